This design comes from an exercise in tuning for small area, a short achievable clock period and few clock cycles per item on the open sky130 flow, not from production work. In this exercise RTL edits were held to simulation tests only and were not proved equivalent to the original. Runs are listed by start time; runs that overlapped did not see each other's results, and the first one shown may already differ from the original design. Some runs may be left out. An edit can pass the tests and still lose a function that they never use. Power figures rest on the tool's default switching activity, not on a simulated workload.

**flow/run.sh**
```bash
#!/bin/bash
# synth_recipe.tcl (not shown) runs the flow's synth.tcl, then flattens the netlist and writes it again
# the make line also repeats each setting of config.mk as NAME=value (left out here)
make -C /OpenROAD-flow-scripts/flow DESIGN_CONFIG=/design/flow/config.mk WORK_HOME=/design/flow/orfs CLKGATE_MAP_FILE= SYNTH_SCRIPT=/design/flow/synth_recipe.tcl finish
```
**flow/config.mk**
```make
export PLATFORM = sky130hd
export DESIGN_NAME = data_cache
export DESIGN_NICKNAME = data_cache
export VERILOG_FILES = /design/flow/design.v
export SDC_FILE = /design/flow/constraint.sdc
export NUM_CORES = 4
export LEC_CHECK = 0
export CAP_MARGIN = 20
export CORE_MARGIN = 2
export CORE_UTILIZATION = 25
export PLACE_DENSITY = 0.5
export SLEW_MARGIN = 20
```
**flow/constraint.sdc**
```tcl
create_clock -name core_clock -period 5.5 [get_ports {CLK}]
set_input_delay 1.1000 -clock core_clock [delete_from_list [all_inputs] [get_ports {CLK}]]
set_output_delay 1.1000 -clock core_clock [all_outputs]
set_load 0.01 [all_outputs]
```
**flow/design.v**
```verilog
module data_cache #(
    parameter int INDEX_BITS = 3
) (
    input  logic         CLK,
    input  logic         RESET,
    input  logic [3:0]   READ,
    input  logic [2:0]   WRITE,
    input  logic [31:0]  ADDRESS,
    input  logic [31:0]  WRITEDATA,
    output logic [31:0]  READDATA,
    output logic         BUSY_WAIT,
    output logic         MEM_READ,
    output logic         MEM_WRITE,
    output logic [27:0]  MEM_ADDRESS,
    output logic [127:0] MEM_WRITEDATA,
    input  logic [127:0] MEM_READDATA,
    input  logic         MEM_BUSYWAIT
);
    localparam int TAG_BITS = 28 - INDEX_BITS;
    localparam int LINES = 1 << INDEX_BITS;
    typedef enum logic [1:0] {IDLE, EVICT, FETCH, UPDATE} state_t;
    state_t state, state_next;
    logic [127:0] data_arr [LINES];
    logic [TAG_BITS-1:0] tag_arr [LINES];
    logic [LINES-1:0] valid, dirty;
    logic [127:0] fetch_buf;
    logic [INDEX_BITS-1:0] idx;
    logic [TAG_BITS-1:0] tag;
    logic [127:0] line, merged;
    logic [31:0] word, store_word, load_word;
    logic [7:0] byte_v;
    logic [15:0] half_v;
    logic wr_req, rd_req, req, hit, served;
    assign idx = ADDRESS[4 +: INDEX_BITS];
    assign tag = ADDRESS[31 -: TAG_BITS];
    assign line = data_arr[idx];
    assign word = line[{ADDRESS[3:2], 5'b0} +: 32];
    assign byte_v = word[{ADDRESS[1:0], 3'b0} +: 8];
    assign half_v = word[{ADDRESS[1], 4'b0} +: 16];
    assign wr_req = WRITE[2];
    assign rd_req = READ[3] & ~wr_req;
    assign req = rd_req | wr_req;
    assign hit = valid[idx] && (tag_arr[idx] == tag);
    assign served = !RESET && (state == IDLE) && hit;
    assign BUSY_WAIT = !RESET && req && !served;
    assign READDATA = (served && rd_req) ? load_word : '0;
    always_comb begin
        load_word = (READ[2:0] == 3'b000) ? {{24{byte_v[7]}}, byte_v} :
                    (READ[2:0] == 3'b001) ? {{16{half_v[15]}}, half_v} :
                    (READ[2:0] == 3'b100) ? {24'b0, byte_v} :
                    (READ[2:0] == 3'b101) ? {16'b0, half_v} : word;
    end
    always_comb begin
        store_word = word;
        if (WRITE[1:0] == 2'b00)
            store_word[{ADDRESS[1:0], 3'b0} +: 8] = WRITEDATA[7:0];
        else if (WRITE[1:0] == 2'b01)
            store_word[{ADDRESS[1], 4'b0} +: 16] = WRITEDATA[15:0];
        else
            store_word = WRITEDATA;
        merged = line;
        merged[{ADDRESS[3:2], 5'b0} +: 32] = store_word;
    end
    always_comb begin
        state_next = state;
        case (state)
            IDLE:    if (req && !hit) state_next = dirty[idx] ? EVICT : FETCH;
            EVICT:   if (!MEM_BUSYWAIT) state_next = FETCH;
            FETCH:   if (!MEM_BUSYWAIT) state_next = UPDATE;
            default: state_next = IDLE;
        endcase
        MEM_READ = (state == FETCH);
        MEM_WRITE = (state == EVICT);
        MEM_ADDRESS = (state == EVICT) ? {tag_arr[idx], idx} : ADDRESS[31:4];
        MEM_WRITEDATA = line;
    end
    always_ff @(posedge CLK) begin
        if (RESET) begin
            state <= IDLE;
            valid <= '0;
            dirty <= '0;
        end else begin
            state <= state_next;
            if (state == UPDATE) begin
                valid[idx] <= 1'b1;
                dirty[idx] <= 1'b0;
            end else if (served && wr_req) begin
                dirty[idx] <= 1'b1;
            end
        end
    end
    always_ff @(posedge CLK) begin
        if (!RESET) begin
            if (state == FETCH && !MEM_BUSYWAIT) fetch_buf <= MEM_READDATA;
            if (state == UPDATE) begin
                data_arr[idx] <= fetch_buf;
                tag_arr[idx] <= tag;
            end else if (served && wr_req) begin
                data_arr[idx] <= merged;
            end
        end
    end
endmodule
```
==> impl_metrics.py, run 1 <==
metrics = {
    "yosys": {
        "synth_top_area_share_pct": 69.9,
        "synthArstFlopShare_pct": 0,
        "synthFlopType": "edfxtp_1",
        "synth_top_area_cell": "edfxtp_1",
        "synth_area_mm2": 0.0581,
        "synth_commonest_cells": "edfxtp_1, nand2_1, nor2_1",
        "synth_area_leaders": "edfxtp_1, mux4_2, mux2_2",
        "synth-edff-count": 1352,
        "synth_warnings": 1,
        "synth_cell_types": 87,
        "synthCells": 3504,
        "synth.most_common_cell": "edfxtp_1",
        "ys_seq_area_share_pct": 70.5,
        "syn_avg_cell_area_um2": 16.6,
        "ys_seq_elements": 1370,
    },
    "layout": {
        "drive_gt1_share_pct": 28.5,
        "nNetsFinal": 4639,
        "fill_cells": 22245,
        "ff_latch_area_mm2": 0.0410,
        "fin_cells": 7567,
        "multiInputGateArea_mm2": 0.0160,
        "fin_util_pct": 32.8,
        "syn_to_final_growth_pct": 30.3,
    },
    "clocking": {
        "h-tree-depth": 4,
        "clkSinkCount": 1370,
        "cts_buffer_depth": 3,
        "cts_made_buffers": 149,
        "tritoncts": "done",
        "cts_hold_buf": 0,
        "insertion_delay_ns": 0.80,
        "clkTransAtPathRegs_ns": 0.07,
        "root_buffer": "clkbuf_16",
    },
    "placed_design": {
        "gp_congestion": 0.923,
        "place_ws_ns": -0.814,
        "dp_cells": 7280,
        "port_buffers": 392,
        "dp_hpwl_um": 169000,
    },
    "timing": {
        "slew_headroom_pct": 30.0,
        "skew_ns": 0.0626,
        "tightest_slew_ns": 1.05,
        "setup_ws_ns": 0.133,
        "slew_viol_final": 0,
        "setup_viol_count_final": 0,
        "max_freq_mhz": 186,
        "hold_violations": 0,
        "hold_slack_ns": 0.480,
        "fin_crit_ns": 5.37,
        "rsz0062_at_grt": "no",
        "fin_crit_sh_pct": 97.6,
    },
    "setup_path": {
        "cp-start-kind": "primary input",
        "rrSetupSlack_ns": 1.67,
        "reg2regPathDepth": 13,
        "r2r_end": "data_arr[7][66]",
        "crit_arrival_ns": 4.27,
        "worstSetupEndpointType": "primary output",
        "criticalPathCategory": "primary input to primary output",
        "critical_path_required_ns": 4.40,
        "r2r_start": "tag_arr[5][10]",
        "worst-path-max-fanout": 15,
    },
    "power_and_ir_drop": {
        "fin_total_pwr_mw": 25.2,
        "vdd_drop_max_v": 0.000231,
        "p_leak_nw": 26.0,
        "p_per_area_mw_per_mm2": 333,
    },
    "floorplan": {
        "rows": 176,
        "die_area_mm2": 0.236,
        "io_pins": 393,
        "initial_core_util_pct": 25.2,
        "die_h_um": 486,
        "die_w_um": 486,
        "core_area_mm2": 0.231,
    },
    "flow_run": {
        "max_cap_violations": 0,
    },
    "drt": {
        "firstDrtPassIters": 9,
        "vias_per_cell": 5.18,
        "num_vias": 39216,
        "wire_per_inst_um": 31.6,
        "drt_iter0_markers": 4986,
        "ant_nets": 0,
        "drc": 0,
        "drt-total-wl_um": 239000,
    },
    "global_routing": {
        "grt_pass1_wl_um": 322000,
        "grt_pass1_vias": 37535,
        "grt_overflow": 0,
        "antenna_found_initial": 15,
        "track_usage_pct": 19.6,
        "grt_max_degree": 92,
    },
    "hold_path": {
        "min_from": "valid[6]",
        "min_to": "valid[6]",
        "hold_path_class": "flop to flop",
        "holdPathStages": 2,
    },
    "outcome": {
        "status": "no timing/DRC/antenna violations",
    },
}
==> power by group <==
part	switching (mW)	internal (mW)	leakage (nW)
registers	0.0891	11.7	12.3
clock network	4.31	5.68	2.34
logic	2.04	1.38	11.3
total	6.44	18.8	26.0
==> logic make-up after synthesis <==
group           share of synthesized area (%)
buf+inv                                  2.89
mux                                      11.8
xor+xnor                                0.392
compound gates                           9.78
simple gates                             4.29
flops                                    70.5
fa+ha+maj                               0.345
==> through the flow <==
step	cell area (um2)	setup TNS, ns
2_1_floorplan	58300	-222.66
3_3_place_gp	70400	-18.65
3_5_place_dp	70400	-17.39
4_1_cts	75600	-0.0629
5_1_grt	75700	0
6_report	75700	0
==> placed cells by master (no fill, tap or decap), types with 14 or more instances in the layout <==
| cell type | n |
|---|---|
| o21ai_0 | 102 |
| ha_1 | 15 |
| mux2_1 | 21 |
| a221oi_1 | 89 |
| mux4_2 | 102 |
| clkbuf_1 | 24 |
| mux2_4 | 101 |
| nand3_1 | 41 |
| buf_4 | 515 |
| inv_1 | 67 |
| clkdlybuf4s50_1 | 339 |
| a221o_1 | 44 |
| mux2i_1 | 116 |
| a31oi_1 | 16 |
| clkinv_1 | 33 |
| and3_1 | 16 |
| a22o_1 | 54 |
| o211ai_1 | 17 |
| nor3_1 | 32 |
| o22a_1 | 15 |
| clkinv_2 | 25 |
| xnor2_1 | 20 |
| buf_12 | 107 |
| dlymetal6s2s_1 | 18 |
| nand2_1 | 177 |
| dfxtp_1 | 18 |
| a22oi_1 | 102 |
| a21oi_1 | 97 |
| a222oi_1 | 21 |
| nor2_1 | 135 |
| mux2_2 | 140 |
| clkbuf_16 | 152 |
| edfxtp_1 | 1352 |
| o2bb2ai_1 | 32 |
| o22ai_1 | 53 |
| dlygate4sd2_1 | 14 |
==> worst max-delay path, cell delays in order <==
cell and delay (ns):
buf_12 0.14, buf_6 0.17, inv_1 0.16, buf_4 0.23, mux2i_2 0.26, xor2_1 0.26
nand4_1 0.22, nor4_2 0.23, and4_4 0.30, nand4b_4 0.11, buf_12 0.18, a2111oi_4 0.50
buf_4 0.19, dlymetal6s2s_1 0.15
==> final cells by class <==
| class | instances | area share, % |
|---|---|---|
| Timing Repair Buffer | 1003 | 13.1 |
| Multi-Input combinational cell | 1825 | 21.1 |
| Clock inverter | 90 | 1.21 |
| Antenna cell | 5 | 0.0165 |
| Sequential cell | 1370 | 54.1 |
| Tap cell | 3026 | 5.00 |
| Inverter | 72 | 0.360 |
| Clock buffer | 176 | 5.13 |
==> how the worst max path moves through the flow <==
stage | start | end | slack, ns | cells past startpoint
4_1_cts | ADDRESS[4] | READDATA[6] | -0.06 | 13
5_1_grt | ADDRESS[6] | READDATA[29] | 0.03 | 17
3_5_place_dp | ADDRESS[3] | READDATA[6] | -0.81 | 13
6_report | ADDRESS[6] | READDATA[6] | 0.13 | 14
2_1_floorplan | ADDRESS[4] | data_arr[1][0] | -0.26 | 11
3_3_place_gp | ADDRESS[3] | READDATA[6] | -1.08 | 13
==> metal layers <==
metal	GRT usage, %	wire, um
met1	26.4	98600
met2	31.6	112000
met3	3.30	18800
met4	7.67	10500
met5	0	69
==> registers in the layout, indices dropped and copies added, names as in the netlist, named ones only <==
register,flops
data_arr,1024
fetch_buf,128
state,2
tag_arr,200
valid,8
==> timing repair <==
item                                    CTS  global route
setup buffers                            13             2
resized for setup                        70            22
endpoints found under the setup margin   32            18
pin swaps                                 9             5
gates cloned                              1             0
Testbench counts, summed over its fixed seeds: cycles 103,378, accesses 24,000.
==> run 2, diff against run 1 <==
==> flow/design.v (replaced) <==
module data_cache #(
    parameter int INDEX_BITS = 3
) (
    input  logic         CLK,
    input  logic         RESET,
    input  logic [3:0]   READ,
    input  logic [2:0]   WRITE,
    input  logic [31:0]  ADDRESS,
    input  logic [31:0]  WRITEDATA,
    output logic [31:0]  READDATA,
    output logic         BUSY_WAIT,
    output logic         MEM_READ,
    output logic         MEM_WRITE,
    output logic [27:0]  MEM_ADDRESS,
    output logic [127:0] MEM_WRITEDATA,
    input  logic [127:0] MEM_READDATA,
    input  logic         MEM_BUSYWAIT
);
    localparam int TAG_BITS = 28 - INDEX_BITS;
    localparam int LINES = 1 << INDEX_BITS;
    logic [127:0] data_arr [LINES];
    logic [TAG_BITS-1:0] tag_arr [LINES];
    logic [LINES-1:0] valid, dirty;
    logic [INDEX_BITS-1:0] idx;
    logic [TAG_BITS-1:0] tag;
    logic [127:0] line;
    logic [31:0] word, mem_word;
    logic [31:0] store_lanes;
    logic [15:0] byte_sel;
    logic wr_req, req, hit, victim_dirty, fill, wb_done;
    assign idx = ADDRESS[4 +: INDEX_BITS];
    assign tag = ADDRESS[31 -: TAG_BITS];
    assign line = data_arr[idx];
    assign word = line[{ADDRESS[3:2], 5'b0} +: 32];
    assign mem_word = MEM_READDATA[{ADDRESS[3:2], 5'b0} +: 32];
    assign wr_req = WRITE[2];
    assign req = READ[3] | WRITE[2];
    assign hit = valid[idx] && (tag_arr[idx] == tag);
    assign victim_dirty = valid[idx] && dirty[idx];
    assign MEM_WRITE = req && !hit && victim_dirty;
    assign MEM_READ = req && !hit && !victim_dirty;
    assign MEM_ADDRESS = victim_dirty ? {tag_arr[idx], idx} : ADDRESS[31:4];
    assign MEM_WRITEDATA = line;
    assign fill = MEM_READ && !MEM_BUSYWAIT;
    assign wb_done = MEM_WRITE && !MEM_BUSYWAIT;
    assign BUSY_WAIT = !hit && (victim_dirty || MEM_BUSYWAIT);
    function automatic logic [31:0] load_ext(input logic [31:0] w, input logic [2:0] f,
                                             input logic [1:0] a);
        logic [7:0] b;
        logic [15:0] h;
        b = w[{a, 3'b0} +: 8];
        h = w[{a[1], 4'b0} +: 16];
        load_ext = (f == 3'b000) ? {{24{b[7]}}, b} :
                   (f == 3'b001) ? {{16{h[15]}}, h} :
                   (f == 3'b100) ? {24'b0, b} :
                   (f == 3'b101) ? {16'b0, h} : w;
    endfunction
    assign READDATA = hit ? load_ext(word, READ[2:0], ADDRESS[1:0])
                          : load_ext(mem_word, READ[2:0], ADDRESS[1:0]);
    always_comb begin
        for (int k = 0; k < 4; k++) begin
            if (WRITE[1])
                store_lanes[8*k +: 8] = WRITEDATA[8*k +: 8];
            else if (WRITE[0])
                store_lanes[8*k +: 8] = WRITEDATA[8*(k%2) +: 8];
            else
                store_lanes[8*k +: 8] = WRITEDATA[7:0];
        end
        for (int j = 0; j < 16; j++)
            byte_sel[j] = wr_req && (ADDRESS[3:2] == 2'(j/4)) &&
                          (WRITE[1] || (WRITE[0] ? (ADDRESS[1] == 1'((j%4)/2))
                                                 : (ADDRESS[1:0] == 2'(j%4))));
    end
    always_ff @(posedge CLK) begin
        if (RESET) begin
            valid <= '0;
            dirty <= '0;
        end else if (fill) begin
            valid[idx] <= 1'b1;
            dirty[idx] <= wr_req;
        end else if (wb_done) begin
            dirty[idx] <= 1'b0;
        end else if (hit && wr_req) begin
            dirty[idx] <= 1'b1;
        end
    end
    always_ff @(posedge CLK) begin
        if (fill) tag_arr[idx] <= tag;
        for (int j = 0; j < 16; j++)
            if (fill || (hit && byte_sel[j]))
                data_arr[idx][8*j +: 8] <= byte_sel[j] ? store_lanes[8*(j%4) +: 8]
                                                       : MEM_READDATA[8*j +: 8];
    end
endmodule
==> run 2 against run 1 <==
Against the previous run: now fails the layout checks on setup timing; synthesized cell count increased by 0.51%; hold slack worse by 0.0046 ns; wire length is 1.6% lower; critical path depth is 1 higher; register-to-register slack got worse by 0.69 ns; largest cell class unchanged; highest routed layer is now met4.
==> impl_metrics.py, run 2 <==
metrics = {
    "timing": {
        "skew_ns": 0.0552,
        "tightest_slew_ns": 1.09,
        "fin_crit_ns": 5.67,
        "hold_slack_ns": 0.476,
        "rsz0062_at_grt": "yes",
        "slew_viol_final": 0,
        "setup_viol_count_final": 27,
        "hold_violations": 0,
        "fin_crit_sh_pct": 103,
        "max_freq_mhz": 176,
        "fin_tns_setup_ns": -2.35,
        "setup_ws_ns": -0.172,
        "slew_headroom_pct": 27.4,
    },
    "floorplan": {
        "die_area_mm2": 0.217,
        "rows": 169,
        "die_w_um": 466,
        "die_h_um": 466,
        "io_pins": 393,
        "core_area_mm2": 0.212,
        "initial_core_util_pct": 25.2,
    },
    "global_routing": {
        "grt_overflow": 0,
        "antenna_found_initial": 11,
        "grt_pass1_wl_um": 318000,
        "track_usage_pct": 21.1,
        "grt_pass1_vias": 37707,
        "grt_max_degree": 72,
    },
    "yosys": {
        "synth.most_common_cell": "edfxtp_1",
        "ys_seq_area_share_pct": 69.4,
        "synth_cell_types": 78,
        "synth_commonest_cells": "edfxtp_1, a21oi_1, nor2_1",
        "synth-edff-count": 1224,
        "syn_avg_cell_area_um2": 15.2,
        "synth_area_mm2": 0.0534,
        "synthCells": 3522,
        "synthArstFlopShare_pct": 0,
        "ys_seq_elements": 1240,
        "synthFlopType": "edfxtp_1",
        "synth_top_area_share_pct": 68.8,
        "synth_warnings": 1,
        "synth_top_area_cell": "edfxtp_1",
        "synth_area_leaders": "edfxtp_1, mux4_2, mux2_2",
    },
    "clocking": {
        "clkTransAtPathRegs_ns": 0.06,
        "cts_buffer_depth": 3,
        "cts_made_buffers": 135,
        "root_buffer": "clkbuf_16",
        "clkSinkCount": 1240,
        "h-tree-depth": 4,
        "tritoncts": "done",
        "insertion_delay_ns": 0.79,
    },
    "hold_path": {
        "hold_path_class": "flop to flop",
        "holdPathStages": 2,
    },
    "setup_path": {
        "cp-start-kind": "primary input",
        "critical_path_required_ns": 4.40,
        "reg2regPathDepth": 15,
        "crit_arrival_ns": 4.57,
        "rrSetupSlack_ns": 0.98,
        "criticalPathCategory": "primary input to primary output",
        "worstSetupEndpointType": "primary output",
        "worst-path-max-fanout": 17,
    },
    "drt": {
        "vias_per_cell": 5.13,
        "wire_per_inst_um": 31.2,
        "drc": 0,
        "ant_nets": 0,
        "drt_iter0_markers": 4268,
        "num_vias": 38724,
        "firstDrtPassIters": 8,
        "drt-total-wl_um": 236000,
    },
    "layout": {
        "largest_reg_flops": 1024,
        "drive_gt1_share_pct": 30.8,
        "final_common_cell": "edfxtp_1",
        "syn_to_final_growth_pct": 34.8,
        "top_register": "data_arr",
        "final_cell_mix": "edfxtp_1, buf_4, clkdlybuf4s50_1, a21oi_1, nand2_1",
        "fin_cells": 7555,
        "nNetsFinal": 4834,
        "top_regs": "data_arr: 1024 flops, tag_arr: 200 flops",
        "fin_util_pct": 33.9,
    },
    "placed_design": {
        "dp_hpwl_um": 175000,
        "port_buffers": 392,
        "dp_cells": 7267,
        "gp_congestion": 0.967,
    },
    "power_and_ir_drop": {
        "fin_total_pwr_mw": 23.2,
        "p_per_area_mw_per_mm2": 322,
        "vdd_drop_max_v": 0.000224,
        "p_leak_nw": 25.0,
    },
    "flow_run": {
        "max_cap_violations": 0,
    },
    "outcome": {
        "status": "failed layout checks",
        "failed_checks": "setup timing",
    },
}
## run 2: final timing paths
path / startpoint / to
worst max-delay path: ADDRESS[6] / READDATA[11]
worst min-delay path: valid[7] / valid[7]
worst max register to register: tag_arr[0][7] / data_arr[4][89]
worst min register to register: valid[7] / valid[7]
## run 2: repair_timing
item                       in CTS  in global routing
setup endpoints to repair      35                 35
setup buffers                  33                 13
hold buffers                    0                  0
cloned                          4                  0
pin swaps                      18                 13
resized for setup             214                 63
## run 2: stage by stage
stage               cell area, um2  setup slack [ns]
floorplan                    53400             0.370
global placement             66800            -0.853
detailed placement           66800            -0.853
CTS                          71700            -0.137
global route                 72000            -0.198
finish                       72000            -0.172
## run 2: layout make-up
| class | instances | area (um2) |
|---|---|---|
| multi-input cells | 1989 | 15600 |
| repair buffers | 1224 | 11400 |
| clock inverters | 77 | 712 |
| diodes | 4 | 10.0 |
| clock buffers | 161 | 3540 |
| fillers | 20766 | 140000 |
| flip-flops and latches | 1240 | 37100 |
| well taps | 2821 | 3530 |
| inverters | 39 | 149 |
## run 2: worst max-delay path: stages
cell	delay, ns
buf_8	0.16
buf_4	0.22
buf_6	0.23
mux2_2	0.36
a221oi_1	0.32
o21ai_0	0.25
buf_4	0.20
mux4_2	0.66
nand2_1	0.19
buf_4	0.12
o21ai_0	0.09
a22oi_1	0.22
a21oi_2	0.12
buf_6	0.16
buf_6	0.12
## run 2: power by group
| group | leakage (nW) | internal (mW) | total [mW] | switching (mW) |
|---|---|---|---|---|
| Combinational | 11.7 | 1.43 | 3.51 | 2.08 |
| Clock | 2.08 | 5.04 | 8.89 | 3.85 |
| Sequential | 11.2 | 10.7 | 10.8 | 0.0609 |
## run 2: cell families (layout without fill, tap and decap cells)
| family | Yosys count | in the layout | share of synthesized area (%) |
|---|---|---|---|
| muxes | 428 | 428 | 10.9 |
| DFF | 1240 | 1240 | 69.4 |
| AOI/OAI and AO/OA | 931 | 931 | 11.5 |
| buffers and inverters | 293 | 1501 | 2.67 |
| and+or+nand+nor | 608 | 608 | 5.17 |
| adders and majority gates | 3 | 3 | 0.0703 |
| other | 0 | 4 | 0 |
| xor gates and xnor gates | 19 | 19 | 0.311 |
## run 2: per-layer routing
| metal | GRT usage [%] | wire length [um] | up-vias |
|---|---|---|---|
| met5 | 0 | 0 | - |
| met2 | 34.1 | 111000 | 1803 |
| met3 | 2.97 | 14800 | 436 |
| met4 | 12.8 | 17000 | 0 |
| li1 | - | - | 16361 |
| met1 | 26.7 | 93400 | 20124 |
Testbench counts for the RTL of run 2, summed over its fixed seeds: cycles 66,184, accesses 24,000.
==> run 3, diff against run 2 <==
--- a/flow/design.v
+++ b/flow/design.v
@@ -23,20 +23,30 @@
     logic [LINES-1:0] valid, dirty;
     logic [INDEX_BITS-1:0] idx;
     logic [TAG_BITS-1:0] tag;
+    logic [LINES-1:0] dec, match;
     logic [127:0] line;
-    logic [31:0] word, mem_word;
     logic [31:0] store_lanes;
-    logic [15:0] byte_sel;
+    logic [15:0] byte_sel, rsel0, rsel1;
+    logic [3:0] wsel;
+    logic is_b, is_h, is_w;
     logic wr_req, req, hit, victim_dirty, fill, wb_done;
     assign idx = ADDRESS[4 +: INDEX_BITS];
     assign tag = ADDRESS[31 -: TAG_BITS];
-    assign line = data_arr[idx];
-    assign word = line[{ADDRESS[3:2], 5'b0} +: 32];
-    assign mem_word = MEM_READDATA[{ADDRESS[3:2], 5'b0} +: 32];
     assign wr_req = WRITE[2];
     assign req = READ[3] | WRITE[2];
-    assign hit = valid[idx] && (tag_arr[idx] == tag);
-    assign victim_dirty = valid[idx] && dirty[idx];
+    always_comb begin
+        for (int i = 0; i < LINES; i++) begin
+            dec[i] = (idx == INDEX_BITS'(i));
+            match[i] = valid[i] && (tag_arr[i] == tag);
+        end
+    end
+    assign hit = |(dec & match);
+    assign victim_dirty = |(dec & valid & dirty);
+    always_comb begin
+        line = '0;
+        for (int i = 0; i < LINES; i++)
+            line = line | (data_arr[i] & {128{dec[i]}});
+    end
     assign MEM_WRITE = req && !hit && victim_dirty;
     assign MEM_READ = req && !hit && !victim_dirty;
     assign MEM_ADDRESS = victim_dirty ? {tag_arr[idx], idx} : ADDRESS[31:4];
@@ -44,19 +54,37 @@
     assign fill = MEM_READ && !MEM_BUSYWAIT;
     assign wb_done = MEM_WRITE && !MEM_BUSYWAIT;
     assign BUSY_WAIT = !hit && (victim_dirty || MEM_BUSYWAIT);
-    function automatic logic [31:0] load_ext(input logic [31:0] w, input logic [2:0] f,
-                                             input logic [1:0] a);
-        logic [7:0] b;
-        logic [15:0] h;
-        b = w[{a, 3'b0} +: 8];
-        h = w[{a[1], 4'b0} +: 16];
-        load_ext = (f == 3'b000) ? {{24{b[7]}}, b} :
-                   (f == 3'b001) ? {{16{h[15]}}, h} :
-                   (f == 3'b100) ? {24'b0, b} :
-                   (f == 3'b101) ? {16'b0, h} : w;
+    assign is_b = (READ[1:0] == 2'b00);
+    assign is_h = (READ[1:0] == 2'b01);
+    assign is_w = READ[1];
+    always_comb begin
+        for (int k = 0; k < 4; k++)
+            wsel[k] = (ADDRESS[3:2] == 2'(k));
+        for (int j = 0; j < 16; j++) begin
+            rsel0[j] = wsel[j/4] && (is_b ? (ADDRESS[1:0] == 2'(j%4)) :
+                                     is_h ? (ADDRESS[1] == 1'((j%4)/2) && (j%2 == 0)) :
+                                            (j%4 == 0));
+            rsel1[j] = wsel[j/4] && (is_h ? (ADDRESS[1] == 1'((j%4)/2) && (j%2 == 1)) :
+                                            (j%4 == 1));
+        end
+    end
+    function automatic logic [31:0] load_pick(input logic [127:0] l);
+        logic [7:0] b0, b1;
+        logic [15:0] up;
+        logic sgn;
+        b0 = '0;
+        b1 = '0;
+        up = '0;
+        for (int j = 0; j < 16; j++) begin
+            b0 = b0 | (l[8*j +: 8] & {8{rsel0[j]}});
+            b1 = b1 | (l[8*j +: 8] & {8{rsel1[j]}});
+        end
+        for (int k = 0; k < 4; k++)
+            up = up | (l[32*k+16 +: 16] & {16{wsel[k]}});
+        sgn = !READ[2] && (is_b ? b0[7] : b1[7]);
+        load_pick = {is_w ? up : {16{sgn}}, is_b ? {8{sgn}} : b1, b0};
     endfunction
-    assign READDATA = hit ? load_ext(word, READ[2:0], ADDRESS[1:0])
-                          : load_ext(mem_word, READ[2:0], ADDRESS[1:0]);
+    assign READDATA = hit ? load_pick(line) : load_pick(MEM_READDATA);
     always_comb begin
         for (int k = 0; k < 4; k++) begin
             if (WRITE[1])
@@ -67,7 +95,7 @@
                 store_lanes[8*k +: 8] = WRITEDATA[7:0];
         end
         for (int j = 0; j < 16; j++)
-            byte_sel[j] = wr_req && (ADDRESS[3:2] == 2'(j/4)) &&
+            byte_sel[j] = wr_req && wsel[j/4] &&
                           (WRITE[1] || (WRITE[0] ? (ADDRESS[1] == 1'((j%4)/2))
                                                  : (ADDRESS[1:0] == 2'(j%4))));
     end
==> flow/flow/run.sh (new file) <==
#!/bin/bash
# The standard ORFS layout with two changes to how it is made: the port buffers are a
# plain buffer cell (buf_2) instead of the delay cell buffer_ports picks by default, and
# the resizer may swap a cell for any cell of the same function, not only one with the
# same footprint. Synthesis is the standard one, run unchanged.
set -uo pipefail
bash standard.sh synth > flow_synth.log 2>&1 || exit 1
bash standard.sh MATCH_CELL_FOOTPRINT=0 \
    "BUFFER_PORTS_ARGS=-buffer_cell sky130_fd_sc_hd__buf_2" finish > flow_layout.log 2>&1 || exit 1
==> flow/standard.sh (new file) <==
#!/bin/bash
# synth_recipe.tcl (not shown) runs the flow's synth.tcl, then flattens the netlist and writes it again
# the make line also repeats each setting of config.mk as NAME=value (left out here)
make -C /OpenROAD-flow-scripts/flow DESIGN_CONFIG=/design/flow/config.mk WORK_HOME=/design/flow/orfs CLKGATE_MAP_FILE= SYNTH_SCRIPT=/design/flow/synth_recipe.tcl "${@:-finish}"
--- a/flow/config.mk
+++ b/flow/config.mk
@@ -7,6 +7,7 @@
 export LEC_CHECK = 0
 export CAP_MARGIN = 20
 export CORE_MARGIN = 2
-export CORE_UTILIZATION = 25
-export PLACE_DENSITY = 0.5
+export CORE_UTILIZATION = 40
+export PLACE_DENSITY = 0.6
+export SETUP_SLACK_MARGIN = 1.2
 export SLEW_MARGIN = 20
removed: flow/run.sh
==> run 3 against run 2 <==
Against the previous run: still fails the layout checks on setup timing; sequential power barely moved; total power fell by 1.8%; cell area fell by 5.9%; clock power barely moved; global-route usage rose by 9.8 points; utilization rose by 17 points; final cell count fell by 17%.
==> impl_metrics.py, run 3 <==
metrics = {
    "setup_path": {
        "criticalPathCategory": "primary input to primary output",
        "reg2regPathDepth": 13,
        "worst-path-max-fanout": 6,
        "crit_cells": 15,
        "crit_start": "ADDRESS[4]",
        "cp_cell_sequence": "buf_12, inv_8, ha_4, ha_4, buf_8, clkbuf_16, a222oi_1, nand3b_1, buf_6, mux4_2, a22oi_2, buf_4, nand4_1, o21a_2, buf_6",
        "crit_arrival_ns": 4.42,
        "worstSetupEndpointType": "primary output",
        "cp-start-kind": "primary input",
        "slowest_stage": "a222oi_1",
        "r2r_start": "tag_arr[7][6]",
        "rrSetupSlack_ns": 1.28,
        "slowest_delay_ns": 0.66,
        "crit_family": "compound AO/OA/AOI/OAI gates",
        "cp.buffers_inverters": 7,
        "setup.worst_path.end": "READDATA[2]",
        "r2r_end": "data_arr[7][10]",
        "critical_path_required_ns": 4.40,
    },
    "power_and_ir_drop": {
        "p_leak_nw": 23.8,
        "p_per_area_mw_per_mm2": 336,
        "vdd_drop_max_v": 0.000306,
    },
    "floorplan": {
        "rows": 134,
        "die_h_um": 369,
        "io_pins": 393,
        "die_area_mm2": 0.136,
        "core_area_mm2": 0.133,
        "initial_core_util_pct": 40.2,
        "die_w_um": 369,
    },
    "hold_path": {
        "hold_path_class": "flop to flop",
    },
    "yosys": {
        "synth_area_leaders": "edfxtp_1, xor2_1, a22oi_1",
        "synth_top_area_share_pct": 68.8,
        "syn_avg_cell_area_um2": 14.7,
        "ys_seq_elements": 1240,
        "synth-edff-count": 1224,
        "synth_commonest_cells": "edfxtp_1, nor2_1, nand2_1",
        "synth_cell_types": 71,
        "synthFlopType": "edfxtp_1",
        "synth.most_common_cell": "edfxtp_1",
        "synthArstFlopShare_pct": 0,
        "ys_seq_area_share_pct": 69.4,
        "synth_top_area_cell": "edfxtp_1",
        "synth_warnings": 1,
        "synthCells": 3632,
        "synth_area_mm2": 0.0534,
    },
    "timing": {
        "skew_ns": 0.0408,
        "max_freq_mhz": 181,
        "hold_violations": 0,
        "fin_crit_sh_pct": 100,
        "slew_viol_final": 0,
        "setup_ws_ns": -0.0224,
        "fin_crit_ns": 5.52,
        "tightest_slew_ns": 1.25,
        "slew_headroom_pct": 16.7,
        "rsz0062_at_grt": "yes",
        "setup_viol_count_final": 1,
    },
    "drt": {
        "drt-total-wl_um": 219000,
        "vias_per_cell": 6.35,
        "wire_per_inst_um": 34.7,
        "drc": 0,
        "num_vias": 40029,
        "firstDrtPassIters": 8,
        "drt_iter0_markers": 6386,
        "ant_nets": 0,
    },
    "outcome": {
        "status": "failed layout checks",
        "failed_checks": "setup timing",
    },
    "clocking": {
        "insertion_delay_ns": 0.79,
        "root_buffer": "clkbuf_16",
        "clkTransAtPathRegs_ns": 0.06,
        "cts_buffer_depth": 3,
        "clkSinkCount": 1240,
        "h-tree-depth": 4,
        "cts_made_buffers": 131,
        "tritoncts": "done",
    },
    "global_routing": {
        "grt_overflow": 0,
        "grt_max_degree": 65,
        "grt_pass1_wl_um": 293000,
        "track_usage_pct": 30.9,
        "antenna_found_initial": 27,
        "grt_pass1_vias": 37218,
    },
    "placed_design": {
        "placed_area_mm2": 0.0602,
        "place_ws_ns": -0.486,
        "port_buffers": 392,
        "gp_congestion": 0.957,
        "dp_hpwl_um": 152000,
    },
    "layout": {
        "largest_reg_flops": 1024,
        "top_regs": "data_arr: 1024 flops, tag_arr: 200 flops",
        "top_register": "data_arr",
        "syn_to_final_growth_pct": 26.8,
        "final_area_mm2": 0.0678,
        "drive_gt1_share_pct": 32.8,
        "nNetsFinal": 4627,
        "final_cell_mix": "edfxtp_1, buf_4, buf_2, nand2_1, a22oi_1",
        "final_common_cell": "edfxtp_1",
    },
    "flow_run": {
        "max_cap_violations": 0,
    },
}
run 3: changes by cell type in the layout (fill, tap and decap cells not counted), sizes merged, moves of 51 or more:
cell and delta:
nand3b +51, nor4 +51, a22oi +57, a222oi +155
mux4 -67, nor2 +66, a221oi -86, a21oi -232
mux2 -94, xor2 +185, clkdlybuf4s50 -340
run 3: power breakdown:
part	leakage [nW]	internal (mW)	switching, mW
registers	11.2	10.7	0.0857
logic	10.6	1.10	2.00
clock network	2.07	5.10	3.75
run 3: timing repair:
action / CTS / global route
resized for setup: 251 / 144
setup endpoints to repair: 1155 / 977
pin swaps: 78 / 64
gates cloned: 10 / 8
hold buffers: 0 / 0
setup buffers: 107 / 35
run 3: layout make-up:
class	instances	area, um2
flip-flops and latches	1240	37100
repair buffers	918	7620
inverters	44	198
well taps	1768	2210
clock inverters	75	724
clock buffers	163	3500
diodes	9	22.5
fillers	11223	65200
multi-input cells	2083	16400
run 3: kinds of logic after synthesis:
kind of cell / synth area share, %
AO/OA/AOI/OAI: 11.7
XOR/XNOR: 3.28
adder cells (fa/ha/maj): 0.164
buffers and inverters: 2.60
flip-flops: 69.4
multiplexers: 5.74
AND/OR/NAND/NOR: 7.15
run 3: routing by layer:
layer	global-route usage, %	routed length, um	up-vias
met5	0	207	-
met4	14.2	11700	24
met3	9.91	29800	531
met2	46.0	96100	2926
met1	41.0	80900	20339
li1	-	-	16209
run 3: worst min path at each step:
stage / to / slack [ns] / startpoint / cells past startpoint
2_1_floorplan: valid[6] / 0.44 / valid[6] / 2
3_3_place_gp: valid[6] / 0.45 / valid[6] / 2
3_5_place_dp: valid[2] / 0.46 / valid[2] / 2
4_1_cts: valid[6] / 0.48 / valid[6] / 2
5_1_grt: valid[6] / 0.51 / valid[6] / 2
6_report: valid[6] / 0.48 / valid[6] / 2
run 3: worst register-to-register path, stage by stage, from the launching register on:
cell and delay (ns):
edfxtp_1 0.40, xor2_1 0.46, nor4_1 0.22, nand3_1 0.21, o32ai_2 0.13, nor4_4 0.42, buf_4 0.21, buf_4 0.11
buf_12 0.11, buf_4 0.16, and3_2 0.22, buf_12 0.24, nor2_2 0.18, nor2_1 0.74
run 3: through the flow:
| step | util (%) | instances | TNS, ns | hold slack [ns] | power (mW) |
|---|---|---|---|---|---|
| finish | 51.0 | 6300 | -0.0224 | 0.477 | 22.8 |
| CTS | 50.2 | 6247 | 0 | 0.476 | 22.6 |
| global route | 50.9 | 6291 | -0.0257 | 0.512 | 23.3 |
| floorplan | - | 3632 | 0 | 0.436 | 12.2 |
| global placement | 45.3 | 5892 | -6.07 | 0.452 | 13.7 |
| detailed placement | 45.3 | 5892 | -6.52 | 0.462 | 13.7 |
Testbench counts for the RTL of run 3, summed over its fixed seeds: cycles 66,184, accesses 24,000.
==> run 4, diff against run 3 <==
==> flow/design.v (replaced) <==
module data_cache #(
    parameter int INDEX_BITS = 3
) (
    input  logic         CLK,
    input  logic         RESET,
    input  logic [3:0]   READ,
    input  logic [2:0]   WRITE,
    input  logic [31:0]  ADDRESS,
    input  logic [31:0]  WRITEDATA,
    output logic [31:0]  READDATA,
    output logic         BUSY_WAIT,
    output logic         MEM_READ,
    output logic         MEM_WRITE,
    output logic [27:0]  MEM_ADDRESS,
    output logic [127:0] MEM_WRITEDATA,
    input  logic [127:0] MEM_READDATA,
    input  logic         MEM_BUSYWAIT
);
    localparam int TAG_BITS = 28 - INDEX_BITS;
    localparam int LINES = 1 << INDEX_BITS;
    logic [127:0] data_arr [LINES];
    logic [TAG_BITS-1:0] tag_arr [LINES];
    logic [LINES-1:0] valid, dirty;
    logic [INDEX_BITS-1:0] idx;
    logic [TAG_BITS-1:0] tag, victim_tag;
    logic [31:0] pick_line, pick_mem;
    logic [3:0] upsel;
    logic [LINES-1:0] dec, match;
    logic [127:0] line;
    logic [31:0] store_lanes;
    logic [15:0] byte_sel, rsel0, rsel1;
    logic [3:0] wsel;
    logic [15:0] sx0, sx1;
    logic is_b, is_h, is_w, sgnd;
    logic [LINES-1:0] fill_l, wb_l, store_l;
    logic wr_req, req, hit, victim_dirty;
    assign idx = ADDRESS[4 +: INDEX_BITS];
    assign tag = ADDRESS[31 -: TAG_BITS];
    assign wr_req = WRITE[2];
    assign req = READ[3] | WRITE[2];
    dc_decode u_dec (.a(idx), .y(dec));
    for (genvar i = 0; i < LINES; i++) begin : g_match
        dc_tag_match u_match (.stored(tag_arr[i]), .valid(valid[i]), .tag(tag), .match(match[i]));
    end
    assign hit = |(dec & match);
    assign victim_dirty = |(dec & valid & dirty);
    dc_select #(.W(128)) u_line (.d({data_arr[7], data_arr[6], data_arr[5], data_arr[4],
                                     data_arr[3], data_arr[2], data_arr[1], data_arr[0]}),
                                 .sel(dec), .y(line));
    dc_select #(.W(TAG_BITS)) u_vtag (.d({tag_arr[7], tag_arr[6], tag_arr[5], tag_arr[4],
                                          tag_arr[3], tag_arr[2], tag_arr[1], tag_arr[0]}),
                                      .sel(dec), .y(victim_tag));
    assign MEM_WRITE = req && !hit && victim_dirty;
    assign MEM_READ = req && !hit && !victim_dirty;
    assign MEM_ADDRESS = victim_dirty ? {victim_tag, idx} : ADDRESS[31:4];
    assign MEM_WRITEDATA = line;
    assign BUSY_WAIT = !hit && (victim_dirty || MEM_BUSYWAIT);
    assign is_b = (READ[1:0] == 2'b00);
    assign is_h = (READ[1:0] == 2'b01);
    assign is_w = READ[1];
    assign sgnd = !READ[2];
    always_comb begin
        for (int k = 0; k < 4; k++)
            wsel[k] = (ADDRESS[3:2] == 2'(k));
        for (int j = 0; j < 16; j++) begin
            rsel0[j] = wsel[j/4] && (is_b ? (ADDRESS[1:0] == 2'(j%4)) :
                                     is_h ? (ADDRESS[1] == 1'((j%4)/2) && (j%2 == 0)) :
                                            (j%4 == 0));
            rsel1[j] = wsel[j/4] && !is_b && (is_h ? (ADDRESS[1] == 1'((j%4)/2) && (j%2 == 1)) :
                                                     (j%4 == 1));
        end
    end
    assign sx0 = rsel0 & {16{sgnd && is_b}};
    assign sx1 = rsel1 & {16{sgnd && is_h}};
    assign upsel = wsel & {4{is_w}};
    dc_pick u_pick_line (.l(line), .s0(rsel0), .s1(rsel1), .sx(sx0 | sx1), .su(upsel),
                         .eb(sgnd && is_b), .y(pick_line));
    dc_pick u_pick_mem (.l(MEM_READDATA), .s0(rsel0), .s1(rsel1), .sx(sx0 | sx1), .su(upsel),
                        .eb(sgnd && is_b), .y(pick_mem));
    assign READDATA = hit ? pick_line : pick_mem;
    always_comb begin
        for (int k = 0; k < 4; k++) begin
            if (WRITE[1])
                store_lanes[8*k +: 8] = WRITEDATA[8*k +: 8];
            else if (WRITE[0])
                store_lanes[8*k +: 8] = WRITEDATA[8*(k%2) +: 8];
            else
                store_lanes[8*k +: 8] = WRITEDATA[7:0];
        end
        for (int j = 0; j < 16; j++)
            byte_sel[j] = wr_req && wsel[j/4] &&
                          (WRITE[1] || (WRITE[0] ? (ADDRESS[1] == 1'((j%4)/2))
                                                 : (ADDRESS[1:0] == 2'(j%4))));
    end
    always_comb begin
        for (int i = 0; i < LINES; i++) begin
            fill_l[i] = dec[i] && req && !match[i] && !(valid[i] && dirty[i]) && !MEM_BUSYWAIT;
            wb_l[i] = dec[i] && req && !match[i] && valid[i] && dirty[i] && !MEM_BUSYWAIT;
            store_l[i] = dec[i] && match[i] && wr_req;
        end
    end
    always_ff @(posedge CLK) begin
        for (int i = 0; i < LINES; i++) begin
            if (RESET) begin
                valid[i] <= 1'b0;
                dirty[i] <= 1'b0;
            end else if (fill_l[i]) begin
                valid[i] <= 1'b1;
                dirty[i] <= wr_req;
            end else if (wb_l[i]) begin
                dirty[i] <= 1'b0;
            end else if (store_l[i]) begin
                dirty[i] <= 1'b1;
            end
        end
    end
    always_ff @(posedge CLK) begin
        for (int i = 0; i < LINES; i++) begin
            if (fill_l[i]) tag_arr[i] <= tag;
            for (int j = 0; j < 16; j++)
                if (fill_l[i] || (store_l[i] && byte_sel[j]))
                    data_arr[i][8*j +: 8] <= byte_sel[j] ? store_lanes[8*(j%4) +: 8]
                                                         : MEM_READDATA[8*j +: 8];
        end
    end
endmodule
module dc_decode (
    input  logic [2:0] a,
    output logic [7:0] y
);
    always_comb
        for (int i = 0; i < 8; i++)
            y[i] = (a == 3'(i));
endmodule
module dc_tag_match (
    input  logic [24:0] stored,
    input  logic        valid,
    input  logic [24:0] tag,
    output logic        match
);
    assign match = valid && (stored == tag);
endmodule
module dc_select #(
    parameter int W = 128
) (
    input  logic [8*W-1:0] d,
    input  logic [7:0]     sel,
    output logic [W-1:0]   y
);
    always_comb begin
        y = '0;
        for (int i = 0; i < 8; i++)
            y = y | (d[W*i +: W] & {W{sel[i]}});
    end
endmodule
module dc_pick (
    input  logic [127:0] l,
    input  logic [15:0]  s0,
    input  logic [15:0]  s1,
    input  logic [15:0]  sx,
    input  logic [3:0]   su,
    input  logic         eb,
    output logic [31:0]  y
);
    always_comb begin
        logic [7:0] b0, b1;
        logic [15:0] up;
        logic sgn;
        b0 = '0;
        b1 = '0;
        up = '0;
        sgn = 1'b0;
        for (int j = 0; j < 16; j++) begin
            b0 = b0 | (l[8*j +: 8] & {8{s0[j]}});
            b1 = b1 | (l[8*j +: 8] & {8{s1[j]}});
            sgn = sgn | (l[8*j+7] & sx[j]);
        end
        for (int k = 0; k < 4; k++)
            up = up | (l[32*k+16 +: 16] & {16{su[k]}});
        y = {up | {16{sgn}}, b1 | {8{sgn && eb}}, b0};
    end
endmodule
--- a/flow/config.mk
+++ b/flow/config.mk
@@ -11,3 +11,4 @@
 export PLACE_DENSITY = 0.6
 export SETUP_SLACK_MARGIN = 1.2
 export SLEW_MARGIN = 20
+export SYNTH_HIERARCHICAL = 1
==> run 4 against run 3 <==
Against the previous run: the run now finishes clean; setup slack better by 0.37 ns; register-to-register slack better by 0.50 ns; non-clock buffer count is 115 higher; synthesized cell count is 0.69% lower; hold slack better by 0.017 ns; combinational power is 7.1% higher; total power is 0.31% lower; clock-buffer cell count is 5 higher; final cell count is 1.8% higher; maximum frequency is 7.1% higher; utilization is 0.29 points lower; cell area is 1.3% higher.
==> impl_metrics.py, run 4 <==
metrics = {
    "floorplan": {
        "io_pins": 393,
        "core_area_mm2": 0.135,
        "die_w_um": 373,
        "die_area_mm2": 0.139,
        "rows": 135,
        "initial_core_util_pct": 40.3,
        "die_h_um": 373,
    },
    "drt": {
        "wl_met1_um": 96100,
        "ant_nets": 0,
        "route.met3.wl_um": 46800,
        "wl_met2_um": 106000,
        "highest_layer": "met5",
        "drc": 0,
        "drt_iter0_markers": 7766,
        "drt-total-wl_um": 269000,
        "vias_per_cell": 6.86,
        "firstDrtPassIters": 8,
        "wire_per_inst_um": 41.9,
        "num_vias": 43998,
    },
    "yosys": {
        "synth_compound_area_share_pct": 16.4,
        "synthArstFlopShare_pct": 0,
        "synth_area_leaders": "edfxtp_1, a22oi_1, buf_6",
        "synthFlopType": "edfxtp_1",
        "synth_top_area_cell": "edfxtp_1",
        "synth.most_common_cell": "edfxtp_1",
        "synth_cell_types": 57,
        "ys_seq_area_share_pct": 67.9,
        "synth-edff-count": 1224,
        "synthSimpleGateAreaFrac_pct": 5.34,
        "syn_avg_cell_area_um2": 15.1,
        "synth_warnings": 15,
        "ys_seq_elements": 1240,
        "synth_fa_ha_area_share_pct": 0,
        "synthCells": 3607,
        "synth-xor-area-share_pct": 3.21,
        "synth_top_area_share_pct": 67.3,
        "synth_comb_area_leader": "compound AO/OA/AOI/OAI gates",
        "muxShareOfSynthArea_pct": 3.04,
        "synth_commonest_cells": "edfxtp_1, a22oi_1, o21ai_0",
        "synth_area_mm2": 0.0546,
    },
    "setup_path": {
        "r2r_end": "data_arr[3][58]",
        "reg2regPathDepth": 8,
        "worstSetupEndpointType": "primary output",
        "rrSetupSlack_ns": 1.78,
        "r2r_start": "tag_arr[3][2]",
        "critical_path_required_ns": 4.40,
        "cp-start-kind": "primary input",
        "worst-path-max-fanout": 5,
        "crit_arrival_ns": 4.05,
        "criticalPathCategory": "primary input to primary output",
    },
    "clocking": {
        "clkSinkCount": 1240,
        "clkTransAtPathRegs_ns": 0.06,
        "h-tree-depth": 4,
        "cts_made_buffers": 133,
        "insertion_delay_ns": 0.79,
        "root_buffer": "clkbuf_16",
        "tritoncts": "done",
        "cts_buffer_depth": 3,
    },
    "power_and_ir_drop": {
        "p_per_area_mw_per_mm2": 331,
        "p_leak_nw": 23.8,
        "fin_total_pwr_mw": 22.7,
        "vdd_drop_max_v": 0.000289,
    },
    "timing": {
        "slew_headroom_pct": 13.5,
        "fin_crit_sh_pct": 93.7,
        "skew_ns": 0.0433,
        "slew_viol_final": 0,
        "fin_tns_setup_ns": 0,
        "rsz0062_at_grt": "yes",
        "tightest_slew_ns": 1.29,
        "hold_violations": 0,
        "setup_viol_count_final": 0,
        "fin_crit_ns": 5.15,
        "max_freq_mhz": 194,
    },
    "layout": {
        "syn_to_final_growth_pct": 25.7,
        "final_common_cell": "edfxtp_1",
        "drive_gt1_share_pct": 33.4,
        "nNetsFinal": 4707,
        "top_register": "data_arr",
        "largest_reg_flops": 1024,
        "top_regs": "data_arr: 1024 flops, tag_arr: 200 flops",
        "final_cell_mix": "edfxtp_1, a22oi_1, buf_4, buf_2, nand4_1",
        "fin_cells": 6414,
    },
    "flow_run": {
        "max_cap_violations": 0,
    },
    "outcome": {
        "status": "no timing/DRC/antenna violations",
    },
    "placed_design": {
        "dp_cells": 5940,
        "port_buffers": 392,
        "gp_congestion": 1.05,
        "dp_hpwl_um": 183000,
    },
    "hold_path": {
        "hold_path_class": "flop to flop",
        "min_from": "dirty[6]",
        "min_to": "dirty[6]",
        "holdPathStages": 2,
    },
    "global_routing": {
        "antenna_found_initial": 59,
        "track_usage_pct": 36.1,
        "grt_max_degree": 73,
        "grt_pass1_wl_um": 343000,
        "grt_pass1_vias": 39959,
        "grt_overflow": 0,
    },
}
## run 4: changes by cell type after synthesis, sizes merged, moves of 73 or more
cell	delta
a22oi	+489
nor2	-211
a222oi	-161
nand2	-147
nand4	+142
mux2i	-126
a221oi	+107
o21ai	+103
a22o	+97
o22ai	-73
## run 4: cell type report
| type | instances | area, um2 |
|---|---|---|
| Inverter | 20 | 75.1 |
| Multi-Input combinational cell | 2077 | 16600 |
| Sequential cell | 1240 | 37100 |
| Timing Repair Buffer | 1033 | 8460 |
| Clock inverter | 70 | 609 |
| Clock buffer | 168 | 3540 |
| Tap cell | 1781 | 2230 |
| Fill cell | 11497 | 66800 |
| Antenna cell | 25 | 62.6 |
## run 4: stage by stage
| step | hold slack, ns | utilization [%] | setup slack, ns | area, um2 |
|---|---|---|---|---|
| finish | 0.493 | 50.7 | 0.346 | 68600 |
| floorplan | 0.452 | - | 1.14 | 54900 |
| global placement | 0.471 | 44.6 | 0.000997 | 60400 |
| global route | 0.507 | 50.6 | 0.415 | 68600 |
| CTS | 0.493 | 48.9 | 0.512 | 66300 |
| detailed placement | 0.485 | 44.6 | 0.102 | 60500 |
## run 4: timing repair
item                       4_1_cts  5_1_grt
cloned                          15       27
pin swaps                       38      106
hold buffers                     0        0
resized for setup              116      227
setup endpoints to repair       94       54
setup buffers                   80       87
## run 4: Yosys stat by module (local to each module, per instance), a selection
module / times used / flops+latches
dc_pick: 2 / 0
data_cache: 1 / 1240
dc_tag_match: 8 / 0
dc_decode: 1 / 0
## run 4: worst max-delay path, stage by stage
cell and delay (ns):
buf_12 0.11, nor3b_4 0.15, buf_6 0.13, buf_16 0.14, buf_4 0.14, a22oi_1 0.19
nand4_1 0.46, a22o_1 0.37, a221oi_1 0.35, buf_4 0.20, o2111ai_4 0.18, mux2_4 0.37
buf_6 0.14
## run 4: layer usage
layer  up-vias  GRT usage (%)
met4        58           20.7
met3       983           16.9
met1     21886           47.4
met5         -              0
met2      4241           48.4
li1      16830              -
## run 4: kinds of logic after synthesis
kind of cell / Yosys count
xor+xnor: 200
other cells: 1
compound gates: 1198
simple gates: 516
flops: 1240
buf+inv: 307
mux: 145
## run 4: how the worst max path moves through the flow
stage / start / endpoint / slack (ns) / cells after the start
CTS: ADDRESS[5] / READDATA[13] / 0.51 / 15
finish: ADDRESS[5] / READDATA[9] / 0.35 / 13
detailed placement: ADDRESS[4] / READDATA[10] / 0.10 / 12
floorplan: ADDRESS[5] / READDATA[12] / 1.14 / 12
global route: ADDRESS[5] / READDATA[7] / 0.42 / 13
global placement: ADDRESS[4] / READDATA[0] / 0.001 / 10
## run 4: report_power, final
group	switching (mW)	total, mW	leakage, nW	internal, mW
sequential	0.0500	10.7	11.2	10.6
combinational	2.27	3.32	10.6	1.06
clock	3.79	8.71	2.01	4.92
total	6.11	22.7	23.8	16.6
Testbench counts for the RTL of run 4, summed over its fixed seeds: cycles 66,184, accesses 24,000.
==> run 5, diff against run 4 <==
--- a/flow/config.mk
+++ b/flow/config.mk
@@ -8,6 +8,8 @@
 export CAP_MARGIN = 20
 export CORE_MARGIN = 2
 export CORE_UTILIZATION = 40
+export CTS_CLUSTER_DIAMETER = 80
+export CTS_CLUSTER_SIZE = 25
 export PLACE_DENSITY = 0.6
 export SETUP_SLACK_MARGIN = 1.2
 export SLEW_MARGIN = 20
==> run 5 against run 4 <==
Against the previous run: first-iteration DRC count down 2.2%; critical endpoint unchanged; via count down 1.3%; area after synthesis unchanged; global-route usage hardly changed; sequential power about the same; largest power group unchanged; still clean on timing, DRC and antenna; clock skew rose by 0.0035 ns; hold slack improved by 0.0065 ns; critical path type unchanged; register-to-register slack better by 0.04 ns; non-clock buffer count is 17 lower.
==> impl_metrics.py, run 5 <==
metrics = {
    "setup_path": {
        "worstSetupEndpointType": "primary output",
        "cp-start-kind": "primary input",
        "critical_path_required_ns": 4.40,
        "criticalPathCategory": "primary input to primary output",
        "crit_arrival_ns": 4.06,
        "worst-path-max-fanout": 5,
    },
    "yosys": {
        "ys_seq_elements": 1240,
        "syn_avg_cell_area_um2": 15.1,
        "synth.most_common_cell": "edfxtp_1",
        "ys_seq_area_share_pct": 67.9,
        "synth-edff-count": 1224,
        "synth_warnings": 15,
        "synth_top_area_share_pct": 67.3,
        "synth_commonest_cells": "edfxtp_1, a22oi_1, o21ai_0",
        "synthFlopType": "edfxtp_1",
        "synth_area_mm2": 0.0546,
        "synth_area_leaders": "edfxtp_1, a22oi_1, buf_6",
        "synth_top_area_cell": "edfxtp_1",
        "synthCells": 3607,
        "synth_cell_types": 57,
        "synthArstFlopShare_pct": 0,
    },
    "clocking": {
        "cts_buffer_depth": 3,
        "insertion_delay_ns": 0.71,
        "root_buffer": "clkbuf_16",
        "tritoncts": "done",
        "clkSinkCount": 1240,
        "h-tree-depth": 3,
        "cts_made_buffers": 68,
        "clkTransAtPathRegs_ns": 0.09,
    },
    "placed_design": {
        "placed_area_mm2": 0.0605,
        "dp_hpwl_um": 183000,
        "gp_congestion": 1.05,
        "port_buffers": 392,
    },
    "timing": {
        "max_freq_mhz": 194,
        "slew_viol_final": 0,
        "skew_ns": 0.0469,
        "tightest_slew_ns": 1.31,
        "rsz0062_at_grt": "yes",
        "fin_crit_ns": 5.16,
        "setup_viol_count_final": 0,
        "fin_tns_setup_ns": 0,
        "hold_violations": 0,
        "slew_headroom_pct": 12.5,
        "fin_crit_sh_pct": 93.8,
    },
    "layout": {
        "top_register": "data_arr",
        "final_area_mm2": 0.0664,
        "top_regs": "data_arr: 1024 flops, tag_arr: 200 flops",
        "drive_gt1_share_pct": 32.1,
        "largest_reg_flops": 1024,
        "nNetsFinal": 4625,
        "ff_latch_area_mm2": 0.0371,
        "fin_util_pct": 49.0,
        "final_common_cell": "edfxtp_1",
        "final_cell_mix": "edfxtp_1, a22oi_1, buf_4, buf_2, nand4_1",
        "fill_cells": 11736,
        "multiInputGateArea_mm2": 0.0165,
        "syn_to_final_growth_pct": 21.6,
    },
    "global_routing": {
        "antenna_found_initial": 52,
        "grt_pass1_wl_um": 343000,
        "grt_pass1_vias": 39450,
        "track_usage_pct": 36.1,
        "grt_max_degree": 73,
        "grt_overflow": 0,
    },
    "power_and_ir_drop": {
        "p_leak_nw": 22.8,
        "vdd_drop_max_v": 0.000197,
        "p_per_area_mw_per_mm2": 298,
        "fin_total_pwr_mw": 19.8,
    },
    "hold_path": {
        "hold_path_class": "flop to flop",
    },
    "floorplan": {
        "die_w_um": 373,
        "initial_core_util_pct": 40.3,
        "rows": 135,
        "core_area_mm2": 0.135,
        "io_pins": 393,
        "die_area_mm2": 0.139,
        "die_h_um": 373,
    },
    "drt": {
        "wire_per_inst_um": 42.4,
        "vias_per_cell": 6.92,
        "firstDrtPassIters": 9,
        "drt_iter0_markers": 7596,
        "num_vias": 43419,
        "drc": 0,
        "drt-total-wl_um": 266000,
        "ant_nets": 0,
    },
    "flow_run": {
        "max_cap_violations": 0,
    },
    "outcome": {
        "status": "no timing/DRC/antenna violations",
    },
}
==> run 5: cell counts after synthesis <==
No cell type changed its count.
==> run 5: kinds of logic after synthesis <==
| group | after synthesis | synth area share, % |
|---|---|---|
| buffers and inverters | 307 | 4.17 |
| AOI/OAI and AO/OA | 1198 | 16.4 |
| muxes | 145 | 3.04 |
| DFF | 1240 | 67.9 |
| other | 1 | 0.00687 |
| and+or+nand+nor | 516 | 5.34 |
| xor gates and xnor gates | 200 | 3.21 |
==> run 5: final cells by class <==
type / count / share of cell area [%]
flip-flops and latches: 1240 / 55.8
repair buffers: 1016 / 12.4
multi-input cells: 2077 / 24.9
inverters: 20 / 0.113
diodes: 32 / 0.121
well taps: 1781 / 3.36
clock buffers: 75 / 2.67
clock inverters: 30 / 0.626
==> run 5: critical path, stage by stage <==
cell and delay, ns:
buf_12 0.11, nor3b_4 0.15, buf_6 0.13, buf_16 0.14
buf_4 0.14, a22oi_1 0.21, nand4_1 0.48, a22o_1 0.38
a221oi_1 0.32, buf_4 0.19, o2111ai_4 0.17, mux2_4 0.38
buf_6 0.14
==> run 5: modules after synthesis (local to each module, per instance), excerpt <==
| module | cells inside | flops+latches | area [um2] | copies in the design |
|---|---|---|---|---|
| dc_decode | 8 | 0 | 65.1 | 1 |
| dc_pick | 253 | 0 | 1920 | 2 |
| dc_tag_match | 34 | 0 | 279 | 8 |
| data_cache | 1920 | 1240 | 41500 | 1 |
==> run 5: power breakdown <==
group / switching, mW / internal [mW] / total (mW)
logic: 2.25 / 1.03 / 3.29
registers: 0.0497 / 10.6 / 10.6
clock network: 3.29 / 2.58 / 5.87
==> run 5: metal layers <==
| metal | global-route usage [%] | wire length, um |
|---|---|---|
| met5 | 0 | 299 |
| met2 | 48.4 | 105000 |
| met3 | 16.1 | 44300 |
| met1 | 47.8 | 96600 |
| met4 | 21.1 | 19400 |
==> run 5: path summary, 6_finish.rpt <==
kind / startpoint / end / slack [ns] / depth (start not counted)
setup reg to reg: tag_arr[3][0] / data_arr[3][57] / 1.82 / 8
hold / removal: dirty[4] / dirty[4] / 0.50 / 2
hold reg to reg: dirty[4] / dirty[4] / 0.50 / 2
setup / recovery: ADDRESS[5] / READDATA[9] / 0.34 / 13
==> run 5: per-stage QoR <==
| step | instances | setup slack (ns) | hold WS [ns] |
|---|---|---|---|
| 3_5_place_dp | 5940 | 0.102 | 0.485 |
| 3_3_place_gp | 5938 | 0.000997 | 0.471 |
| 2_1_floorplan | 3622 | 1.14 | 0.452 |
| 6_report | 6271 | 0.340 | 0.500 |
| 5_1_grt | 6244 | 0.419 | 0.512 |
| 4_1_cts | 6150 | 0.510 | 0.498 |
==> run 5: repair_timing <==
action                                  in CTS  in global routing
hold buffers                                 0                  0
resized for setup                          150                167
cloned                                      21                 15
pin swaps                                   39                 95
setup buffers                               84                 72
endpoints found under the setup margin      94                 56
==> run 6, diff against run 5 <==
==> flow/flow/run.sh (replaced) <==
#!/bin/bash
# The standard ORFS layout with two changes to how it is made: the port buffers are a
# plain buffer cell (buf_1) instead of the delay cell buffer_ports picks by default, and
# the resizer may swap a cell for any cell of the same function, not only one with the
# same footprint. Synthesis is the standard one, run unchanged.
set -uo pipefail
bash standard.sh synth > flow_synth.log 2>&1 || exit 1
bash standard.sh MATCH_CELL_FOOTPRINT=0 \
    "BUFFER_PORTS_ARGS=-buffer_cell sky130_fd_sc_hd__buf_1" finish > flow_layout.log 2>&1 || exit 1
--- a/flow/config.mk
+++ b/flow/config.mk
@@ -7,10 +7,10 @@
 export LEC_CHECK = 0
 export CAP_MARGIN = 20
 export CORE_MARGIN = 2
-export CORE_UTILIZATION = 40
+export CORE_UTILIZATION = 50
 export CTS_CLUSTER_DIAMETER = 80
 export CTS_CLUSTER_SIZE = 25
-export PLACE_DENSITY = 0.6
+export PLACE_DENSITY = 0.65
 export SETUP_SLACK_MARGIN = 1.2
 export SLEW_MARGIN = 20
 export SYNTH_HIERARCHICAL = 1
==> run 6 against run 5 <==
Against the previous run: combinational power decreased by 4%; synthesized cell count unchanged; wire length decreased by 3.0%; via count decreased by 0.26%; die area decreased by 20%; sequential share of layout area increased by 1.2 points; setup slack improved by 0.11 ns; hold slack got worse by 0.0057 ns; clock-buffer cell count decreased by 2; largest cell class unchanged.
==> impl_metrics.py, run 6 <==
metrics = {
    "hold_path": {
        "hold_path_class": "flop to flop",
        "min_from": "dirty[6]",
        "min_to": "dirty[6]",
        "holdPathStages": 2,
    },
    "timing": {
        "hold_violations": 0,
        "fin_tns_setup_ns": 0,
        "skew_ns": 0.0700,
        "fin_crit_ns": 5.05,
        "hold_slack_ns": 0.494,
        "max_freq_mhz": 198,
        "tightest_slew_ns": 1.29,
        "rsz0062_at_grt": "yes",
        "setup_viol_count_final": 0,
        "slew_viol_final": 0,
        "fin_crit_sh_pct": 91.9,
        "slew_headroom_pct": 12.3,
    },
    "yosys": {
        "synth_top_area_share_pct": 67.3,
        "synth-edff-count": 1224,
        "synth_commonest_cells": "edfxtp_1, a22oi_1, o21ai_0",
        "synth_area_mm2": 0.0546,
        "synthCells": 3607,
        "synth_cell_types": 57,
        "synth_area_leaders": "edfxtp_1, a22oi_1, buf_6",
        "synth.most_common_cell": "edfxtp_1",
        "synth_warnings": 15,
        "syn_avg_cell_area_um2": 15.1,
        "ys_seq_elements": 1240,
        "synthFlopType": "edfxtp_1",
        "ys_seq_area_share_pct": 67.9,
        "synthArstFlopShare_pct": 0,
        "synth_top_area_cell": "edfxtp_1",
    },
    "drt": {
        "num_vias": 43305,
        "drc": 0,
        "firstDrtPassIters": 10,
        "vias_per_cell": 7.29,
        "drt_iter0_markers": 6956,
        "ant_nets": 0,
        "drt-total-wl_um": 258000,
        "wire_per_inst_um": 43.4,
    },
    "flow_run": {
        "max_cap_violations": 0,
    },
    "layout": {
        "drive_gt1_share_pct": 24.7,
        "top_regs": "data_arr: 1024 flops, tag_arr: 200 flops",
        "fin_cells": 5943,
        "multiInputGateArea_mm2": 0.0164,
        "final_cell_mix": "edfxtp_1, a22oi_1, buf_4, buf_1, nand4_1",
        "syn_to_final_growth_pct": 19.0,
        "final_common_cell": "edfxtp_1",
        "fin_util_pct": 59.9,
        "nNetsFinal": 4673,
        "fill_cells": 8447,
        "ff_latch_area_mm2": 0.0371,
        "largest_reg_flops": 1024,
        "top_register": "data_arr",
    },
    "global_routing": {
        "grt_max_degree": 73,
        "grt_pass1_wl_um": 335000,
        "antenna_found_initial": 61,
        "track_usage_pct": 44.2,
        "grt_pass1_vias": 39063,
        "grt_overflow": 0,
    },
    "placed_design": {
        "gp_congestion": 1.10,
        "port_buffers": 392,
        "dp_hpwl_um": 177000,
        "dp_cells": 5617,
    },
    "clocking": {
        "tritoncts": "done",
        "root_buffer": "clkbuf_16",
        "cts_made_buffers": 57,
        "h-tree-depth": 2,
        "cts_hold_buf": 0,
        "clkTransAtPathRegs_ns": 0.10,
        "insertion_delay_ns": 0.76,
        "clkSinkCount": 1240,
        "cts_buffer_depth": 3,
    },
    "setup_path": {
        "cp_cell_sequence": "buf_12, buf_8, nor3b_4, buf_12, buf_12, buf_4, a22oi_1, nand4_1, a221oi_1, nand4_1, mux2_2, buf_1",
        "slowest_stage": "nand4_1",
        "cp.buffers_inverters": 6,
        "slowest_delay_ns": 0.53,
        "r2r_end": "data_arr[4][52]",
        "r2r_start": "tag_arr[4][3]",
        "reg2regPathDepth": 9,
        "critical_path_required_ns": 4.40,
        "worst-path-max-fanout": 27,
        "cp-start-kind": "primary input",
        "crit_arrival_ns": 3.95,
        "criticalPathCategory": "primary input to primary output",
        "rrSetupSlack_ns": 2.10,
        "cp_common_cell": "buf_12",
        "crit_family": "buffers and inverters",
        "worstSetupEndpointType": "primary output",
    },
    "floorplan": {
        "rows": 121,
        "io_pins": 393,
        "core_area_mm2": 0.109,
        "die_area_mm2": 0.112,
        "die_w_um": 334,
        "die_h_um": 334,
        "initial_core_util_pct": 50.3,
    },
    "power_and_ir_drop": {
        "p_leak_nw": 21.5,
        "p_per_area_mw_per_mm2": 288,
        "vdd_drop_max_v": 0.000275,
    },
    "outcome": {
        "status": "no timing/DRC/antenna violations",
    },
}
## run 6: cell counts after synthesis
No cell type changed its count.
## run 6: worst reg2reg max path: cells and delay by family, from the launching register on
kind                   cells  cell delay, ns
AND/OR/NAND/NOR            5            1.30
AO/OA/AOI/OAI              1            0.52
buffers and inverters      2            0.50
flip-flops                 1            0.42
XOR/XNOR                   1            0.25
## run 6: area by class of cell
type,count,area share [%]
flip-flops and latches,1240,57.0
multi-input cells,2078,25.2
repair buffers,1074,12.3
well taps,1414,2.72
clock buffers,73,2.33
clock inverters,10,0.181
diodes,34,0.131
inverters,20,0.116
## run 6: report_power, final
part	internal [mW]	switching [mW]	leakage (nW)	total (mW)
sequential	10.6	0.0509	11.2	10.6
clock	1.97	2.92	0.787	4.89
combinational	0.966	2.20	9.51	3.16
## run 6: layer usage
metal,routed length (um),global-route usage (%)
met1,89200,55.8
met2,108000,62.4
met3,41000,20.0
met4,19800,26.4
met5,435,1.56
## run 6: Yosys stat by module, one instance, submodules excluded, excerpt
| module | cells inside | cell area [um2] |
|---|---|---|
| dc_decode | 8 | 65.1 |
| dc_pick | 253 | 1920 |
| data_cache | 1920 | 41500 |
| dc_tag_match | 34 | 279 |
## run 6: logic make-up after synthesis
kind of cell / count (synthesis) / share of synthesized area, %
flops: 1240 / 67.9
compound gates: 1198 / 16.4
simple gates: 516 / 5.34
buf+inv: 307 / 4.17
xor+xnor: 200 / 3.21
mux: 145 / 3.04
other cells: 1 / 0.00687
## run 6: what timing repair did
item,CTS,global route
pin swaps,75,50
gates resized for setup,190,145
endpoints found under the setup margin,177,109
endpoints found under the hold margin,0,0
cloned,23,13
setup buffers,108,65
## run 6: worst max-delay path by stage
stage	slack [ns]	cells past startpoint	end	start
6_report	0.45	12	READDATA[6]	ADDRESS[4]
5_1_grt	0.43	14	READDATA[15]	ADDRESS[4]
4_1_cts	0.52	14	READDATA[12]	ADDRESS[6]
3_5_place_dp	-0.1	12	READDATA[14]	ADDRESS[5]
3_3_place_gp	-0.05	12	READDATA[14]	ADDRESS[5]
2_1_floorplan	1.14	12	READDATA[12]	ADDRESS[5]
## run 6: stage by stage
stage | instance area, um2 | total power, mW | setup slack (ns)
floorplan | 54900 | 12.0 | 1.14
global placement | 59800 | 13.5 | -0.0537
detailed placement | 59900 | 13.5 | -0.0966
CTS | 63500 | 18.3 | 0.524
global route | 64900 | 19.0 | 0.434
finish | 65000 | 18.7 | 0.447
==> run 7, diff against run 6 <==
--- a/flow/design.v
+++ b/flow/design.v
@@ -24,13 +24,14 @@
     logic [INDEX_BITS-1:0] idx;
     logic [TAG_BITS-1:0] tag, victim_tag;
     logic [31:0] pick_line, pick_mem;
-    logic [3:0] upsel;
     logic [LINES-1:0] dec, match;
     logic [127:0] line;
     logic [31:0] store_lanes;
-    logic [15:0] byte_sel, rsel0, rsel1;
+    logic [15:0] byte_sel;
+    logic [3:0] e0, e1, ex;
+    logic [31:0] line_word [LINES];
+    logic [31:0] word, mem_word;
     logic [3:0] wsel;
-    logic [15:0] sx0, sx1;
     logic is_b, is_h, is_w, sgnd;
     logic [LINES-1:0] fill_l, wb_l, store_l;
     logic wr_req, req, hit, victim_dirty;
@@ -60,23 +61,26 @@
     assign is_w = READ[1];
     assign sgnd = !READ[2];
     always_comb begin
-        for (int k = 0; k < 4; k++)
+        for (int k = 0; k < 4; k++) begin
             wsel[k] = (ADDRESS[3:2] == 2'(k));
-        for (int j = 0; j < 16; j++) begin
-            rsel0[j] = wsel[j/4] && (is_b ? (ADDRESS[1:0] == 2'(j%4)) :
-                                     is_h ? (ADDRESS[1] == 1'((j%4)/2) && (j%2 == 0)) :
-                                            (j%4 == 0));
-            rsel1[j] = wsel[j/4] && !is_b && (is_h ? (ADDRESS[1] == 1'((j%4)/2) && (j%2 == 1)) :
-                                                     (j%4 == 1));
+            e0[k] = is_b ? (ADDRESS[1:0] == 2'(k)) :
+                    is_h ? (ADDRESS[1] == 1'(k/2) && (k%2 == 0)) : (k == 0);
+            e1[k] = !is_b && (is_h ? (ADDRESS[1] == 1'(k/2) && (k%2 == 1)) : (k == 1));
+            ex[k] = sgnd && (is_b ? (ADDRESS[1:0] == 2'(k)) :
+                             is_h ? (ADDRESS[1] == 1'(k/2) && (k%2 == 1)) : 1'b0);
         end
     end
-    assign sx0 = rsel0 & {16{sgnd && is_b}};
-    assign sx1 = rsel1 & {16{sgnd && is_h}};
-    assign upsel = wsel & {4{is_w}};
-    dc_pick u_pick_line (.l(line), .s0(rsel0), .s1(rsel1), .sx(sx0 | sx1), .su(upsel),
-                         .eb(sgnd && is_b), .y(pick_line));
-    dc_pick u_pick_mem (.l(MEM_READDATA), .s0(rsel0), .s1(rsel1), .sx(sx0 | sx1), .su(upsel),
-                        .eb(sgnd && is_b), .y(pick_mem));
+    for (genvar i = 0; i < LINES; i++) begin : g_word
+        dc_word_select u_word (.l(data_arr[i]), .sel(wsel), .y(line_word[i]));
+    end
+    dc_select #(.W(32)) u_word (.d({line_word[7], line_word[6], line_word[5], line_word[4],
+                                    line_word[3], line_word[2], line_word[1], line_word[0]}),
+                                .sel(dec), .y(word));
+    dc_word_select u_mem_word (.l(MEM_READDATA), .sel(wsel), .y(mem_word));
+    dc_extract u_ext_line (.w(word), .e0(e0), .e1(e1), .ex(ex), .eu(is_w), .eb(sgnd && is_b),
+                           .y(pick_line));
+    dc_extract u_ext_mem (.w(mem_word), .e0(e0), .e1(e1), .ex(ex), .eu(is_w), .eb(sgnd && is_b),
+                          .y(pick_mem));
     assign READDATA = hit ? pick_line : pick_mem;
     always_comb begin
         for (int k = 0; k < 4; k++) begin
@@ -153,30 +157,37 @@
             y = y | (d[W*i +: W] & {W{sel[i]}});
     end
 endmodule
-module dc_pick (
+module dc_word_select (
     input  logic [127:0] l,
-    input  logic [15:0]  s0,
-    input  logic [15:0]  s1,
-    input  logic [15:0]  sx,
-    input  logic [3:0]   su,
-    input  logic         eb,
+    input  logic [3:0]   sel,
     output logic [31:0]  y
 );
     always_comb begin
+        y = '0;
+        for (int k = 0; k < 4; k++)
+            y = y | (l[32*k +: 32] & {32{sel[k]}});
+    end
+endmodule
+module dc_extract (
+    input  logic [31:0] w,
+    input  logic [3:0]  e0,
+    input  logic [3:0]  e1,
+    input  logic [3:0]  ex,
+    input  logic        eu,
+    input  logic        eb,
+    output logic [31:0] y
+);
+    always_comb begin
         logic [7:0] b0, b1;
-        logic [15:0] up;
         logic sgn;
         b0 = '0;
         b1 = '0;
-        up = '0;
         sgn = 1'b0;
-        for (int j = 0; j < 16; j++) begin
-            b0 = b0 | (l[8*j +: 8] & {8{s0[j]}});
-            b1 = b1 | (l[8*j +: 8] & {8{s1[j]}});
-            sgn = sgn | (l[8*j+7] & sx[j]);
+        for (int k = 0; k < 4; k++) begin
+            b0 = b0 | (w[8*k +: 8] & {8{e0[k]}});
+            b1 = b1 | (w[8*k +: 8] & {8{e1[k]}});
+            sgn = sgn | (w[8*k+7] & ex[k]);
         end
-        for (int k = 0; k < 4; k++)
-            up = up | (l[32*k+16 +: 16] & {16{su[k]}});
-        y = {up | {16{sgn}}, b1 | {8{sgn && eb}}, b0};
+        y = {(w[31:16] & {16{eu}}) | {16{sgn}}, b1 | {8{sgn && eb}}, b0};
     end
 endmodule
--- a/flow/config.mk
+++ b/flow/config.mk
@@ -5,7 +5,7 @@
 export SDC_FILE = /design/flow/constraint.sdc
 export NUM_CORES = 4
 export LEC_CHECK = 0
-export CAP_MARGIN = 20
+export CAP_MARGIN = 30
 export CORE_MARGIN = 2
 export CORE_UTILIZATION = 50
 export CTS_CLUSTER_DIAMETER = 80
==> run 7 against run 6 <==
Against the previous run: clock skew fell by 0.032 ns; wire length fell by 3.3%; utilization fell by 1.6 points; hold slack improved by 0.0099 ns; non-clock buffer count fell by 146; sequential power barely moved; largest cell class unchanged; cell area rose by 5.6%; first-iteration DRC count rose by 11%; flip-flop and latch count did not move.
==> impl_metrics.py, run 7 <==
metrics = {
    "power_and_ir_drop": {
        "fin_total_pwr_mw": 19.4,
        "vdd_drop_max_v": 0.000327,
        "p_leak_nw": 23.0,
        "p_per_area_mw_per_mm2": 283,
    },
    "yosys": {
        "ys_seq_area_share_pct": 62.6,
        "synth_warnings": 18,
        "synth_cell_types": 53,
        "synth_area_leaders": "edfxtp_1, a22oi_1, buf_6",
        "synth_area_mm2": 0.0592,
        "synth_commonest_cells": "a22oi_1, edfxtp_1, nand2_1",
        "synthCells": 4366,
        "synth_comb_area_leader": "compound AO/OA/AOI/OAI gates",
        "synthSimpleGateAreaFrac_pct": 6.28,
        "synth_top_area_share_pct": 62.1,
        "synthFlopType": "edfxtp_1",
        "synth_compound_area_share_pct": 20.2,
        "muxShareOfSynthArea_pct": 2.72,
        "synth_fa_ha_area_share_pct": 0,
        "synth-edff-count": 1224,
        "synth-xor-area-share_pct": 2.96,
        "syn_avg_cell_area_um2": 13.6,
        "synth.most_common_cell": "a22oi_1",
        "ys_seq_elements": 1240,
        "synthArstFlopShare_pct": 0,
        "synth_top_area_cell": "edfxtp_1",
    },
    "layout": {
        "fill_cells": 9390,
        "drive_gt1_share_pct": 20.6,
        "top_register": "data_arr",
        "top_regs": "data_arr: 1024 flops, tag_arr: 200 flops",
        "final_cell_mix": "a22oi_1, edfxtp_1, nand2_1, buf_4, buf_1",
        "largest_reg_flops": 1024,
        "final_common_cell": "a22oi_1",
        "syn_to_final_growth_pct": 15.9,
        "nNetsFinal": 5223,
    },
    "hold_path": {
        "min_from": "dirty[2]",
        "min_to": "dirty[2]",
        "hold_path_class": "flop to flop",
        "holdPathStages": 2,
    },
    "clocking": {
        "cts_buffer_depth": 3,
        "root_buffer": "clkbuf_16",
        "clkTransAtPathRegs_ns": 0.09,
        "cts_hold_buf": 0,
        "h-tree-depth": 3,
        "insertion_delay_ns": 0.70,
        "cts_made_buffers": 66,
        "tritoncts": "done",
        "clkSinkCount": 1240,
    },
    "setup_path": {
        "r2r_end": "data_arr[0][118]",
        "r2r_start": "tag_arr[0][6]",
        "worst-path-max-fanout": 17,
        "crit_arrival_ns": 3.69,
        "rrSetupSlack_ns": 1.33,
        "cp-start-kind": "primary input",
        "critical_path_required_ns": 4.40,
        "criticalPathCategory": "primary input to primary output",
        "reg2regPathDepth": 20,
        "worstSetupEndpointType": "primary output",
    },
    "flow_run": {
        "max_cap_violations": 0,
    },
    "global_routing": {
        "grt_max_degree": 76,
        "grt_pass1_wl_um": 337000,
        "grt_pass1_vias": 44299,
        "grt_overflow": 0,
        "track_usage_pct": 39.7,
        "antenna_found_initial": 18,
    },
    "placed_design": {
        "port_buffers": 392,
        "gp_congestion": 1.03,
        "dp_hpwl_um": 165000,
        "place_ws_ns": -0.0535,
    },
    "floorplan": {
        "initial_core_util_pct": 50.3,
        "die_area_mm2": 0.121,
        "die_h_um": 348,
        "io_pins": 393,
        "die_w_um": 348,
        "rows": 126,
        "core_area_mm2": 0.118,
    },
    "timing": {
        "fin_crit_sh_pct": 87.1,
        "slew_viol_final": 0,
        "slew_headroom_pct": 26.5,
        "setup_viol_count_final": 0,
        "tightest_slew_ns": 1.07,
        "rsz0062_at_grt": "yes",
        "fin_crit_ns": 4.79,
        "setup_ws_ns": 0.709,
        "skew_ns": 0.0383,
        "hold_violations": 0,
        "max_freq_mhz": 209,
    },
    "drt": {
        "drt_iter0_markers": 7750,
        "drc": 0,
        "ant_nets": 0,
        "num_vias": 47753,
        "vias_per_cell": 7.25,
        "firstDrtPassIters": 8,
        "wire_per_inst_um": 37.9,
        "drt-total-wl_um": 250000,
    },
    "outcome": {
        "status": "no timing/DRC/antenna violations",
    },
}
-- run 7: changes by cell type after synthesis, moves of 27 or more --
cell and delta:
nand2_1 +303, a221oi_1 -112, a22o_1 -120, buf_2 +52
buf_4 +27, a22oi_1 +672, buf_6 +60, nor2_1 -38
clkbuf_1 -76
-- run 7: Yosys stat by module (local to each module, per instance), excerpt --
module          copies in the design  flops+latches
data_cache                         1           1240
dc_decode                          1              0
dc_extract                         2              0
dc_tag_match                       8              0
dc_word_select                     9              0
-- run 7: cell families (layout without fill, tap and decap cells) --
group,count (synthesis),in the layout
compound gates,1652,1652
xor+xnor,200,200
buf+inv,369,1045
flops,1240,1240
mux,145,145
other cells,1,8
simple gates,759,764
-- run 7: how the worst max path moves through the flow --
stage / startpoint / endpoint / slack (ns) / cells past startpoint
2_1_floorplan: ADDRESS[3] / READDATA[14] / 1.21 / 11
3_3_place_gp: ADDRESS[3] / READDATA[14] / 0.04 / 11
3_5_place_dp: ADDRESS[25] / READDATA[23] / -0.05 / 11
4_1_cts: ADDRESS[9] / READDATA[23] / 0.83 / 13
5_1_grt: ADDRESS[20] / READDATA[8] / 0.67 / 13
6_report: ADDRESS[20] / READDATA[0] / 0.71 / 13
-- run 7: cell type report --
type / instances / area [um2] / share of cell area, %
Sequential cell: 1240 / 37100 / 54.0
Clock buffer: 73 / 1780 / 2.60
Antenna cell: 4 / 10.0 / 0.0146
Clock inverter: 24 / 278 / 0.405
Inverter: 20 / 75.1 / 0.109
Timing Repair Buffer: 928 / 7100 / 10.3
Tap cell: 1536 / 1920 / 2.80
Multi-Input combinational cell: 2765 / 20400 / 29.7
-- run 7: layer usage --
layer  GRT usage [%]  part of all wire (%)
met5               0                  0.16
met4            20.6                   6.5
met3            17.6                    17
met2            56.9                    42
met1            50.7                    35
-- run 7: what timing repair did --
action,4_1_cts,5_1_grt
gates resized for setup,288,219
setup endpoints to repair,162,272
pin swaps,80,61
setup buffers,99,35
gates cloned,29,3
-- run 7: worst max-delay path, stage by stage --
cell and delay (ns):
buf_4 0.19, xor2_1 0.19, nor4_2 0.31, buf_4 0.18, nand3_4 0.10, nor4_4 0.34
nand2_1 0.14, nand4_1 0.14, or2_4 0.16, buf_12 0.16, clkbuf_16 0.21, mux2_4 0.32
buf_6 0.12
-- run 7: power by group --
part / internal (mW) / leakage (nW) / switching (mW)
clock: 2.46 / 0.997 / 3.25
sequential: 10.6 / 11.2 / 0.0847
combinational: 0.956 / 10.8 / 2.06
total: 14.0 / 23.0 / 5.39
-- run 7: per-stage QoR --
step                area (um2)  hold WS, ns  utilization (%)  setup TNS, ns  instances
finish                   68600        0.504             58.3              0       6590
global route             68600        0.511             58.3              0       6586
CTS                      67300        0.492             57.2              0       6527
detailed placement       62900        0.478             53.4         -0.173       6302
global placement         62800        0.472             53.4              0       6293
floorplan                59300        0.452                -              0       4369
Testbench counts for the RTL of run 7, summed over its fixed seeds: cycles 66,184, accesses 24,000.
==> run 8, diff against run 7 <==
==> flow/flow/run.sh (replaced) <==
#!/bin/bash
# The standard ORFS layout with two changes to how it is made: the port buffers are a
# plain buffer cell (buf_2) instead of the delay cell buffer_ports picks by default, and
# the resizer may swap a cell for any cell of the same function, not only one with the
# same footprint. Synthesis is the standard one, run unchanged.
set -uo pipefail
bash standard.sh synth > flow_synth.log 2>&1 || exit 1
bash standard.sh MATCH_CELL_FOOTPRINT=0 \
    "BUFFER_PORTS_ARGS=-buffer_cell sky130_fd_sc_hd__buf_2" finish > flow_layout.log 2>&1 || exit 1
--- a/flow/config.mk
+++ b/flow/config.mk
@@ -7,10 +7,10 @@
 export LEC_CHECK = 0
 export CAP_MARGIN = 30
 export CORE_MARGIN = 2
-export CORE_UTILIZATION = 50
+export CORE_UTILIZATION = 40
 export CTS_CLUSTER_DIAMETER = 80
 export CTS_CLUSTER_SIZE = 25
-export PLACE_DENSITY = 0.65
+export PLACE_DENSITY = 0.6
 export SETUP_SLACK_MARGIN = 1.2
 export SLEW_MARGIN = 20
 export SYNTH_HIERARCHICAL = 1
==> run 8 against run 7 <==
Against the previous run: die area rose by 25%; utilization fell by 11 points; critical path depth down 4; flip-flop and latch count unchanged; register-to-register slack worse by 0.13 ns; maximum frequency decreased by 1.2%; clock power fell by 4.9%; non-clock buffer count is 30 lower; sequential power about the same.
==> impl_metrics.py, run 8 <==
metrics = {
    "floorplan": {
        "die_h_um": 389,
        "rows": 141,
        "die_area_mm2": 0.151,
        "io_pins": 393,
        "initial_core_util_pct": 40.2,
        "core_area_mm2": 0.147,
        "die_w_um": 389,
    },
    "yosys": {
        "ys_seq_area_share_pct": 62.6,
        "ys_seq_elements": 1240,
        "synth-edff-count": 1224,
        "syn_avg_cell_area_um2": 13.6,
        "synthCells": 4366,
        "synthArstFlopShare_pct": 0,
        "synth_warnings": 18,
        "synth_cell_types": 53,
        "synth_area_mm2": 0.0592,
        "synth_top_area_share_pct": 62.1,
        "synth_top_area_cell": "edfxtp_1",
        "synthFlopType": "edfxtp_1",
        "synth_area_leaders": "edfxtp_1, a22oi_1, buf_6",
        "synth_commonest_cells": "a22oi_1, edfxtp_1, nand2_1",
        "synth.most_common_cell": "a22oi_1",
    },
    "placed_design": {
        "place_ws_ns": 0.151,
        "gp_congestion": 1.02,
        "dp_hpwl_um": 173000,
        "port_buffers": 392,
        "placed_area_mm2": 0.0638,
    },
    "setup_path": {
        "r2r_start": "tag_arr[4][0]",
        "crit_arrival_ns": 3.75,
        "slowest_delay_ns": 0.49,
        "rrSetupSlack_ns": 1.20,
        "cp_cell_sequence": "buf_16, and2_4, buf_4, a22oi_1, nand2_1, a22oi_1, nand2_1, mux2_4, buf_6",
        "setup.worst_path.end": "READDATA[3]",
        "cp-start-kind": "primary input",
        "critical_path_required_ns": 4.40,
        "worstSetupEndpointType": "primary output",
        "criticalPathCategory": "primary input to primary output",
        "reg2regPathDepth": 20,
        "worst-path-max-fanout": 27,
        "crit_start": "ADDRESS[2]",
        "r2r_end": "data_arr[4][93]",
        "slowest_stage": "a22oi_1",
    },
    "flow_run": {
        "max_cap_violations": 0,
    },
    "drt": {
        "wire_per_inst_um": 36.9,
        "num_vias": 47837,
        "drc": 0,
        "drt_iter0_markers": 8317,
        "ant_nets": 0,
        "firstDrtPassIters": 14,
        "vias_per_cell": 6.86,
        "drt-total-wl_um": 257000,
    },
    "layout": {
        "final_common_cell": "a22oi_1",
        "nNetsFinal": 5193,
        "syn_to_final_growth_pct": 17.0,
        "fill_cells": 12959,
        "top_register": "data_arr",
        "final_area_mm2": 0.0693,
        "top_regs": "data_arr: 1024 flops, tag_arr: 200 flops",
        "largest_reg_flops": 1024,
        "final_cell_mix": "a22oi_1, edfxtp_1, nand2_1, buf_4, buf_2",
        "drive_gt1_share_pct": 26.3,
    },
    "clocking": {
        "clkTransAtPathRegs_ns": 0.10,
        "cts_made_buffers": 61,
        "insertion_delay_ns": 0.77,
        "cts_buffer_depth": 3,
        "root_buffer": "clkbuf_16",
        "cts_hold_buf": 0,
        "clkSinkCount": 1240,
        "h-tree-depth": 2,
        "tritoncts": "done",
    },
    "timing": {
        "fin_crit_sh_pct": 88.2,
        "skew_ns": 0.0410,
        "tightest_slew_ns": 1.00,
        "setup_viol_count_final": 0,
        "rsz0062_at_grt": "yes",
        "slew_viol_final": 0,
        "hold_slack_ns": 0.493,
        "slew_headroom_pct": 32.3,
        "max_freq_mhz": 206,
        "fin_tns_setup_ns": 0,
        "hold_violations": 0,
        "fin_crit_ns": 4.85,
        "setup_ws_ns": 0.649,
    },
    "global_routing": {
        "grt_pass1_vias": 44655,
        "grt_overflow": 0,
        "grt_max_degree": 46,
        "grt_pass1_wl_um": 346000,
        "antenna_found_initial": 26,
        "track_usage_pct": 32.5,
    },
    "outcome": {
        "status": "no timing/DRC/antenna violations",
    },
    "hold_path": {
        "holdPathStages": 2,
        "hold_path_class": "flop to flop",
    },
    "power_and_ir_drop": {
        "p_per_area_mw_per_mm2": 277,
        "p_leak_nw": 23.9,
        "vdd_drop_max_v": 0.000287,
    },
}
run 8: area by class of cell:
cell class	instances	area (um2)	area share, %
Tap cell	1930	2410	3.49
Antenna cell	16	40.0	0.0578
Multi-Input combinational cell	2770	20300	29.3
Timing Repair Buffer	898	7460	10.8
Sequential cell	1240	37100	53.5
Clock buffer	75	1610	2.33
Inverter	20	75.1	0.108
Clock inverter	21	282	0.406
run 8: how the worst min path moves through the flow:
stage                     to  startpoint
floorplan           dirty[0]    dirty[0]
global placement    dirty[1]    dirty[1]
detailed placement  dirty[4]    dirty[4]
CTS                 dirty[4]    dirty[4]
global route        dirty[0]    dirty[0]
finish              dirty[7]    dirty[7]
run 8: Yosys stat by module, one instance, submodules excluded, excerpt:
module / area (um2) / cells inside / flip-flops and latches
data_cache: 41200 / 1869 / 1240
dc_decode: 65.1 / 8 / 0
dc_extract: 534 / 80 / 0
dc_tag_match: 279 / 34 / 0
dc_word_select: 706 / 108 / 0
run 8: through the flow:
stage,std cells,utilization (%),total power [mW]
after global placement,6670,43.2,13.5
after floorplan,4369,-,12.2
after detailed placement,6679,43.3,13.5
after CTS,6902,46.2,19.0
after global routing,6956,47.0,19.6
final,6970,47.0,19.2
run 8: logic make-up after synthesis:
| kind of cell | share of synthesized area, % |
|---|---|
| buf+inv | 5.22 |
| simple gates | 6.28 |
| other cells | 0.00633 |
| mux | 2.72 |
| flops | 62.6 |
| xor+xnor | 2.96 |
| compound gates | 20.2 |
run 8: per-layer routing:
layer | GRT usage [%] | vias to the layer above | share of wire [%]
li1 | - | 19155 | -
met1 | 40.7 | 23781 | 35
met2 | 47.5 | 3958 | 42
met3 | 14.2 | 901 | 16
met4 | 16.3 | 42 | 6.6
met5 | 1.95 | - | 0.35
run 8: report_power, final:
group	switching, mW	internal (mW)	total (mW)
clock	3.19	2.24	5.43
combinational	2.07	1.02	3.09
sequential	0.0850	10.6	10.7
run 8: timing repair:
action,CTS,global route
endpoints found under the setup margin,90,139
gates cloned,27,7
pin swaps,96,23
endpoints found under the hold margin,0,0
setup buffers,100,24
gates resized for setup,236,134
run 8: critical path: cells and delay by family:
family                 cells  cell delay, ns
buffers and inverters      3            0.52
AND/OR/NAND/NOR            3            1.07
multiplexers               1            0.37
AO/OA/AOI/OAI              2            0.66
==> run 9, diff against run 8 <==
==> flow/flow/run.sh (replaced) <==
#!/bin/bash
# The standard ORFS layout with two changes to how it is made: the port buffers are a
# plain buffer cell (buf_1) instead of the delay cell buffer_ports picks by default, and
# the resizer may swap a cell for any cell of the same function, not only one with the
# same footprint. Synthesis is the standard one, run unchanged.
set -uo pipefail
bash standard.sh synth > flow_synth.log 2>&1 || exit 1
bash standard.sh MATCH_CELL_FOOTPRINT=0 \
    "BUFFER_PORTS_ARGS=-buffer_cell sky130_fd_sc_hd__buf_1" finish > flow_layout.log 2>&1 || exit 1
--- a/flow/config.mk
+++ b/flow/config.mk
@@ -7,10 +7,10 @@
 export LEC_CHECK = 0
 export CAP_MARGIN = 30
 export CORE_MARGIN = 2
-export CORE_UTILIZATION = 40
+export CORE_UTILIZATION = 50
 export CTS_CLUSTER_DIAMETER = 80
 export CTS_CLUSTER_SIZE = 25
-export PLACE_DENSITY = 0.6
-export SETUP_SLACK_MARGIN = 1.2
+export PLACE_DENSITY = 0.65
+export SETUP_SLACK_MARGIN = 0.6
 export SLEW_MARGIN = 20
 export SYNTH_HIERARCHICAL = 1
==> run 9 against run 8 <==
Against the previous run: clock power shrank 1%; hold slack gained 0.0020 ns; via count shrank 2.0%; non-clock buffer count shrank 86; critical endpoint is now READDATA[5]; highest routed layer unchanged.
==> impl_metrics.py, run 9 <==
metrics = {
    "outcome": {
        "status": "no timing/DRC/antenna violations",
    },
    "yosys": {
        "synth_commonest_cells": "a22oi_1, edfxtp_1, nand2_1",
        "synth_warnings": 18,
        "synth_top_area_cell": "edfxtp_1",
        "ys_seq_area_share_pct": 62.6,
        "syn_avg_cell_area_um2": 13.6,
        "synth.most_common_cell": "a22oi_1",
        "synthFlopType": "edfxtp_1",
        "ys_seq_elements": 1240,
        "synth-edff-count": 1224,
        "synthCells": 4366,
        "synth_cell_types": 53,
        "synth_top_area_share_pct": 62.1,
        "synth_area_mm2": 0.0592,
        "synth_area_leaders": "edfxtp_1, a22oi_1, buf_6",
        "synthArstFlopShare_pct": 0,
    },
    "setup_path": {
        "r2r_start": "tag_arr[0][15]",
        "critical_path_required_ns": 4.40,
        "crit_arrival_ns": 3.94,
        "cp-start-kind": "primary input",
        "crit_start": "ADDRESS[2]",
        "worst-path-max-fanout": 69,
        "criticalPathCategory": "primary input to primary output",
        "worstSetupEndpointType": "primary output",
    },
    "placed_design": {
        "dp_cells": 6282,
        "port_buffers": 392,
        "dp_hpwl_um": 165000,
        "gp_congestion": 1.02,
    },
    "layout": {
        "nNetsFinal": 5102,
        "syn_to_final_growth_pct": 11.8,
        "top_regs": "data_arr: 1024 flops, tag_arr: 200 flops",
        "fin_cells": 6471,
        "drive_gt1_share_pct": 16.0,
        "final_cell_mix": "a22oi_1, edfxtp_1, nand2_1, buf_1, buf_4",
        "fin_util_pct": 56.2,
        "largest_reg_flops": 1024,
        "fill_cells": 9631,
        "top_register": "data_arr",
        "final_common_cell": "a22oi_1",
    },
    "hold_path": {
        "hold_path_class": "flop to flop",
        "min_from": "dirty[7]",
    },
    "global_routing": {
        "grt_max_degree": 77,
        "grt_pass1_vias": 43843,
        "antenna_found_initial": 27,
        "grt_pass1_wl_um": 327000,
        "grt_overflow": 0,
        "track_usage_pct": 38.2,
    },
    "timing": {
        "fin_crit_sh_pct": 91.7,
        "skew_ns": 0.0353,
        "fin_crit_ns": 5.04,
        "fin_tns_setup_ns": 0,
        "rsz0062_at_grt": "yes",
        "slew_viol_final": 0,
        "max_freq_mhz": 198,
        "setup_viol_count_final": 0,
        "slew_headroom_pct": 26.2,
        "tightest_slew_ns": 1.11,
        "hold_violations": 0,
    },
    "power_and_ir_drop": {
        "p_leak_nw": 21.8,
        "fin_total_pwr_mw": 18.9,
        "p_per_area_mw_per_mm2": 285,
        "vdd_drop_max_v": 0.000303,
    },
    "drt": {
        "num_vias": 46859,
        "drc": 0,
        "drt_iter0_markers": 8891,
        "ant_nets": 0,
        "drt-total-wl_um": 241000,
        "wire_per_inst_um": 37.2,
        "firstDrtPassIters": 12,
        "vias_per_cell": 7.24,
    },
    "clocking": {
        "tritoncts": "done",
        "clkTransAtPathRegs_ns": 0.10,
        "clkSinkCount": 1240,
        "insertion_delay_ns": 0.74,
        "h-tree-depth": 2,
        "root_buffer": "clkbuf_16",
        "cts_buffer_depth": 3,
        "cts_made_buffers": 59,
    },
    "flow_run": {
        "max_cap_violations": 0,
    },
    "floorplan": {
        "rows": 126,
        "initial_core_util_pct": 50.3,
        "die_h_um": 348,
        "io_pins": 393,
        "core_area_mm2": 0.118,
        "die_area_mm2": 0.121,
        "die_w_um": 348,
    },
}
run 9: cell type report:
type                            count  area [um2]  area share (%)
Antenna cell                        9        22.5          0.0340
Clock buffer                       64        1500            2.26
Clock inverter                     23         340           0.514
Inverter                           20        75.1           0.113
Multi-Input combinational cell   2767       19700            29.8
Sequential cell                  1240       37100            56.0
Tap cell                         1536        1920            2.90
Timing Repair Buffer              812        5510            8.33
run 9: worst paths after layout:
path                      end  slack (ns)  cells past startpoint
min                  dirty[7]        0.50                      2
min reg2reg          dirty[7]        0.50                      2
max reg2reg  data_arr[0][105]        2.05                      9
max               READDATA[5]        0.46                     12
run 9: kinds of logic (layout without fill, tap and decap cells):
group	after synthesis	in the layout	synth area share [%]
XOR/XNOR	200	200	2.96
AO/OA/AOI/OAI	1652	1652	20.2
AND/OR/NAND/NOR	759	766	6.28
other	1	13	0.00633
flip-flops	1240	1240	62.6
multiplexers	145	145	2.72
buffers and inverters	369	919	5.22
run 9: timing repair:
item                                    CTS  global route
cloned                                    9             5
resized for setup                        88           106
hold buffers                              0             0
endpoints found under the setup margin   51            48
pin swaps                                39            30
setup buffers                            44            18
run 9: modules after synthesis (local to each module, per instance), excerpt:
module	copies in the design	cells inside	area (um2)
data_cache	1	1869	41200
dc_word_select	9	108	706
dc_extract	2	80	534
dc_tag_match	8	34	279
dc_decode	1	8	65.1
run 9: routing by layer:
| layer | track usage, % | share of wire, % | routed length (um) |
|---|---|---|---|
| met3 | 16.1 | 16 | 38100 |
| met1 | 49.1 | 36 | 85700 |
| met2 | 54.8 | 42 | 101000 |
| met4 | 20.1 | 6.4 | 15300 |
| met5 | 0.360 | 0.14 | 326 |
run 9: worst max-delay path, stage by stage:
cell	delay [ns]
clkbuf_4	0.21
nor2b_4	0.18
buf_12	0.17
buf_12	0.20
a22oi_1	0.25
nand2_1	0.07
a22oi_1	0.23
nand4_1	0.40
a22oi_1	0.31
nand2_1	0.24
mux2_2	0.34
buf_1	0.13
run 9: where the power goes:
part           total [mW]  internal [mW]  switching [mW]
clock                5.35           2.28            3.08
sequential           10.7           10.6          0.0831
combinational        2.81          0.832            1.98
total                18.9           13.7            5.14
run 9: metrics by stage:
stage	area (um2)	hold slack, ns	setup WS [ns]
final	66200	0.495	0.459
after CTS	65400	0.495	0.602
after global placement	62700	0.473	-0.0683
after detailed placement	62800	0.478	-0.161
after floorplan	59200	0.452	0.619
after global routing	66100	0.525	0.519
==> run 10, diff against run 9 <==
==> flow/design.v: back to that of run 4 <==
--- a/flow/config.mk
+++ b/flow/config.mk
@@ -7,10 +7,10 @@
 export LEC_CHECK = 0
 export CAP_MARGIN = 30
 export CORE_MARGIN = 2
-export CORE_UTILIZATION = 50
+export CORE_UTILIZATION = 60
 export CTS_CLUSTER_DIAMETER = 80
 export CTS_CLUSTER_SIZE = 25
-export PLACE_DENSITY = 0.65
-export SETUP_SLACK_MARGIN = 0.6
+export PLACE_DENSITY = 0.75
+export SETUP_SLACK_MARGIN = 1.2
 export SLEW_MARGIN = 20
 export SYNTH_HIERARCHICAL = 1
==> run 10 against run 9 <==
Against the previous run: clock power decreased by 9.7%; non-clock buffer count increased by 258; global-route usage increased by 12 points; critical endpoint is now MEM_WRITEDATA[119]; largest power group unchanged; via count decreased by 5.6%; final cell count decreased by 12%; setup slack got worse by 0.12 ns.
==> impl_metrics.py, run 10 <==
metrics = {
    "outcome": {
        "status": "no timing/DRC/antenna violations",
    },
    "setup_path": {
        "criticalPathCategory": "primary input to primary output",
        "crit_arrival_ns": 4.07,
        "cp_common_cell": "buf_4",
        "reg2regPathDepth": 22,
        "slowest_delay_ns": 0.22,
        "r2r_start": "tag_arr[3][15]",
        "cp_cell_sequence": "buf_12, buf_8, and3b_4, buf_12, buf_12, a22oi_2, nand4_1, buf_4, buf_6, buf_4, buf_4, buf_6, buf_4, buf_4, buf_4, buf_4, buf_4, buf_4, buf_4, buf_6, buf_6",
        "r2r_end": "data_arr[3][39]",
        "crit_cells": 21,
        "cp-start-kind": "primary input",
        "worstSetupEndpointType": "primary output",
        "rrSetupSlack_ns": 1.18,
        "critical_path_required_ns": 4.40,
        "crit_family": "buffers and inverters",
        "slowest_stage": "and3b_4",
        "cp.buffers_inverters": 18,
        "worst-path-max-fanout": 5,
    },
    "layout": {
        "drive_gt1_share_pct": 25.9,
        "top_regs": "data_arr: 1024 flops, tag_arr: 200 flops",
        "top_register": "data_arr",
        "largest_reg_flops": 1024,
        "final_cell_mix": "edfxtp_1, a22oi_1, buf_4, buf_1, nand4_1",
        "final_area_mm2": 0.0652,
        "fin_util_pct": 72.4,
        "nNetsFinal": 4669,
        "fin_cells": 5699,
        "syn_to_final_growth_pct": 19.5,
        "final_common_cell": "edfxtp_1",
    },
    "global_routing": {
        "grt_pass1_vias": 40069,
        "antenna_found_initial": 57,
        "use_met2_pct": 70.8,
        "use_met3_pct": 23.3,
        "track_usage_pct": 50.3,
        "grt_overflow": 0,
        "use_met1_pct": 62.9,
        "top_usage_layer": "met2",
        "grt_max_degree": 37,
        "grt_pass1_wl_um": 321000,
    },
    "floorplan": {
        "rows": 110,
        "die_w_um": 306,
        "die_h_um": 306,
        "core_area_mm2": 0.0901,
        "io_pins": 393,
        "die_area_mm2": 0.0934,
        "initial_core_util_pct": 60.6,
    },
    "yosys": {
        "synthArstFlopShare_pct": 0,
        "synth_commonest_cells": "edfxtp_1, a22oi_1, o21ai_0",
        "synth_area_mm2": 0.0546,
        "synth_top_area_share_pct": 67.3,
        "syn_avg_cell_area_um2": 15.1,
        "synth-edff-count": 1224,
        "synth_cell_types": 57,
        "synthCells": 3607,
        "ys_seq_elements": 1240,
        "synthFlopType": "edfxtp_1",
        "synth_top_area_cell": "edfxtp_1",
        "ys_seq_area_share_pct": 67.9,
        "synth_area_leaders": "edfxtp_1, a22oi_1, buf_6",
        "synth_warnings": 15,
        "synth.most_common_cell": "edfxtp_1",
    },
    "drt": {
        "num_vias": 44218,
        "drc": 0,
        "vias_per_cell": 7.76,
        "wire_per_inst_um": 42.9,
        "firstDrtPassIters": 7,
        "drt_iter0_markers": 7720,
        "ant_nets": 0,
        "drt-total-wl_um": 245000,
    },
    "power_and_ir_drop": {
        "p_leak_nw": 21.9,
        "p_sw_share_pct": 27.3,
        "pwr-share-comb_pct": 16.8,
        "p_sw_mw": 5.09,
        "p_int_mw": 13.5,
        "fin_total_pwr_mw": 18.6,
        "power_frac_clock_pct": 26.0,
        "seqPwrFrac_pct": 57.2,
        "vdd_drop_max_v": 0.000300,
        "p_per_area_mw_per_mm2": 285,
    },
    "timing": {
        "setup_ws_ns": 0.334,
        "fin_crit_sh_pct": 93.9,
        "hold_slack_ns": 0.502,
        "skew_ns": 0.0698,
        "fin_crit_ns": 5.17,
        "slew_viol_final": 0,
        "max_freq_mhz": 194,
        "fin_tns_setup_ns": 0,
        "hold_violations": 0,
        "setup_viol_count_final": 0,
        "slew_headroom_pct": 20.6,
        "rsz0062_at_grt": "yes",
        "tightest_slew_ns": 1.17,
    },
    "placed_design": {
        "dp_hpwl_um": 170000,
        "placed_area_mm2": 0.0595,
        "gp_congestion": 1.09,
        "dp_cells": 5366,
        "port_buffers": 392,
        "place_ws_ns": -0.0785,
    },
    "flow_run": {
        "max_cap_violations": 0,
    },
    "clocking": {
        "insertion_delay_ns": 0.73,
        "cts_made_buffers": 57,
        "root_buffer": "clkbuf_16",
        "clkSinkCount": 1240,
        "cts_buffer_depth": 3,
        "clkTransAtPathRegs_ns": 0.11,
        "h-tree-depth": 2,
        "tritoncts": "done",
    },
    "hold_path": {
        "holdPathStages": 2,
        "min_from": "dirty[6]",
        "hold_path_class": "flop to flop",
        "min_to": "dirty[6]",
    },
}
==> run 10: final cells by class <==
cell class	instances	area, um2
tap	1176	1470
inverter	20	75.1
multi-input combinational	2078	16800
antenna	39	97.6
clock inverter	7	130
sequential	1240	37100
timing repair buffer	1070	8140
fill	5605	24900
clock buffer	69	1470
==> run 10: what timing repair did <==
action | 4_1_cts | 5_1_grt
resized for setup | 302 | 274
setup endpoints to repair | 160 | 192
hold endpoints to repair | 0 | 0
gates cloned | 16 | 6
setup buffers | 122 | 62
hold buffers | 0 | 0
pin swaps | 109 | 46
==> run 10: cell families (layout without fill, tap and decap cells) <==
logic type	count (synthesis)	after routing	synth area share (%)
other cells	1	55	0.00687
flops	1240	1240	67.9
xor+xnor	200	200	3.21
compound gates	1198	1198	16.4
buf+inv	307	1166	4.17
simple gates	516	519	5.34
mux	145	145	3.04
==> run 10: worst max-delay path by stage <==
stage	startpoint	to	slack, ns
2_1_floorplan	ADDRESS[5]	READDATA[12]	1.14
6_report	ADDRESS[5]	MEM_WRITEDATA[119]	0.33
3_3_place_gp	ADDRESS[22]	READDATA[2]	-0.002
3_5_place_dp	ADDRESS[16]	READDATA[2]	-0.08
4_1_cts	ADDRESS[5]	MEM_WRITEDATA[119]	0.53
5_1_grt	ADDRESS[5]	MEM_WRITEDATA[119]	0.34
==> run 10: modules after synthesis (local to each module, per instance), excerpt <==
module        times used  area [um2]
dc_pick                2        1920
data_cache             1       41500
dc_tag_match           8         279
dc_decode              1        65.1
==> run 10: tightest hold or removal path, cell delays in order, from the launching register on <==
cell and delay (ns):
dfxtp_1 0.34, inv_1 0.05, a221oi_1 0.06
==> run 10: power groups by stage <==
stage	clock, mW	sequential (mW)	combinational, mW
3_3_place_gp	0	10.9	2.48
3_5_place_dp	0	10.9	2.51
2_1_floorplan	0	10.9	1.11
5_1_grt	5.06	10.7	3.09
6_report	4.83	10.7	3.13
4_1_cts	4.75	10.6	2.75
==> run 10: routing by layer <==
| metal | wire length [um] | up-vias |
|---|---|---|
| met5 | 600 | - |
| met4 | 20200 | 58 |
| met3 | 43300 | 1128 |
| met2 | 102000 | 4707 |
| met1 | 78800 | 21672 |
| li1 | - | 16653 |
Testbench counts for the RTL of run 10, summed over its fixed seeds: cycles 66,184, accesses 24,000.
==> run 11, diff against run 10 <==
--- a/flow/config.mk
+++ b/flow/config.mk
@@ -7,10 +7,10 @@
 export LEC_CHECK = 0
 export CAP_MARGIN = 30
 export CORE_MARGIN = 2
-export CORE_UTILIZATION = 60
+export CORE_UTILIZATION = 50
 export CTS_CLUSTER_DIAMETER = 80
 export CTS_CLUSTER_SIZE = 25
-export PLACE_DENSITY = 0.75
-export SETUP_SLACK_MARGIN = 1.2
+export PLACE_DENSITY = 0.65
+export SETUP_SLACK_MARGIN = 1.6
 export SLEW_MARGIN = 20
 export SYNTH_HIERARCHICAL = 1
==> run 11 against run 10 <==
Against the previous run: still clean on timing, DRC and antenna; sequential power barely moved; sequential share of layout area is 0.81 points lower; non-clock buffer count is 26 higher; highest routed layer unchanged.
==> impl_metrics.py, run 11 <==
metrics = {
    "setup_path": {
        "worst-path-max-fanout": 8,
        "worstSetupEndpointType": "primary output",
        "r2r_start": "tag_arr[7][15]",
        "critical_path_required_ns": 4.40,
        "cp_cell_sequence": "buf_12, buf_12, and3_4, clkbuf_16, a22oi_2, nand4_1, a22o_1, a221oi_4, and4_4, buf_12, o2111ai_4, mux2_4, buf_6",
        "slowest_delay_ns": 0.35,
        "cp_common_cell": "buf_12",
        "reg2regPathDepth": 11,
        "rrSetupSlack_ns": 1.82,
        "crit_arrival_ns": 3.99,
        "criticalPathCategory": "primary input to primary output",
        "cp-start-kind": "primary input",
        "slowest_stage": "mux2_4",
        "r2r_end": "data_arr[7][93]",
    },
    "floorplan": {
        "core_area_mm2": 0.109,
        "die_area_mm2": 0.112,
        "rows": 121,
        "initial_core_util_pct": 50.3,
        "io_pins": 393,
        "die_w_um": 334,
        "die_h_um": 334,
    },
    "timing": {
        "hold_violations": 0,
        "slew_headroom_pct": 21.4,
        "hold_slack_ns": 0.495,
        "setup_viol_count_final": 0,
        "max_freq_mhz": 196,
        "fin_crit_ns": 5.09,
        "skew_ns": 0.0651,
        "tightest_slew_ns": 1.18,
        "rsz0062_at_grt": "yes",
        "slew_viol_final": 0,
        "fin_crit_sh_pct": 92.6,
    },
    "global_routing": {
        "antenna_found_initial": 56,
        "grt_overflow": 0,
        "grt_pass1_wl_um": 331000,
        "grt_max_degree": 49,
        "grt_pass1_vias": 38850,
        "track_usage_pct": 43.5,
    },
    "clocking": {
        "clkTransAtPathRegs_ns": 0.09,
        "clkSinkCount": 1240,
        "tritoncts": "done",
        "insertion_delay_ns": 0.75,
        "h-tree-depth": 2,
        "cts_hold_buf": 0,
        "cts_made_buffers": 58,
        "root_buffer": "clkbuf_16",
        "cts_buffer_depth": 3,
    },
    "drt": {
        "drt_iter0_markers": 7199,
        "num_vias": 42946,
        "vias_per_cell": 7.22,
        "wire_per_inst_um": 42.7,
        "drt-total-wl_um": 254000,
        "firstDrtPassIters": 8,
        "drc": 0,
        "ant_nets": 0,
    },
    "yosys": {
        "synth.most_common_cell": "edfxtp_1",
        "synth_warnings": 15,
        "synthFlopType": "edfxtp_1",
        "synthCells": 3607,
        "synth_area_leaders": "edfxtp_1, a22oi_1, buf_6",
        "synth_cell_types": 57,
        "synthArstFlopShare_pct": 0,
        "ys_seq_area_share_pct": 67.9,
        "syn_avg_cell_area_um2": 15.1,
        "synth_top_area_share_pct": 67.3,
        "synth_commonest_cells": "edfxtp_1, a22oi_1, o21ai_0",
        "synth_area_mm2": 0.0546,
        "ys_seq_elements": 1240,
        "synth-edff-count": 1224,
        "synth_top_area_cell": "edfxtp_1",
    },
    "hold_path": {
        "hold_path_class": "flop to flop",
        "min_to": "dirty[1]",
        "min_from": "dirty[1]",
        "holdPathStages": 2,
    },
    "power_and_ir_drop": {
        "p_leak_nw": 22.2,
        "vdd_drop_max_v": 0.000244,
        "p_per_area_mw_per_mm2": 287,
        "fin_total_pwr_mw": 19.0,
    },
    "layout": {
        "fin_cells": 5952,
        "final_cell_mix": "edfxtp_1, a22oi_1, buf_4, buf_1, nand4_1",
        "largest_reg_flops": 1024,
        "drive_gt1_share_pct": 27.1,
        "syn_to_final_growth_pct": 21.2,
        "fill_cells": 8253,
        "final_common_cell": "edfxtp_1",
        "top_register": "data_arr",
        "nNetsFinal": 4695,
        "top_regs": "data_arr: 1024 flops, tag_arr: 200 flops",
    },
    "placed_design": {
        "port_buffers": 392,
        "dp_cells": 5603,
        "dp_hpwl_um": 175000,
        "gp_congestion": 1.05,
    },
    "outcome": {
        "status": "no timing/DRC/antenna violations",
    },
    "flow_run": {
        "max_cap_violations": 0,
    },
}
-- run 11: cell type report --
type,instances,area (um2),share of cell area [%]
inverter,20,75.1,0.113
tap,1414,1770,2.67
timing repair buffer,1096,9050,13.7
clock inverter,12,195,0.295
antenna,24,60.1,0.0908
sequential,1240,37100,56.0
multi-input combinational,2077,16500,24.9
clock buffer,69,1490,2.26
-- run 11: critical path: cells and delay by family --
family	cells	cell delay, ns
AO/OA/AOI/OAI	4	0.91
AND/OR/NAND/NOR	3	0.87
buffers and inverters	5	0.75
multiplexers	1	0.35
-- run 11: timing repair --
action | in CTS | in global routing
pin swaps | 51 | 85
setup endpoints to repair | 310 | 185
endpoints found under the hold margin | 0 | 0
setup buffers | 75 | 120
resized for setup | 160 | 465
cloned | 20 | 21
-- run 11: power by group --
| part | leakage, nW | internal [mW] | total (mW) | switching, mW |
|---|---|---|---|---|
| Combinational | 10.2 | 1.13 | 3.34 | 2.21 |
| Clock | 0.811 | 2.06 | 5.02 | 2.96 |
| Sequential | 11.2 | 10.6 | 10.6 | 0.0513 |
| Total | 22.2 | 13.8 | 19.0 | 5.22 |
-- run 11: per-module statistics from Yosys, one instance, submodules excluded, a selection --
module | flip-flops and latches | cell area (um2)
data_cache | 1240 | 41500
dc_pick | 0 | 1920
dc_tag_match | 0 | 279
dc_decode | 0 | 65.1
-- run 11: stage by stage --
stage / cell area, um2 / setup TNS, ns / setup slack, ns / utilization, %
global placement: 59800 / -0.114 / -0.0783 / 55.0
finish: 66200 / 0 / 0.407 / 61.0
CTS: 63100 / 0 / 0.546 / 58.1
global route: 66100 / 0 / 0.415 / 60.9
floorplan: 55000 / 0 / 1.14 / -
detailed placement: 59800 / -0.162 / -0.102 / 55.1
-- run 11: worst max path at each step --
stage	startpoint	to	slack, ns	cells past startpoint
finish	ADDRESS[5]	READDATA[15]	0.41	13
global route	ADDRESS[4]	READDATA[19]	0.42	14
CTS	ADDRESS[4]	READDATA[3]	0.55	12
detailed placement	ADDRESS[6]	READDATA[15]	-0.10	14
global placement	ADDRESS[6]	READDATA[15]	-0.08	14
floorplan	ADDRESS[5]	READDATA[12]	1.14	12
-- run 11: cell families after synthesis --
| logic type | share of synthesized area (%) |
|---|---|
| flops | 67.9 |
| compound gates | 16.4 |
| simple gates | 5.34 |
| buf+inv | 4.17 |
| xor+xnor | 3.21 |
| mux | 3.04 |
| other cells | 0.00687 |
-- run 11: per-layer routing --
layer / up-vias / global-route usage, % / part of all wire [%]
met5: - / 0 / 0.17
met4: 56 / 24.5 / 7.7
met3: 925 / 17.8 / 16
met2: 3789 / 61.6 / 41
met1: 21486 / 56.6 / 35
li1: 16690 / - / -

-- port drivers added, routing unchanged --
How much do the figures lean on ideal ports? The routed layouts below were timed once more, with nothing changed but the port constraints.
Step 1, drivers: a clkbuf_16 drives CLK and a buf_2 each remaining input, both assumed.
Step 2, shift: input delay + t, output delay - t, t = (earliest + latest rising clock arrival at the registers) / 2. This alone moves slack from input paths to output paths.
Slacks: ideal ports / drivers / drivers and shift; pairs: ideal ports / drivers.
run | shift t [ns] | setup WS [ns] | worst setup path after step 2
run 1 | 0.852 | 0.133 / 0.064 / 0.027 | input to register
run 2 | 0.850 | -0.172 / -0.233 / -0.233 | input to output
run 3 | 0.859 | -0.022 / -0.090 / -0.090 | input to output
run 4 | 0.839 | 0.346 / 0.207 / 0.207 | input to output
run 5 | 0.770 | 0.340 / 0.202 / 0.202 | input to output
run 6 | 0.801 | 0.447 / 0.336 / 0.336 | input to output
run 7 | 0.763 | 0.709 / 0.590 / 0.451 | input to register
run 8 | 0.828 | 0.649 / 0.509 / 0.298 | input to register
run 9 | 0.810 | 0.459 / 0.349 / 0.349 | input to output
run 10 | 0.772 | 0.334 / 0.289 / 0.289 | input to output
run 11 | 0.801 | 0.407 / 0.295 / 0.295 | input to output
For run 8, which loses most, drivers alone change the setup slack by -0.140 ns; drivers and shift together by -0.351 ns.
